Source: an optimization exercise on an open RTL-to-GDS flow (aim: small area). Production flows keep margins and buffers that such runs may drop.
Only simulation tests tie the RTL to the original design; equivalence was not proved.
Runs are listed by start time; runs that overlapped did not see each other's results, and the first one shown may already differ from the original design.
Not every run is shown, and edits may drop behaviour that the tests do not exercise.
Power is estimated from default activity; no workload was simulated.

==> design/flow/config.mk <==
export PLATFORM = sky130hd
export DESIGN_NAME = rename_regfile
export DESIGN_NICKNAME = rename_regfile
export VERILOG_FILES = /design/flow/design.v
export SDC_FILE = /design/flow/constraint.sdc
export NUM_CORES = 4
export LEC_CHECK = 0
export CAP_MARGIN = 20
export CORE_MARGIN = 2
export CORE_UTILIZATION = 45
export PLACE_DENSITY = 0.6
export SLEW_MARGIN = 20
==> design/flow/constraint.sdc <==
create_clock -name core_clock -period 5.5 [get_ports {clk}]
set_input_delay 1.1000 -clock core_clock [delete_from_list [all_inputs] [get_ports {clk}]]
set_output_delay 1.1000 -clock core_clock [all_outputs]
set_load 0.01 [all_outputs]
==> design/flow/design.v <==
package rf_pkg;
    localparam int DEF_NREG  = 32;
    localparam int DEF_XLEN  = 32;
    localparam int DEF_TAG_W = 4;
    localparam int DEF_IDX_W = $clog2(DEF_NREG);
    typedef logic [DEF_TAG_W-1:0] tag_t;
    typedef struct packed {
        logic [DEF_XLEN-1:0] v1;
        logic [DEF_XLEN-1:0] v2;
        tag_t                q1;
        tag_t                q2;
        logic                busy1;
        logic                busy2;
        tag_t                tag;
    } op_bundle_t;
endpackage
module rf_read_port
#(
    parameter int NREG  = rf_pkg::DEF_NREG,
    parameter int XLEN  = rf_pkg::DEF_XLEN,
    parameter int TAG_W = rf_pkg::DEF_TAG_W,
    parameter int IDX_W = $clog2(NREG)
) (
    input  logic [IDX_W-1:0]            idx,
    input  logic [NREG-1:0][XLEN-1:0]   values,
    input  logic [NREG-1:0]             busys,
    input  logic [NREG-1:0][TAG_W-1:0]  tags,
    input  logic                        cm_valid,
    input  logic [IDX_W-1:0]            cm_rd,
    input  logic [TAG_W-1:0]            cm_tag,
    output logic                        hazard,
    output logic [XLEN-1:0]             v,
    output logic                        b,
    output logic [TAG_W-1:0]            q
);
    logic hit;
    always_comb hit = cm_valid && cm_rd == idx && idx != '0 && busys[idx] && cm_tag == tags[idx];
    always_comb q = tags[idx];
    always_comb v = values[idx];
    always_comb b = busys[idx];
    always_comb hazard = hit;
endmodule
module rename_regfile
#(
    parameter int NREG  = rf_pkg::DEF_NREG,
    parameter int XLEN  = rf_pkg::DEF_XLEN,
    parameter int TAG_W = rf_pkg::DEF_TAG_W,
    parameter int IDX_W = $clog2(NREG)
) (
    input  logic             clk,
    input  logic             rst,
    input  logic             flush,
    input  logic             disp_valid,
    output logic             disp_ready,
    input  logic [IDX_W-1:0] disp_rs1,
    input  logic [IDX_W-1:0] disp_rs2,
    input  logic [IDX_W-1:0] disp_rd,
    input  logic [TAG_W-1:0] disp_tag,
    input  logic             cm_valid,
    input  logic [IDX_W-1:0] cm_rd,
    input  logic [TAG_W-1:0] cm_tag,
    input  logic [XLEN-1:0]  cm_data,
    output logic             op_valid,
    input  logic             op_ready,
    output logic [XLEN-1:0]  op_v1,
    output logic [XLEN-1:0]  op_v2,
    output logic [TAG_W-1:0] op_q1,
    output logic [TAG_W-1:0] op_q2,
    output logic             op_busy1,
    output logic             op_busy2,
    output logic [TAG_W-1:0] op_tag
);
    logic [NREG-1:0][XLEN-1:0]  value;
    logic [NREG-1:0][TAG_W-1:0] tag;
    logic [NREG-1:0]  busy;
    logic [XLEN-1:0]  v1, v2;
    logic [TAG_W-1:0] q1, q2;
    logic             b1, b2, fire, stall;
    logic             hz1, hz2;
    rf_read_port #(.NREG(NREG), .XLEN(XLEN), .TAG_W(TAG_W)) u_rs1 (
        .idx(disp_rs1), .values(value), .busys(busy), .tags(tag),
        .cm_valid(cm_valid), .cm_rd(cm_rd), .cm_tag(cm_tag),
        .hazard(hz1),
        .v(v1), .b(b1), .q(q1)
    );
    rf_read_port #(.NREG(NREG), .XLEN(XLEN), .TAG_W(TAG_W)) u_rs2 (
        .idx(disp_rs2), .values(value), .busys(busy), .tags(tag),
        .cm_valid(cm_valid), .cm_rd(cm_rd), .cm_tag(cm_tag),
        .hazard(hz2),
        .v(v2), .b(b2), .q(q2)
    );
    always_comb stall = hz1 || hz2;
    always_comb disp_ready = !flush && (!op_valid || op_ready) && !stall;
    always_comb fire = disp_valid && disp_ready;
    always_ff @(posedge clk or posedge rst) begin
        if (rst) begin
            busy <= '0;
            for (int i = 0; i < NREG; i++) begin
                value[i] <= '0;
                tag[i]   <= '0;
            end
        end else begin
            for (int i = 1; i < NREG; i++) begin
                if (cm_valid && cm_rd == IDX_W'(i))
                    value[i] <= cm_data;
                if (flush)
                    busy[i] <= 1'b0;
                else if (fire && disp_rd == IDX_W'(i)) begin
                    busy[i] <= 1'b1;
                    tag[i]  <= disp_tag;
                end else if (cm_valid && cm_rd == IDX_W'(i) && cm_tag == tag[i])
                    busy[i] <= 1'b0;
            end
        end
    end
    always_ff @(posedge clk or posedge rst) begin
        if (rst) begin
            op_valid <= 1'b0;
            op_v1    <= '0;
            op_v2    <= '0;
            op_q1    <= '0;
            op_q2    <= '0;
            op_busy1 <= 1'b0;
            op_busy2 <= 1'b0;
            op_tag   <= '0;
        end else if (flush)
            op_valid <= 1'b0;
        else if (fire) begin
            op_valid <= 1'b1;
            op_v1    <= v1;
            op_v2    <= v2;
            op_q1    <= q1;
            op_q2    <= q2;
            op_busy1 <= b1;
            op_busy2 <= b2;
            op_tag   <= disp_tag;
        end else if (op_ready)
            op_valid <= 1'b0;
    end
endmodule
==> design/flow/run.sh <==
#!/bin/bash
# synth_recipe.tcl (not shown) runs the flow's synth.tcl, then flattens the netlist and writes it again
# the make line also repeats each setting of config.mk as NAME=value (left out here)
make -C /OpenROAD-flow-scripts/flow DESIGN_CONFIG=/design/flow/config.mk WORK_HOME=/design/flow/orfs CLKGATE_MAP_FILE= SYNTH_SCRIPT=/design/flow/synth_recipe.tcl finish
==> summary.txt, run 1 <==
die area 151000 sq um; fin crit period 5110 ps; fillers ~12000; Final Cycle Share 0.929; syn nets around 4400; CP endpoint disp_ready; P per Cell Area around 370 nW/um^2; Cells after Synth between 4000 and 5000; Final #Nets ~4300; Critical Path AT 4010 ps; Placed Area about 70000 sq um; antenna violations before repair 9; ys async rst share 1.00; CTS root buffer clkbuf_16; worst hold path class flop to flop; post-synthesis register bit count between 1000 and 1500; largest net degree at the start of global routing approximately 140; post-CTS setup buffer count 0; origin of the worst setup path disp_rs2[3]; simple-gate portion of the synthesized area 0.0272; R2R Path End op_v1[31]$_DFFE_PP0P_; Vert. Die Dim 388 um; Crit Path Class input port to primary output; adder-cell share of the synthesized area 0; final hold slack between 400 and 500 ps; top cells by area, synth dfrtp_1 (46%), mux4_2 (21%), mux2_2 (21%); Total Neg Setup Slack 0 ps; area delta synth->final 12.6%; final hold violations 0; sequential area share after synthesis 0.461; clk buf depth 3; crit path launch type input port; FP Rows around 140; Setup violations, final 0; worst-case reg-to-reg path depth 10; ANT nets after route 0; final core occ 0.509; grt ovf 0; WP data required approximately 4400 ps; Clock Skews 28.7 ps; drt drc 0; Avg Inst Size Synth around 15 sq um; Max Cap Violations 0; drt wl/cell approximately 32 um; Unique masters post-synth between 60 and 70; fmax around 200 MHz; # H-tree levels 4; IO buf count 145; Initial Utilization 0.452; IO Count roughly 150; cts repair resizes 0; EDFF count, synth 0; total number of vias 40500; vias per cell 6.41; Core Area about 150000 sq um; DP HPWL between 100 and 150 mm; CTS tree done; RSZ-0062 raised after global routing no; Synth area leader dfrtp_1; worst slew pin tran 1180 ps; Slew HR 0.216; status complete, no violations; first-pass GRT wire length roughly 300 mm; worst IR drop on VDD around 0.34 mV; post-synth top area share 0.461; final WL between 150 and 200 mm; clk slew on worst S/H paths 60 ps; kind of end point of the critical path primary output; Yosys warnings 2; Post-synth top flop dfrtp_1; largest family of logic cells by synthesized area multiplexers; Hold Buf Count CTS 0; R2R Setup Slk between 1000 and 1500 ps; post-route design area around 75000 sq um; routability cong. slightly below 0.9; CTS Buf Count 143; Compound-Gate Fraction of Synth Area 0.0156; drt pass-1 iters 7; multiplexer share of the synthesized area 0.448; clock latency on the worst-skew pair ~780 ps; Final Slew Violations 0; TritonCTS sink count roughly 1200; Lkg Pwr between 30 and 40 nW; Crit Reg-Reg Startpoint tag[53]$_DFFE_PP0P_; drt initial violations between 3000 and 4000; Synth top cells by count mux2_2 (1233), dfrtp_1 (1226), mux4_2 (634), clkbuf_1 (297), nand2_1 (94); fraction of layout cells with a size suffix above 1 0.541; die width a little under 400 um; XOR/XNOR Fraction of Synth Area 0.0179; most common cell in the netlist mux2_2; GRT Total Usage 0.268; CP max FO 16; synthesized area 66500 sq um; vias in the first global route about 42000
-- sequential cells by signal, indices dropped and copies added, names as in the netlist, 4 cells and up --
| name | flops |
|---|---|
| busy | 31 |
| op_q1 | 4 |
| op_q2 | 4 |
| op_tag | 4 |
| op_v1 | 32 |
| op_v2 | 32 |
| tag | 124 |
| value | 992 |
-- cell type report --
class	count	area (sq um)	area share
flip-flops and latches	1226	30700	0.410
clock inverters	43	654	0.00873
inverters	9	42.5	0.000568
repair buffers	269	2690	0.0359
multi-input cells	2622	34100	0.455
well taps	1930	2410	0.0322
clock buffers	217	4350	0.0581
diodes	3	7.51	0.000100
-- layer usage --
layer | vias up | GRT usage | share of wire
li1 | 16500 | - | -
met1 | 22400 | 0.385 | 0.44
met2 | 1266 | 0.421 | 0.47
met3 | 324 | 0.0431 | 0.055
met4 | 6 | 0.0795 | 0.030
met5 | - | 0 | 0.00020
-- cell usage in the layout (no fill, tap or decap), types with 10 or more instances in the layout --
master / n
a22o_1: 34
a31o_2: 15
and3_4: 12
buf_12: 26
buf_2: 14
buf_4: 98
bufinv_16: 13
clkbuf_1: 31
clkbuf_16: 149
clkbuf_8: 38
clkdlybuf4s50_1: 122
clkinv_2: 17
dfrtp_1: 1226
mux2_1: 18
mux2_2: 1233
mux2_4: 50
mux2i_1: 67
mux4_2: 634
nand2_1: 83
nand2b_1: 15
nand3_1: 45
nand3_2: 10
nand4_1: 10
nor2_1: 50
nor2_4: 12
nor2b_1: 19
nor3_1: 19
nor4_1: 16
o21ai_0: 37
xnor2_1: 54
xor2_1: 82
-- critical path, cell delays in order --
cell             delay [ps]
clkdlybuf4s50_1         460
buf_4                   260
inv_6                    80
mux4_2                  290
a22o_1                  200
a311oi_2                330
o2111ai_1               160
a2111o_1                420
and3_1                  200
clkdlybuf4s50_1         490
-- how the worst min path moves through the flow --
stage                                     start               endpoint  slack (ps)  depth (start not counted)
after floorplan            busy[21]$_DFFE_PP0P_   busy[21]$_DFFE_PP0P_         480                          2
after global placement    op_tag[3]$_DFFE_PP0P_  op_tag[3]$_DFFE_PP0P_         480                          1
after detailed placement  op_tag[3]$_DFFE_PP0P_  op_tag[3]$_DFFE_PP0P_         480                          1
after CTS                 op_tag[3]$_DFFE_PP0P_  op_tag[3]$_DFFE_PP0P_         500                          1
after global routing      op_tag[3]$_DFFE_PP0P_  op_tag[3]$_DFFE_PP0P_         510                          1
final                     op_tag[3]$_DFFE_PP0P_  op_tag[3]$_DFFE_PP0P_         490                          1
-- cells by family (layout without fill, tap and decap cells) --
group                  count (synthesis)  after routing
XOR/XNOR                             136            136
buffers and inverters                462            538
other                                  0              3
multiplexers                        2002           2002
flip-flops                          1226           1226
AND/OR/NAND/NOR                      344            344
AO/OA/AOI/OAI                        140            140
-- power by group --
| part | internal, mW | total, mW | switching, mW | leakage [nW] |
|---|---|---|---|---|
| clock | 6.09 | 10.1 | 3.97 | 2.45 |
| sequential | 10.8 | 12.1 | 1.38 | 15.8 |
| combinational | 3.65 | 5.75 | 2.09 | 13.8 |
-- stage by stage --
stage | power [mW] | cells | setup slack (ps)
floorplan | 16.2 | 4310 | -12540
global placement | 17.9 | 6054 | 454
detailed placement | 18.0 | 6054 | 440
CTS | 28.2 | 6314 | 430
global route | 29.1 | 6316 | 330
finish | 28.0 | 6319 | 390
==> run 2, diff against run 1 <==
==> design/flow/design.v (replaced) <==
package rf_pkg;
    localparam int DEF_NREG  = 32;
    localparam int DEF_XLEN  = 32;
    localparam int DEF_TAG_W = 4;
    localparam int DEF_IDX_W = $clog2(DEF_NREG);
    typedef logic [DEF_TAG_W-1:0] tag_t;
    typedef struct packed {
        logic [DEF_XLEN-1:0] v1;
        logic [DEF_XLEN-1:0] v2;
        tag_t                q1;
        tag_t                q2;
        logic                busy1;
        logic                busy2;
        tag_t                tag;
    } op_bundle_t;
endpackage
module rf_read_port
#(
    parameter int N = 32,
    parameter int W = 32
) (
    input  logic [N-1:0]        sel,
    input  logic [N-1:0][W-1:0] data,
    output logic [W-1:0]        y
);
    always_comb begin
        y = '0;
        for (int i = 0; i < N; i++)
            y = y | (data[i] & {W{sel[i]}});
    end
endmodule
module rename_regfile
#(
    parameter int NREG  = rf_pkg::DEF_NREG,
    parameter int XLEN  = rf_pkg::DEF_XLEN,
    parameter int TAG_W = rf_pkg::DEF_TAG_W,
    parameter int IDX_W = $clog2(NREG)
) (
    input  logic             clk,
    input  logic             rst,
    input  logic             flush,
    input  logic             disp_valid,
    output logic             disp_ready,
    input  logic [IDX_W-1:0] disp_rs1,
    input  logic [IDX_W-1:0] disp_rs2,
    input  logic [IDX_W-1:0] disp_rd,
    input  logic [TAG_W-1:0] disp_tag,
    input  logic             cm_valid,
    input  logic [IDX_W-1:0] cm_rd,
    input  logic [TAG_W-1:0] cm_tag,
    input  logic [XLEN-1:0]  cm_data,
    output logic             op_valid,
    input  logic             op_ready,
    output logic [XLEN-1:0]  op_v1,
    output logic [XLEN-1:0]  op_v2,
    output logic [TAG_W-1:0] op_q1,
    output logic [TAG_W-1:0] op_q2,
    output logic             op_busy1,
    output logic             op_busy2,
    output logic [TAG_W-1:0] op_tag
);
    localparam int NR = NREG - 1;    
    logic [NR-1:0][XLEN-1:0]  value;
    logic [NR-1:0][TAG_W-1:0] tag;
    logic [NR-1:0]            busy, wrt;
    logic [NR-1:0]            we, ren, s1, s2, s1v, s2v;
    logic [NR-1:0][TAG_W:0]   bt;
    logic                     ld, fire, hit, tmatch, bc, hz1, hz2;
    logic [TAG_W:0]           btc, bt1, bt2;
    logic [XLEN-1:0]          v1, v2;
    always_comb ld = !op_valid || op_ready;
    always_comb
        for (int i = 0; i < NR; i++) begin
            we[i]  = cm_valid && cm_rd == IDX_W'(i + 1);
            s1[i]  = ld && disp_rs1 == IDX_W'(i + 1);
            s2[i]  = ld && disp_rs2 == IDX_W'(i + 1);
            s1v[i] = s1[i] && wrt[i];
            s2v[i] = s2[i] && wrt[i];
            bt[i]  = {busy[i], tag[i]};
        end
    rf_read_port #(.N(NR), .W(TAG_W + 1)) u_rc (.sel(we), .data(bt), .y(btc));
    always_comb tmatch = btc[TAG_W-1:0] == cm_tag;
    always_comb hit = btc[TAG_W] && tmatch;
    always_comb hz1 = hit && disp_rs1 == cm_rd;
    always_comb hz2 = hit && disp_rs2 == cm_rd;
    always_comb disp_ready = !flush && ld && !(hz1 || hz2);
    always_comb fire = disp_valid && disp_ready;
    always_comb
        for (int i = 0; i < NR; i++)
            ren[i] = fire && disp_rd == IDX_W'(i + 1);
    rf_read_port #(.N(NR), .W(XLEN))      u_v1 (.sel(s1v), .data(value), .y(v1));
    rf_read_port #(.N(NR), .W(XLEN))      u_v2 (.sel(s2v), .data(value), .y(v2));
    rf_read_port #(.N(NR), .W(TAG_W + 1)) u_t1 (.sel(s1),  .data(bt),    .y(bt1));
    rf_read_port #(.N(NR), .W(TAG_W + 1)) u_t2 (.sel(s2),  .data(bt),    .y(bt2));
    always_ff @(posedge clk)
        for (int i = 0; i < NR; i++) begin
            if (we[i])  value[i] <= cm_data;
            if (ren[i]) tag[i]   <= disp_tag;
        end
    always_ff @(posedge clk or posedge rst)
        if (rst) begin
            wrt  <= '0;
            busy <= '0;
        end else
            for (int i = 0; i < NR; i++) begin
                if (we[i]) wrt[i] <= 1'b1;
                if (flush)
                    busy[i] <= 1'b0;
                else if (ren[i])
                    busy[i] <= 1'b1;
                else if (we[i] && tmatch)
                    busy[i] <= 1'b0;
            end
    always_ff @(posedge clk or posedge rst)
        if (rst)
            op_valid <= 1'b0;
        else
            op_valid <= fire || (!flush && op_valid && !op_ready);
    always_ff @(posedge clk)
        if (ld) begin
            op_v1    <= v1;
            op_v2    <= v2;
            op_q1    <= bt1[TAG_W-1:0];
            op_q2    <= bt2[TAG_W-1:0];
            op_busy1 <= bt1[TAG_W];
            op_busy2 <= bt2[TAG_W];
            op_tag   <= disp_tag;
        end
endmodule
==> run 2 against run 1 <==
  * Flip-flop and latch count increased by 31
  * Final cell count decreased by 12%
  * Register-to-register slack got worse by 100 ps
  * Non-clock buffer count increased by 204
  * Largest cell class is now registers
==> summary.txt, run 2 <==
status complete, no violations; # H-tree levels 4; largest net degree at the start of global routing 64; fraction of layout cells with a size suffix above 1 0.170; clock share of power 0.429; Sequential Power Share 0.507; Slew HR 0.112; Combinational Power Share 0.064; Vert. Die Dim ~350 um; DP HPWL about 160 mm; max reg flops just under 1000; post-route design area about 63000 sq um; top cells by area, synth edfxtp_1 (67%), a22oi_1 (8.1%), a221oi_1 (4.0%); RSZ-0062 raised after global routing no; Yosys warnings 3; Setup violations, final 0; Final Cycle Share 0.946; Clock Skews roughly 25 ps; clk slew on worst S/H paths 70 ps; Synth top cells by count edfxtp_1 (1194), a22oi_1 (571), a221oi_1 (241), a22o_1 (240), clkbuf_1 (221); drt drc 0; post-synthesis register bit count around 1300; clock latency on the worst-skew pair 800 ps; overall power around 22 mW; Post-synth top flop edfxtp_1; Psw 4.90 mW; Placed Instances around 5300; Avg Inst Size Synth approximately 15 sq um; CP max stage delay 470 ps; ys async rst share 0.0501; fin crit period ~5200 ps; crit path cell chain clkdlybuf4s50_1, buf_4, and4b_4, buf_4, nand2_1, inv_2, a22o_1, a2111o_1, or4_4, xnor2_4, nand4_1, nand2_1, inv_1, dlymetal6s2s_1; FP Rows between 100 and 150; fillers 9456; internal power 16.6 mW; die area 121000 sq um; Total Neg Setup Slack 0 ps; biggest registers after layout value x992, tag x124; Crit Path Class input port to primary output; CTS Buf Count ~140; Core Area around 120000 sq um; Max Cap Violations 0; post-synth top area share 0.674; drt wl/cell approximately 49 um; antenna violations before repair 13; commonest non-fill, non-tap cells in the layout edfxtp_1 (1194), a22oi_1 (571), buf_4 (274); grt ovf 0; Final Slew Violations 0; crit path launch type input port; total number of vias 44500; fmax 192 MHz; IO Count around 150; Critical Path AT approximately 4000 ps; slowest CP cell or4_4; Unique masters post-synth 66; vias per cell 8.00; Final #Nets approximately 4000; drt initial violations roughly 11000; kind of end point of the critical path primary output; area delta synth->final 18.7%; drt pass-1 iters 15; CTS tree done; syn nets 3664; most common cell in the netlist edfxtp_1; routability cong. ~1.1; EDFF count, synth roughly 1200; Placed Area 58700 sq um; worst slew pin tran 1330 ps; sequential area share after synthesis 0.703; TritonCTS sink count approximately 1300; final hold violations 0; Synth area leader edfxtp_1; Hold Buf Count CTS 0; Initial Utilization 0.452; synthesized area ~53000 sq um; worst hold path class flop to flop; Sw Share 0.228; final std cells w/o fill 5559; CTS root buffer clkbuf_16; worst IR drop on VDD 0.357 mV; WP data required approximately 4400 ps; P per Cell Area 340 nW/um^2; die width about 350 um; GRT Total Usage 0.438; final WL 270 mm; final core occ 0.537; vias in the first global route 42000; ANT nets after route 0; IO buf count 145; Cells after Synth 3598; Lkg Pwr around 21 nW; most common cell after layout, fill and taps aside edfxtp_1; Most flops, register value; clk buf depth 3; first-pass GRT wire length about 360 mm; CP max FO 8
==> run 2: cell count changes in the layout (fill, tap and decap cells not counted), moves of 76 or more <==
cell      previous run  this run
edfxtp_1             0      1194
a22oi_1              6       571
xor2_1              82         6
nand4_1             10       132
a221oi_1             2       241
buf_4               98       274
mux4_2             634         3
nand3_1             45       175
dfrtp_1           1226        63
a22o_1              34       240
mux2_2            1233         1
==> run 2: worst paths after layout <==
path                                    start             endpoint  slack [ps]  cells past startpoint
hold reg to reg            wrt[0]$_DFFE_PP0N_   wrt[0]$_DFFE_PP0N_         480                      1
hold / removal             wrt[0]$_DFFE_PP0N_   wrt[0]$_DFFE_PP0N_         480                      1
setup / recovery                     cm_rd[1]           disp_ready         300                     14
setup reg to reg           op_valid$_DFF_PP0_   op_v1[5]$_DFFE_PN_        1310                     10
max in group asynchronous                 rst  wrt[14]$_DFFE_PP0P_        3990                      3
min in group asynchronous                 rst   op_valid$_DFF_PP0_         870                      3
==> run 2: critical path: cells and delay by family <==
kind | cells | cell delay (ps)
simple gates | 5 | 1120
buf+inv | 6 | 1040
compound gates | 2 | 630
xor+xnor | 1 | 210
==> run 2: cell families (layout without fill, tap and decap cells) <==
logic type,count (synthesis),after routing,share of synthesized area
DFF,1257,1257,0.703
AOI/OAI and AO/OA,1226,1226,0.187
and+or+nand+nor,749,749,0.0790
buffers and inverters,344,763,0.0266
xor gates and xnor gates,12,12,0.00197
muxes,10,10,0.00261
other,0,6,0
==> run 2: power groups by stage <==
stage	sequential, mW	clock (mW)	combinational [mW]
after floorplan	11.1	0	0.451
after global placement	11.1	0	1.31
after detailed placement	11.1	0	1.30
after CTS	10.9	9.22	1.31
after global routing	10.9	9.62	1.40
final	10.9	9.22	1.37
==> run 2: cell type report <==
class / instances / area [sq um] / share of cell area
Timing Repair Buffer: 473 / 4550 / 0.0720
Sequential cell: 1257 / 37400 / 0.592
Antenna cell: 6 / 15.0 / 0.000238
Tap cell: 1536 / 1920 / 0.0304
Clock buffer: 166 / 3660 / 0.0580
Inverter: 48 / 185 / 0.00293
Clock inverter: 76 / 746 / 0.0118
Multi-Input combinational cell: 1997 / 14700 / 0.232
==> run 2: timing repair <==
action	CTS	global route
gates resized for setup	12	11
pin swaps	4	6
setup buffers	1	4
gates cloned	0	0
setup endpoints to repair	1	1
==> run 2: through the flow <==
| stage | setup WS, ps | hold WS, ps |
|---|---|---|
| 2_1_floorplan | 102 | 440 |
| 3_3_place_gp | -187 | 455 |
| 3_5_place_dp | -166 | 461 |
| 4_1_cts | 11.6 | 477 |
| 5_1_grt | 176 | 493 |
| 6_report | 296 | 480 |
==> run 2: metal layers <==
metal  vias to the layer above  track usage  part of all wire
met5                         -            0           0.00047
met3                      1460        0.190              0.18
met2                      5338        0.600              0.40
met4                        14        0.270             0.081
li1                      16000            -                 -
met1                     21700        0.572              0.34
==> run 3, diff against run 2 <==
--- a/design/flow/design.v
+++ b/design/flow/design.v
@@ -17,17 +17,40 @@
 module rf_read_port
 #(
     parameter int N = 32,
-    parameter int W = 32
+    parameter int W = 32,
+    parameter int G = N / 3
 ) (
     input  logic [N-1:0]        sel,
     input  logic [N-1:0][W-1:0] data,
-    output logic [W-1:0]        y
+    output logic [W-1:0][G-1:0] t
 );
-    always_comb begin
-        y = '0;
-        for (int i = 0; i < N; i++)
-            y = y | (data[i] & {W{sel[i]}});
+    for (genvar b = 0; b < W; b++) begin : g_bit
+        for (genvar g = 0; g < G; g++) begin : g_grp
+            rf_aoi222 u_g (
+                .a0(sel[3*g]),   .b0(data[3*g][b]),
+                .a1(sel[3*g+1]), .b1(data[3*g+1][b]),
+                .a2(sel[3*g+2]), .b2(data[3*g+2][b]),
+                .y(t[b][g]));
+        end
     end
+endmodule
+module rf_aoi222 (
+    input  logic a0, b0, a1, b1, a2, b2,
+    output logic y
+);
+    always_comb y = !((a0 && b0) || (a1 && b1) || (a2 && b2));
+endmodule
+module rf_hold
+#(
+    parameter int W = 32
+) (
+    input  logic         wr,
+    input  logic         keep,
+    input  logic [W-1:0] d,
+    input  logic [W-1:0] q,
+    output logic [W-1:0] y
+);
+    always_comb y = (d & {W{wr}}) | (q & {W{keep}});
 endmodule
 module rename_regfile
 #(
@@ -60,43 +83,78 @@
     output logic [TAG_W-1:0] op_tag
 );
     localparam int NR = NREG - 1;    
-    logic [NR-1:0][XLEN-1:0]  value;
-    logic [NR-1:0][TAG_W-1:0] tag;
+    logic [NR-1:0][XLEN-1:0]  value, value_d;
+    logic [NR-1:0][TAG_W-1:0] tag, tag_d;
     logic [NR-1:0]            busy, wrt;
-    logic [NR-1:0]            we, ren, s1, s2, s1v, s2v;
+    logic [NR-1:0]            cs, we, wen, ren, renn, s1, s2, s1v, s2v;
     logic [NR-1:0][TAG_W:0]   bt;
-    logic                     ld, fire, hit, tmatch, bc, hz1, hz2;
-    logic [TAG_W:0]           btc, bt1, bt2;
-    logic [XLEN-1:0]          v1, v2;
+    logic                     ld, fire, hit, tmatch, hz1, hz2;
+    logic [TAG_W:0]           btc;
+    logic [XLEN-1:0]          v1_d, v2_d;
+    logic [TAG_W:0]           bt1_d, bt2_d;
+    logic [TAG_W-1:0]         op_tag_d;
     always_comb ld = !op_valid || op_ready;
     always_comb
         for (int i = 0; i < NR; i++) begin
-            we[i]  = cm_valid && cm_rd == IDX_W'(i + 1);
+            cs[i]  = cm_rd == IDX_W'(i + 1);
+            we[i]  = cm_valid && cs[i];
+            wen[i] = !we[i];
             s1[i]  = ld && disp_rs1 == IDX_W'(i + 1);
             s2[i]  = ld && disp_rs2 == IDX_W'(i + 1);
             s1v[i] = s1[i] && wrt[i];
             s2v[i] = s2[i] && wrt[i];
             bt[i]  = {busy[i], tag[i]};
         end
-    rf_read_port #(.N(NR), .W(TAG_W + 1)) u_rc (.sel(we), .data(bt), .y(btc));
+    logic [TAG_W:0][9:0] tc;
+    rf_read_port #(.N(NR), .W(TAG_W + 1)) u_rc (.sel(cs), .data(bt), .t(tc));
+    always_comb
+        for (int b = 0; b <= TAG_W; b++)
+            btc[b] = !(&tc[b]) || (cs[30] && bt[30][b]);
     always_comb tmatch = btc[TAG_W-1:0] == cm_tag;
-    always_comb hit = btc[TAG_W] && tmatch;
+    always_comb hit = cm_valid && btc[TAG_W] && tmatch;
     always_comb hz1 = hit && disp_rs1 == cm_rd;
     always_comb hz2 = hit && disp_rs2 == cm_rd;
     always_comb disp_ready = !flush && ld && !(hz1 || hz2);
     always_comb fire = disp_valid && disp_ready;
     always_comb
-        for (int i = 0; i < NR; i++)
-            ren[i] = fire && disp_rd == IDX_W'(i + 1);
-    rf_read_port #(.N(NR), .W(XLEN))      u_v1 (.sel(s1v), .data(value), .y(v1));
-    rf_read_port #(.N(NR), .W(XLEN))      u_v2 (.sel(s2v), .data(value), .y(v2));
-    rf_read_port #(.N(NR), .W(TAG_W + 1)) u_t1 (.sel(s1),  .data(bt),    .y(bt1));
-    rf_read_port #(.N(NR), .W(TAG_W + 1)) u_t2 (.sel(s2),  .data(bt),    .y(bt2));
-    always_ff @(posedge clk)
         for (int i = 0; i < NR; i++) begin
-            if (we[i])  value[i] <= cm_data;
-            if (ren[i]) tag[i]   <= disp_tag;
+            ren[i]  = fire && disp_rd == IDX_W'(i + 1);
+            renn[i] = !ren[i];
         end
+    logic [XLEN-1:0][9:0]  tv1, tv2;
+    logic [TAG_W:0][9:0]   tt1, tt2;
+    logic [NR:0][XLEN-1:0] dv1, dv2;
+    logic [NR:0][TAG_W:0]  dt1, dt2;
+    logic [NR:0]           sv1, sv2, st1, st2;
+    always_comb begin
+        sv1 = {!ld, s1v}; dv1 = {op_v1, value};
+        sv2 = {!ld, s2v}; dv2 = {op_v2, value};
+        st1 = {!ld, s1};  dt1 = {{op_busy1, op_q1}, bt};
+        st2 = {!ld, s2};  dt2 = {{op_busy2, op_q2}, bt};
+    end
+    rf_read_port #(.N(NR + 1), .W(XLEN))      u_v1 (.sel(sv1), .data(dv1), .t(tv1));
+    rf_read_port #(.N(NR + 1), .W(XLEN))      u_v2 (.sel(sv2), .data(dv2), .t(tv2));
+    rf_read_port #(.N(NR + 1), .W(TAG_W + 1)) u_t1 (.sel(st1), .data(dt1), .t(tt1));
+    rf_read_port #(.N(NR + 1), .W(TAG_W + 1)) u_t2 (.sel(st2), .data(dt2), .t(tt2));
+    always_comb begin
+        for (int b = 0; b < XLEN; b++) begin
+            v1_d[b] = !(&tv1[b]) || (sv1[30] && dv1[30][b]) || (sv1[31] && dv1[31][b]);
+            v2_d[b] = !(&tv2[b]) || (sv2[30] && dv2[30][b]) || (sv2[31] && dv2[31][b]);
+        end
+        for (int b = 0; b <= TAG_W; b++) begin
+            bt1_d[b] = !(&tt1[b]) || (st1[30] && dt1[30][b]) || (st1[31] && dt1[31][b]);
+            bt2_d[b] = !(&tt2[b]) || (st2[30] && dt2[30][b]) || (st2[31] && dt2[31][b]);
+        end
+    end
+    rf_hold #(.W(TAG_W)) u_ot (.wr(ld), .keep(!ld), .d(disp_tag), .q(op_tag), .y(op_tag_d));
+    for (genvar i = 0; i < NR; i++) begin : g_row
+        rf_hold #(.W(XLEN))  u_v (.wr(we[i]), .keep(wen[i]), .d(cm_data), .q(value[i]), .y(value_d[i]));
+        rf_hold #(.W(TAG_W)) u_t (.wr(ren[i]), .keep(renn[i]), .d(disp_tag), .q(tag[i]), .y(tag_d[i]));
+    end
+    always_ff @(posedge clk) begin
+        value <= value_d;
+        tag   <= tag_d;
+    end
     always_ff @(posedge clk or posedge rst)
         if (rst) begin
             wrt  <= '0;
@@ -116,14 +174,13 @@
             op_valid <= 1'b0;
         else
             op_valid <= fire || (!flush && op_valid && !op_ready);
-    always_ff @(posedge clk)
-        if (ld) begin
-            op_v1    <= v1;
-            op_v2    <= v2;
-            op_q1    <= bt1[TAG_W-1:0];
-            op_q2    <= bt2[TAG_W-1:0];
-            op_busy1 <= bt1[TAG_W];
-            op_busy2 <= bt2[TAG_W];
-            op_tag   <= disp_tag;
-        end
+    always_ff @(posedge clk) begin
+        op_v1    <= v1_d;
+        op_v2    <= v2_d;
+        op_q1    <= bt1_d[TAG_W-1:0];
+        op_q2    <= bt2_d[TAG_W-1:0];
+        op_busy1 <= bt1_d[TAG_W];
+        op_busy2 <= bt2_d[TAG_W];
+        op_tag   <= op_tag_d;
+    end
 endmodule
==> design/flow/config.mk (replaced) <==
export PLATFORM = sky130hd
export DESIGN_NAME = rename_regfile
export DESIGN_NICKNAME = rename_regfile
export VERILOG_FILES = /design/flow/design.v
export SDC_FILE = /design/flow/constraint.sdc
export NUM_CORES = 4
export LEC_CHECK = 0
export CAP_MARGIN = 0
export CORE_MARGIN = 2
export CORE_UTILIZATION = 50
export CTS_BUF_LIST = sky130_fd_sc_hd__clkbuf_8
export CTS_CLUSTER_DIAMETER = 50
export CTS_CLUSTER_SIZE = 12
export PLACE_DENSITY = 0.6
export SLEW_MARGIN = 0
export SYNTH_HIERARCHICAL = 1
==> run 3 against run 2 <==
  * Still clean on timing, DRC and antenna
  * Global-route usage decreased by 0.60 points
  * Routed wire length decreased by 11%
  * Die area decreased by 13%
  * Final cell count increased by 11%
  * Total power increased by 0.36%
  * First-iteration DRC count decreased by 2.2%
  * Flip-flop and latch count unchanged
  * Core utilization increased by 2.2 points
  * Fmax decreased by 1.9%
  * Critical path type unchanged
  * Largest cell class unchanged
==> summary.txt, run 3 <==
syn nets 4533; Synth area leader dfxtp_1; clk slew on worst S/H paths 80 ps; HP Start value[961]$_DFF_P_; Setup violations, final 0; R2R Setup Slk 1600 ps; biggest registers after layout value x992, tag x124; grt ovf 0; Synth top cells by count dfxtp_1 (1194), a22o_1 (1058), a222oi_1 (790), nand2_1 (250), buf_6 (187); Lkg Pwr around 23 nW; worst hold path class flop to flop; Vert. Die Dim 324 um; crit path cell chain dlygate4sd2_1, nor2b_1, nand2b_1, nor2_1, a222oi_1, nand4_1, or4_1, o211ai_1, nand4_2, a2111oi_4, nor3_1, dlymetal6s2s_1; largest net degree at the start of global routing between 50 and 60; most common cell in the netlist dfxtp_1; area delta synth->final 10.8%; fillers 8988; # H-tree levels 4; final WL between 200 and 250 mm; top cells by area, synth dfxtp_1 (47%), a22o_1 (18%), a222oi_1 (15%); drt wl/cell roughly 40 um; Combinational Power Share 0.126; Placed Instances 5953; Core Area 102000 sq um; vias in the first global route ~45000; sequential area share after synthesis 0.496; FP Rows between 100 and 150; DP HPWL between 150 and 200 mm; Sw Share 0.289; first-pass GRT wire length approximately 340 mm; EDFF count, synth 0; Clock Skews between 50 and 60 ps; Hold Buf Count CTS 0; P per Cell Area about 380 nW/um^2; Sequential Power Share 0.572; max reg flops 992; WP data required between 4000 and 5000 ps; crit path launch type input port; Psw around 6.2 mW; clock share of power 0.303; final std cells w/o fill 6171; fmax 188 MHz; Final Cycle Share 0.965; Crit Reg-Reg Startpoint tag[15]$_DFF_P_; antenna violations before repair 14; fraction of layout cells with a size suffix above 1 0.118; clock latency on the worst-skew pair between 800 and 900 ps; status complete, no violations; worst IR drop on VDD approximately 0.22 mV; CP max FO 5; CTS Buf Count between 100 and 150; Initial Utilization 0.504; final hold violations 0; RSZ-0062 raised after global routing no; ANT nets after route 0; routability cong. between 1 and 1.5; GRT Total Usage 0.432; ys async rst share 0.0501; origin of the worst setup path cm_rd[4]; post-synthesis register bit count approximately 1300; Crit Path Class input port to primary output; most common cell after layout, fill and taps aside dfxtp_1; synthesized area approximately 51000 sq um; Most flops, register value; Slew HR 0.194; CTS root buffer clkbuf_8; Critical Path AT approximately 4200 ps; die area between 100000 and 150000 sq um; Max Cap Violations 0; CP max stage delay approximately 470 ps; Avg Inst Size Synth 11.5 sq um; internal power around 15 mW; final hold slack about 450 ps; drt pass-1 iters 13; total number of vias just under 50000; clk buf depth 3; Final #Nets 4793; commonest non-fill, non-tap cells in the layout dfxtp_1 (1194), a22o_1 (1058), a222oi_1 (790); IO Count around 150; Post-synth top flop dfxtp_1; Final Slew Violations 0; kind of end point of the critical path primary output; Cells after Synth ~4500; TritonCTS sink count ~1300; Unique masters post-synth between 40 and 50; Yosys warnings 10; CTS tree done; die width around 320 um; slowest CP cell a222oi_1; IO buf count 145; drt drc 0; worst slew pin tran 1200 ps; fin crit period approximately 5300 ps; drt initial violations about 11000; vias per cell 7.95; post-synth top area share 0.465
[run 3: cell count changes after synthesis, moves of 133 or more]
cell      before   now
dfxtp_1        0  1194
edfxtp_1    1194     0
a22o_1       240  1058
a222oi_1      74   790
a22oi_1      571     0
a221oi_1     241     0
nand2_1       60   250
buf_6          6   187
clkbuf_1     221    58
nand3_1      175    42
[run 3: what timing repair did]
item / 4_1_cts / 5_1_grt
setup buffers: 2 / 0
endpoints found under the setup margin: 1 / 1
pin swaps: 5 / 11
gates resized for setup: 10 / 4
[run 3: layout make-up]
type / instances / area, sq um / share of cell area
well taps: 1368 / 1710 / 0.0301
diodes: 4 / 10.0 / 0.000176
clock inverters: 48 / 453 / 0.00796
inverters: 35 / 131 / 0.00231
clock buffers: 164 / 2260 / 0.0397
multi-input cells: 2885 / 23200 / 0.408
flip-flops and latches: 1257 / 25500 / 0.448
repair buffers: 410 / 3650 / 0.0643
[run 3: path summary, 6_finish.rpt]
path	to	depth (start not counted)
max	disp_ready	12
max reg2reg	tag[86]$_DFF_P_	10
max in group asynchronous	wrt[30]$_DFFE_PP0P_	3
min in group asynchronous	busy[16]$_DFFE_PP0P_	2
min	op_v1[1]$_DFF_P_	2
min reg2reg	op_v1[1]$_DFF_P_	2
[run 3: through the flow]
step | setup slack (ps) | util | TNS, ps | cell area [sq um] | total power, mW
finish | 194 | 0.558 | 0 | 56900 | 21.6
global route | 115 | 0.558 | 0 | 56900 | 22.2
CTS | 18.9 | 0.558 | 0 | 56900 | 21.4
detailed placement | -328 | 0.531 | -4390 | 54100 | 15.0
global placement | -321 | 0.531 | -4940 | 54100 | 15.0
floorplan | 353 | - | 0 | 51400 | 13.7
[run 3: critical path: cells and delay by family]
kind            cells  cell delay (ps)
buf+inv             2              510
simple gates        7             1490
compound gates      3             1100
[run 3: routing by layer]
metal	vias to the layer above	track usage	wire (um)
li1	20000	-	-
met5	-	0	112
met2	4076	0.643	103000
met1	24100	0.548	87900
met3	813	0.0995	28700
met4	18	0.323	20500
[run 3: logic make-up (layout without fill, tap and decap cells)]
logic type | after synthesis | count (layout) | synth area share
AOI/OAI and AO/OA | 2061 | 2061 | 0.369
buffers and inverters | 325 | 657 | 0.0540
xor gates and xnor gates | 10 | 10 | 0.00171
other | 0 | 4 | 0
and+or+nand+nor | 814 | 814 | 0.0792
DFF | 1257 | 1257 | 0.496
[run 3: power groups by stage]
stage / Clock, mW / Sequential, mW / Combinational [mW]
finish: 6.53 / 12.3 / 2.71
global route: 6.89 / 12.5 / 2.86
CTS: 6.55 / 12.2 / 2.64
detailed placement: 0 / 12.4 / 2.64
global placement: 0 / 12.4 / 2.55
floorplan: 0 / 12.0 / 1.73
[run 3: Yosys stat by module (local to each module, per instance), a selection]
module | flip-flops and latches | copies in the design | cell area [sq um] | cells inside
rename_regfile | 1257 | 1 | 31500 | 2371
rf_aoi222 | 0 | 790 | 10.0 | 1
==> run 4, diff against run 3 <==
==> design/flow/flow/run.sh (new file) <==
#!/bin/bash
# Standard layout, with smaller port buffers and a clock tree without dummy loads.
set -euo pipefail
bash standard.sh \
  'BUFFER_PORTS_ARGS=-buffer_cell sky130_fd_sc_hd__buf_1' \
  'CTS_ARGS=-sink_clustering_enable -repair_clock_nets -dont_use_dummy_load -sink_clustering_size 12 -sink_clustering_max_diameter 50 -buf_list {sky130_fd_sc_hd__clkbuf_8}' \
  finish > flow_standard.log 2>&1
==> design/flow/standard.sh (new file) <==
#!/bin/bash
# synth_recipe.tcl (not shown) runs the flow's synth.tcl, then flattens the netlist and writes it again
# the make line also repeats each setting of config.mk as NAME=value (left out here)
make -C /OpenROAD-flow-scripts/flow DESIGN_CONFIG=/design/flow/config.mk WORK_HOME=/design/flow/orfs CLKGATE_MAP_FILE= SYNTH_SCRIPT=/design/flow/synth_recipe.tcl "${@:-finish}"
removed: design/flow/run.sh
==> run 4 against run 3 <==
  * Worst setup slack gained 19 ps
  * Die area is the same
  * Core utilization shrank 2.3 points
  * Design area shrank 4.1%
  * Synthesized cell count is the same
  * First-iteration DRC count grew 1.3%
  * Sequential share of layout area grew 1.9 points
  * Combinational power shrank 6%
  * Largest power group unchanged
==> summary.txt, run 4 <==
area delta synth->final 6.25%; drt initial violations ~11000; Hold Buf Count CTS 0; Cells after Synth approximately 4500; IO buf count 145; post-route design area approximately 55000 sq um; Sequential Power Share 0.606; Avg Inst Size Synth 11.5 sq um; worst IR drop on VDD between 0.2 and 0.25 mV; busiest layer in global routing met2; most common cell in the netlist dfxtp_1; clock latency on the worst-skew pair about 880 ps; worst hold path class input port to asynchronous set/reset pin; post-synth top area share 0.465; clk slew on worst S/H paths 80 ps; status complete, no violations; ANT nets after route 0; fin crit period around 5300 ps; Yosys warnings 10; Lkg Pwr 22.0 nW; FP Rows about 120; kind of end point of the critical path primary output; Crit Path Class input port to primary output; CTS tree done; synthesized area ~51000 sq um; Final Cycle Share 0.961; Critical Path AT 4190 ps; met3 Track Usage GR 0.112; Combinational Power Share 0.125; CTS root buffer clkbuf_8; routability cong. 1.04; max reg flops between 900 and 1000; die width 324 um; final WL roughly 240 mm; fraction of layout cells with a size suffix above 1 0.0989; biggest registers after layout value x992, tag x124; worst slew pin tran roughly 1200 ps; multi-input logic area around 23000 sq um; Post-synth top flop dfxtp_1; Core Area a little over 100000 sq um; GR Layer Usage met1 0.551; Setup violations, final 0; clk buf depth 3; CP max FO 12; Psw 5.97 mW; crit path launch type input port; syn nets about 4500; final hold violations 0; largest net degree at the start of global routing 73; internal power between 10 and 15 mW; clock share of power 0.268; Vert. Die Dim approximately 320 um; P per Cell Area between 300 and 400 nW/um^2; GR Util met2 0.648; CTS Buf Count approximately 140; ys async rst share 0.0501; Final #Nets between 4000 and 5000; DP HPWL 157 mm; IO Count between 100 and 150; post-synthesis register bit count 1257; sequential area share after synthesis 0.496; Most flops, register value; TritonCTS sink count approximately 1300; vias in the first global route 45000; grt ovf 0; Max Cap Violations 0; Clock Skews ~73 ps; top cells by area, synth dfxtp_1 (47%), a22o_1 (18%), a222oi_1 (15%); most common cell after layout, fill and taps aside dfxtp_1; commonest non-fill, non-tap cells in the layout dfxtp_1 (1194), a22o_1 (1058), a222oi_1 (790); RSZ-0062 raised after global routing no; # H-tree levels 4; antenna violations before repair 15; Unique masters post-synth 45; first-pass GRT wire length between 300 and 400 mm; Total Neg Setup Slack 0 ps; fillers between 9000 and 10000; EDFF count, synth 0; Initial Utilization 0.504; die area 105000 sq um; Final Slew Violations 0; register area about 25000 sq um; total number of vias approximately 49000; Synth area leader dfxtp_1; Synth top cells by count dfxtp_1 (1194), a22o_1 (1058), a222oi_1 (790), nand2_1 (250), buf_6 (187); fmax about 190 MHz; Slew HR 0.169; Placed Area around 53000 sq um; drt pass-1 iters 17; WP data required around 4400 ps; vias per cell around 8.1; drt wl/cell approximately 40 um; drt drc 0; Sw Share 0.294; post-CTS setup buffer count 0; GRT Total Usage 0.438; cts repair resizes 0
-- run 4: cell count changes in the layout (fill, tap and decap cells not counted), sizes merged --
cell / delta
diode: +2
clkbuf: -5
clkinvlp: -4
inv: -27
bufinv: -7
buf: +40
clkdlybuf4s50: -139
clkinv: -10
dlymetal6s2s: -1
dlygate4sd2: -3
-- run 4: stage by stage --
step                      total power [mW]  setup slack (ps)   util  hold WS, ps  std cells
after floorplan                       13.7               353      -          435       4467
after global placement                14.8               201  0.517          448       5873
after detailed placement              14.9               167  0.517          449       5873
after CTS                             20.2               171  0.535          380       6011
after global routing                  21.0              33.0  0.535          427       6015
final                                 20.3               213  0.536          387       6017
-- run 4: worst max-delay path: stages --
cell	delay [ps]
clkbuf_2	190
nor2b_1	220
nand2b_1	190
nor2_1	140
a222oi_1	520
nand4_1	260
or4_1	510
o211ai_1	220
nand4_2	150
a2111oi_4	410
nor3_1	100
buf_1	160
-- run 4: Yosys stat by module, one instance, submodules excluded, excerpt --
module,flops+latches,cells inside,area (sq um),copies in the design
rf_aoi222,0,1,10.0,790
rename_regfile,1257,2371,31500,1
-- run 4: final cells by class --
| class | instances | area share |
|---|---|---|
| Multi-Input combinational cell | 2885 | 0.425 |
| Sequential cell | 1257 | 0.467 |
| Antenna cell | 6 | 0.000275 |
| Timing Repair Buffer | 328 | 0.0391 |
| Inverter | 35 | 0.00241 |
| Tap cell | 1368 | 0.0314 |
| Clock buffer | 138 | 0.0348 |
-- run 4: worst paths after layout --
path                                        endpoint  cells past startpoint  slack (ps)                from
worst max-delay path                      disp_ready                     12         210            cm_rd[2]
worst min-delay path            busy[10]$_DFFE_PP0P_                      2         390                 rst
worst max register to register      op_v1[3]$_DFF_P_                     10        1530  op_valid$_DFF_PP0_
worst min register to register      op_v1[6]$_DFF_P_                      2         410  value[966]$_DFF_P_
max in group asynchronous       busy[30]$_DFFE_PP0P_                      3        4040                 rst
min in group core_clock             op_v1[6]$_DFF_P_                      2         410  value[966]$_DFF_P_
-- run 4: per-layer routing --
metal  vias up  routed length [um]
li1      19800                   -
met2      4080              104000
met1     23700               88600
met5         -                 103
met3       868               30000
met4        14               20800
-- run 4: power by group through the flow --
stage	logic, mW	registers (mW)	clock network, mW
after floorplan	1.73	12.0	0
after global placement	2.39	12.4	0
after detailed placement	2.47	12.4	0
after CTS	2.47	12.2	5.48
after global routing	2.69	12.5	5.82
final	2.54	12.3	5.45
-- run 4: kinds of logic after synthesis --
logic type      Yosys count  share of synthesized area
simple gates            814                     0.0792
buf+inv                 325                     0.0540
compound gates         2061                      0.369
xor+xnor                 10                    0.00171
flops                  1257                      0.496
==> run 5, diff against run 4 <==
--- a/design/flow/design.v
+++ b/design/flow/design.v
@@ -24,21 +24,29 @@
     input  logic [N-1:0][W-1:0] data,
     output logic [W-1:0][G-1:0] t
 );
+    logic [G-1:0][W-1:0] tg;
+    for (genvar g = 0; g < G; g++) begin : g_grp
+        rf_aoi222 #(.W(W)) u_g (
+            .a0(sel[3*g]),   .b0(data[3*g]),
+            .a1(sel[3*g+1]), .b1(data[3*g+1]),
+            .a2(sel[3*g+2]), .b2(data[3*g+2]),
+            .y(tg[g]));
+    end
     for (genvar b = 0; b < W; b++) begin : g_bit
-        for (genvar g = 0; g < G; g++) begin : g_grp
-            rf_aoi222 u_g (
-                .a0(sel[3*g]),   .b0(data[3*g][b]),
-                .a1(sel[3*g+1]), .b1(data[3*g+1][b]),
-                .a2(sel[3*g+2]), .b2(data[3*g+2][b]),
-                .y(t[b][g]));
+        for (genvar g = 0; g < G; g++) begin : g_t
+            assign t[b][g] = tg[g][b];
         end
     end
 endmodule
-module rf_aoi222 (
-    input  logic a0, b0, a1, b1, a2, b2,
-    output logic y
+module rf_aoi222
+#(
+    parameter int W = 32
+) (
+    input  logic         a0, a1, a2,
+    input  logic [W-1:0] b0, b1, b2,
+    output logic [W-1:0] y
 );
-    always_comb y = !((a0 && b0) || (a1 && b1) || (a2 && b2));
+    always_comb y = ~((b0 & {W{a0}}) | (b1 & {W{a1}}) | (b2 & {W{a2}}));
 endmodule
 module rf_hold
 #(
@@ -107,9 +115,9 @@
         end
     logic [TAG_W:0][9:0] tc;
     rf_read_port #(.N(NR), .W(TAG_W + 1)) u_rc (.sel(cs), .data(bt), .t(tc));
-    always_comb
-        for (int b = 0; b <= TAG_W; b++)
-            btc[b] = !(&tc[b]) || (cs[30] && bt[30][b]);
+    for (genvar b = 0; b <= TAG_W; b++) begin : g_cb
+        assign btc[b] = !(&tc[b]) || (cs[30] && bt[30][b]);
+    end
     always_comb tmatch = btc[TAG_W-1:0] == cm_tag;
     always_comb hit = cm_valid && btc[TAG_W] && tmatch;
     always_comb hz1 = hit && disp_rs1 == cm_rd;
@@ -136,15 +144,13 @@
     rf_read_port #(.N(NR + 1), .W(XLEN))      u_v2 (.sel(sv2), .data(dv2), .t(tv2));
     rf_read_port #(.N(NR + 1), .W(TAG_W + 1)) u_t1 (.sel(st1), .data(dt1), .t(tt1));
     rf_read_port #(.N(NR + 1), .W(TAG_W + 1)) u_t2 (.sel(st2), .data(dt2), .t(tt2));
-    always_comb begin
-        for (int b = 0; b < XLEN; b++) begin
-            v1_d[b] = !(&tv1[b]) || (sv1[30] && dv1[30][b]) || (sv1[31] && dv1[31][b]);
-            v2_d[b] = !(&tv2[b]) || (sv2[30] && dv2[30][b]) || (sv2[31] && dv2[31][b]);
-        end
-        for (int b = 0; b <= TAG_W; b++) begin
-            bt1_d[b] = !(&tt1[b]) || (st1[30] && dt1[30][b]) || (st1[31] && dt1[31][b]);
-            bt2_d[b] = !(&tt2[b]) || (st2[30] && dt2[30][b]) || (st2[31] && dt2[31][b]);
-        end
+    for (genvar b = 0; b < XLEN; b++) begin : g_vb
+        assign v1_d[b] = !(&tv1[b]) || (sv1[30] && dv1[30][b]) || (sv1[31] && dv1[31][b]);
+        assign v2_d[b] = !(&tv2[b]) || (sv2[30] && dv2[30][b]) || (sv2[31] && dv2[31][b]);
+    end
+    for (genvar b = 0; b <= TAG_W; b++) begin : g_tb
+        assign bt1_d[b] = !(&tt1[b]) || (st1[30] && dt1[30][b]) || (st1[31] && dt1[31][b]);
+        assign bt2_d[b] = !(&tt2[b]) || (st2[30] && dt2[30][b]) || (st2[31] && dt2[31][b]);
     end
     rf_hold #(.W(TAG_W)) u_ot (.wr(ld), .keep(!ld), .d(disp_tag), .q(op_tag), .y(op_tag_d));
     for (genvar i = 0; i < NR; i++) begin : g_row
==> design/flow/flow/run.sh (replaced) <==
#!/bin/bash
# Standard layout, with smaller port buffers and a clock tree of clkbuf_8 without dummy loads.
set -euo pipefail
bash standard.sh \
  'BUFFER_PORTS_ARGS=-buffer_cell sky130_fd_sc_hd__buf_1' \
  'CTS_ARGS=-sink_clustering_enable -repair_clock_nets -dont_use_dummy_load -sink_clustering_size 16 -sink_clustering_max_diameter 50 -buf_list {sky130_fd_sc_hd__clkbuf_8}' \
  finish > flow_standard.log 2>&1
==> design/flow/config.mk (replaced) <==
export PLATFORM = sky130hd
export DESIGN_NAME = rename_regfile
export DESIGN_NICKNAME = rename_regfile
export VERILOG_FILES = /design/flow/design.v
export SDC_FILE = /design/flow/constraint.sdc
export NUM_CORES = 4
export LEC_CHECK = 0
export CAP_MARGIN = 0
export CORE_MARGIN = 2
export CORE_UTILIZATION = 58
export PLACE_DENSITY = 0.68
export SLEW_MARGIN = 0
export SYNTH_HIERARCHICAL = 1
==> run 5 against run 4 <==
  * Routed wire length down 2.9%
  * Die area decreased by 11%
  * Clock skew is 13 ps higher
  * Via count rose by 3.4%
  * Clock power shrank 3%
  * Flip-flop and latch count unchanged
  * Sequential share of layout area is 0.29 points higher
==> summary.txt, run 5 <==
Avg Inst Size Synth around 11 sq um; FP Rows 110; antenna violations before repair 16; Placed Instances approximately 5700; Final #Nets roughly 4700; fillers approximately 7600; Hold Path Depth 2; most common cell in the netlist dfxtp_1; post-synth top area share 0.451; final std cells w/o fill around 6000; # H-tree levels 4; drt initial violations between 10000 and 15000; TritonCTS sink count approximately 1300; largest family of logic cells by synthesized area compound AO/OA/AOI/OAI gates; Crit Path Class input port to primary output; IO Count around 150; Max Cap Violations 0; Setup violations, final 0; Combinational Power Share 0.126; clk slew on worst S/H paths roughly 80 ps; final hold violations 0; Cells after Synth 4647; total number of vias 50200; vias per cell about 8.6; sequential area share after synthesis 0.481; Lkg Pwr between 20 and 25 nW; Hold Buf Count CTS 0; GRT Total Usage 0.479; largest net degree at the start of global routing between 60 and 70; Most flops, register value; overall power 20.1 mW; most common cell after layout, fill and taps aside dfxtp_1; CTS Buf Count around 130; commonest non-fill, non-tap cells in the layout dfxtp_1 (1194), a22o_1 (1058), a222oi_1 (790); worst slew pin tran approximately 1300 ps; grt ovf 0; post-synthesis register bit count around 1300; Placed Area approximately 52000 sq um; WP data required 4400 ps; final WL 236 mm; clock latency on the worst-skew pair between 800 and 900 ps; routability cong. 1.02; drt wl/cell between 40 and 50 um; ANT nets after route 0; adder-cell share of the synthesized area 0; fmax 188 MHz; Clock Skews between 80 and 90 ps; biggest registers after layout value x992, tag x124; fraction of layout cells with a size suffix above 1 0.103; area delta synth->final 2.30%; Compound-Gate Fraction of Synth Area 0.357; worst IR drop on VDD around 0.27 mV; die area ~94000 sq um; Slew HR 0.119; status complete, no violations; DP HPWL about 150 mm; multiplexer share of the synthesized area 0; synthesized area around 53000 sq um; worst-case reg-to-reg path depth 10; Total Neg Setup Slack 0 ps; P per Cell Area 371 nW/um^2; RSZ-0062 raised after global routing no; ys async rst share 0.0501; CTS root buffer clkbuf_8; simple-gate portion of the synthesized area 0.0768; fin crit period ~5300 ps; Unique masters post-synth between 40 and 50; Sw Share 0.293; clk buf depth 3; Post-synth top flop dfxtp_1; die width just over 300 um; clock share of power 0.264; first-pass GRT wire length between 300 and 400 mm; Critical Path AT 4210 ps; internal power between 10 and 15 mW; vias in the first global route 45900; Psw 5.91 mW; Yosys warnings 11; drt drc 0; Final Slew Violations 0; Synth area leader dfxtp_1; Sequential Power Share 0.610; Final Cycle Share 0.965; Initial Utilization 0.587; Core Area ~90000 sq um; IO buf count 145; kind of end point of the critical path primary output; post-route design area 54200 sq um; crit path launch type input port; syn nets about 4700; max reg flops roughly 1000; CTS tree done; Synth top cells by count dfxtp_1 (1194), a22o_1 (1058), a222oi_1 (790), buf_6 (307), nand2_1 (250); drt pass-1 iters 17; CP max FO 8; top cells by area, synth dfxtp_1 (45%), a22o_1 (17%), a222oi_1 (15%); worst hold path class flop to flop; EDFF count, synth 0; XOR/XNOR Fraction of Synth Area 0.00165; Vert. Die Dim ~310 um
## run 5: changes by cell type after synthesis, sizes merged
| cell | delta |
|---|---|
| buf | +180 |
## run 5: path summary, 6_finish.rpt
check / to / slack, ps / start
worst max-delay path: disp_ready / 190 / cm_rd[4]
worst min-delay path: op_v2[27]$_DFF_P_ / 450 / value[987]$_DFF_P_
worst max register to register: op_v1[24]$_DFF_P_ / 1440 / op_valid$_DFF_PP0_
worst min register to register: op_v2[27]$_DFF_P_ / 450 / value[987]$_DFF_P_
max in group asynchronous: busy[17]$_DFFE_PP0P_ / 4340 / rst
min in group asynchronous: wrt[26]$_DFFE_PP0P_ / 480 / rst
## run 5: timing repair
item	CTS	global route
gates resized for setup	0	1
endpoints found under the setup margin	0	1
hold endpoints to repair	0	0
setup buffers	0	0
## run 5: metal layers
layer,part of all wire,vias to the layer above,GRT usage
met5,0.00037,-,0.00155
li1,-,19800,-
met4,0.064,14,0.263
met1,0.36,24400,0.626
met3,0.17,1060,0.200
met2,0.40,4904,0.665
## run 5: logic make-up after synthesis
| kind of cell | Yosys count |
|---|---|
| and+or+nand+nor | 814 |
| xor gates and xnor gates | 10 |
| DFF | 1257 |
| buffers and inverters | 505 |
| AOI/OAI and AO/OA | 2061 |
## run 5: final cells by class
type                    instances  area, sq um  area share
diodes                         11         27.5    0.000508
clock buffers                 132         1820      0.0335
inverters                      35          133     0.00245
multi-input cells            2885        23200       0.428
flip-flops and latches       1257        25500       0.470
well taps                    1176         1470      0.0271
repair buffers                341         2070      0.0383
## run 5: power groups by stage
stage / combinational (mW) / sequential, mW / clock (mW)
2_1_floorplan: 1.74 / 12.0 / 0
3_3_place_gp: 2.34 / 12.4 / 0
3_5_place_dp: 2.42 / 12.4 / 0
4_1_cts: 2.43 / 12.2 / 5.27
5_1_grt: 2.67 / 12.5 / 5.64
6_report: 2.54 / 12.3 / 5.31
## run 5: per-stage QoR
step                setup WS, ps   util  hold WS, ps
detailed placement           220  0.580          448
floorplan                    374      -          435
global route                58.2  0.600          473
finish                       194  0.601          454
global placement             257  0.580          446
CTS                          209  0.600          458
## run 5: worst max-delay path: stages
cell and delay, ps:
buf_1 230, buf_4 250, nor2b_1 160, nand2b_1 190
nor2_1 150, a222oi_1 340, nand4_1 280, or4_1 470
o211ai_1 210, nand4_2 160, a2111oi_4 410, nor3_1 100
buf_1 160
==> run 6, diff against run 5 <==
==> design/flow/flow/run.sh (replaced) <==
#!/bin/bash
# Standard layout, with smaller port buffers and a clock tree of clkbuf_4 without dummy loads.
set -euo pipefail
bash standard.sh \
  'BUFFER_PORTS_ARGS=-buffer_cell sky130_fd_sc_hd__buf_1' \
  'CTS_ARGS=-sink_clustering_enable -repair_clock_nets -dont_use_dummy_load -sink_clustering_size 8 -sink_clustering_max_diameter 40 -buf_list {sky130_fd_sc_hd__clkbuf_4}' \
  finish > flow_standard.log 2>&1
==> run 6 against run 5 <==
  * First-iteration DRC count fell by 4.9%
  * Core utilization fell by 0.42 points
  * Combinational power is essentially flat
  * Clock-buffer cell count is 57 higher
  * Global-route usage grew 0.070 points
  * Sequential share of layout area rose by 0.33 points
  * Critical path type unchanged
  * Critical endpoint unchanged
  * Highest routed layer unchanged
==> summary.txt, run 6 <==
Combinational Power Share 0.130; clk slew on worst S/H paths approximately 80 ps; Vert. Die Dim between 300 and 400 um; top cells by area, synth dfxtp_1 (45%), a22o_1 (17%), a222oi_1 (15%); post-synth top area share 0.451; first-pass GRT wire length 331 mm; CP most frequent cell buf_1; most common cell after layout, fill and taps aside dfxtp_1; clock share of power 0.243; DP HPWL 147 mm; RSZ-0062 raised after global routing no; R2R Setup Slk between 1000 and 1500 ps; vias per cell 8.53; CTS tree done; syn nets ~4700; kind of end point of the critical path primary output; die width between 300 and 400 um; worst slew pin tran between 1000 and 1500 ps; FP Rows 110; # H-tree levels 4; Sequential Power Share 0.627; post-synthesis register bit count between 1000 and 1500; final hold violations 0; Synth area leader dfxtp_1; drt drc 0; Setup violations, final 0; Max Cap Violations 0; Final #Nets roughly 4800; max reg flops a little under 1000; ANT nets after route 0; final WL 237 mm; Most flops, register value; sequential area share after synthesis 0.481; Lkg Pwr between 20 and 25 nW; fraction of layout cells with a size suffix above 1 0.114; biggest registers after layout value x992, tag x124; Final Slew Violations 0; routability cong. just over 1; drt initial violations between 10000 and 15000; worst hold path class input port to asynchronous set/reset pin; P per Cell Area approximately 360 nW/um^2; GRT Total Usage 0.480; IO buf count ~150; largest net degree at the start of global routing 64; origin of the worst setup path cm_rd[4]; EDFF count, synth 0; Psw just under 6 mW; commonest non-fill, non-tap cells in the layout dfxtp_1 (1194), a22o_1 (1058), a222oi_1 (790); antenna violations before repair 26; Cells after Synth between 4000 and 5000; drt pass-1 iters 15; final std cells w/o fill just under 6000; vias in the first global route about 46000; drt wl/cell 40.2 um; most common cell in the netlist dfxtp_1; simple-gate portion of the synthesized area 0.0768; Initial Utilization 0.587; clk buf depth 3; IO Count approximately 150; adder-cell share of the synthesized area 0; Crit Path Class input port to primary output; XOR/XNOR Fraction of Synth Area 0.00165; WP data required about 4400 ps; Avg Inst Size Synth 11.4 sq um; internal power between 10 and 15 mW; status complete, no violations; slowest CP cell or4_1; CP max stage delay 460 ps; fmax about 190 MHz; Final Cycle Share 0.964; fillers just under 8000; crit path launch type input port; Slew HR 0.122; synthesized area approximately 53000 sq um; Post-synth top flop dfxtp_1; Placed Instances between 5000 and 6000; Compound-Gate Fraction of Synth Area 0.357; multiplexer share of the synthesized area 0; CP max FO 8; fin crit period approximately 5300 ps; Yosys warnings 11; area delta synth->final 1.59%; worst-case reg-to-reg path depth 10; ys async rst share 0.0501; worst IR drop on VDD 0.250 mV; post-CTS setup buffer count 0; crit path cell chain buf_1, buf_4, nor2b_1, nand2b_1, nor2_1, a222oi_1, nand4_1, or4_1, o211ai_1, nand4_2, a2111oi_4, nor3_1, buf_1; TritonCTS sink count around 1300; die area between 90000 and 100000 sq um; Unique masters post-synth 45; Clock Skews 98.2 ps; grt ovf 0; total number of vias ~50000; Core Area around 90000 sq um; Crit Reg-Reg Startpoint op_valid$_DFF_PP0_; clock latency on the worst-skew pair 1260 ps; Critical Path AT approximately 4200 ps; Total Neg Setup Slack 0 ps; R2R Path End op_v1[24]$_DFF_P_; largest family of logic cells by synthesized area compound AO/OA/AOI/OAI gates; CTS Buf Count between 150 and 200; CTS root buffer clkbuf_4; Synth top cells by count dfxtp_1 (1194), a22o_1 (1058), a222oi_1 (790), buf_6 (307), nand2_1 (250); Sw Share 0.303
[run 6: worst max-delay path by stage]
stage,end,slack (ps),cells after the start
finish,disp_ready,200,13
global route,disp_ready,60,13
CTS,disp_ready,210,13
detailed placement,disp_ready,220,13
global placement,disp_ready,260,13
floorplan,disp_ready,370,14
[run 6: cell type report]
type	count	area, sq um	share of cell area
sequential	1257	25500	0.473
multi-input combinational	2885	23200	0.431
timing repair buffer	341	2070	0.0385
tap	1176	1470	0.0273
clock buffer	189	1420	0.0263
inverter	35	133	0.00246
antenna	20	50.0	0.000929
[run 6: kinds of logic (layout without fill, tap and decap cells)]
logic type / Yosys count / after routing
and+or+nand+nor: 814 / 814
AOI/OAI and AO/OA: 2061 / 2061
xor gates and xnor gates: 10 / 10
buffers and inverters: 505 / 565
other: 0 / 20
DFF: 1257 / 1257
[run 6: critical path: cells and delay by family]
family	cells	cell delay [ps]
and+or+nand+nor	7	1460
buffers and inverters	3	640
AOI/OAI and AO/OA	3	990
[run 6: repair_timing]
action | CTS | global route
hold buffers | 0 | 0
setup endpoints to repair | 0 | 1
gates resized for setup | 0 | 1
[run 6: power groups by stage]
stage | clock network (mW) | logic, mW | registers [mW]
2_1_floorplan | 0 | 1.74 | 12.0
3_3_place_gp | 0 | 2.34 | 12.4
3_5_place_dp | 0 | 2.42 | 12.4
4_1_cts | 4.71 | 2.42 | 12.2
5_1_grt | 5.11 | 2.67 | 12.4
6_report | 4.77 | 2.54 | 12.3
[run 6: layer usage]
layer | routed length (um) | global-route usage | up-vias
met2 | 94300 | 0.663 | 5034
met5 | 145 | 0 | -
li1 | - | - | 20000
met3 | 41600 | 0.205 | 1081
met1 | 86200 | 0.625 | 24200
met4 | 15000 | 0.269 | 22
[run 6: per-stage QoR]
stage	instance area (sq um)	worst slack [ps]	total power [mW]	util	hold WS, ps
floorplan	53000	374	13.7	-	435
CTS	53800	209	19.3	0.596	117
finish	53800	197	19.6	0.596	80.3
global route	53800	58.2	20.2	0.596	192
global placement	52400	257	14.7	0.580	446
detailed placement	52400	220	14.8	0.580	448
==> run 7, diff against run 6 <==
==> design/flow/flow/run.sh (replaced) <==
#!/bin/bash
# Standard layout, with smaller port buffers and a clock tree of large leaf buffers without dummy loads.
set -euo pipefail
bash standard.sh \
  'BUFFER_PORTS_ARGS=-buffer_cell sky130_fd_sc_hd__buf_1' \
  'CTS_ARGS=-sink_clustering_enable -repair_clock_nets -dont_use_dummy_load -sink_clustering_size 28 -sink_clustering_max_diameter 100 -buf_list {sky130_fd_sc_hd__clkbuf_16}' \
  finish > flow_standard.log 2>&1
--- a/design/flow/config.mk
+++ b/design/flow/config.mk
@@ -7,7 +7,7 @@
 export LEC_CHECK = 0
 export CAP_MARGIN = 0
 export CORE_MARGIN = 2
-export CORE_UTILIZATION = 58
-export PLACE_DENSITY = 0.68
+export CORE_UTILIZATION = 52
+export PLACE_DENSITY = 0.62
 export SLEW_MARGIN = 0
 export SYNTH_HIERARCHICAL = 1
==> run 7 against run 6 <==
  * Worst hold slack improved by 220 ps
  * Still clean on timing, DRC and antenna
  * Final cell count increased by 0.46%
  * Die area increased by 11%
  * Clock-buffer cell count decreased by 138
  * Combinational power about the same
  * Clock power decreased by 3%
  * Design area increased by 0.13%
  * Clock skew decreased by 30 ps
==> summary.txt, run 7 <==
TritonCTS sink count between 1000 and 1500; syn nets ~4700; post-synthesis register bit count around 1300; wl on met1 92.5 mm; vias per cell around 8.4; Max Cap Violations 0; final hold violations 0; first-pass GRT wire length 340 mm; fmax 189 MHz; CTS tree done; Synth area leader dfxtp_1; met2 routed WL between 90 and 100 mm; Sequential Power Share 0.632; worst IR drop on VDD 0.326 mV; WP data required 4400 ps; Sw Share 0.292; kind of end point of the critical path primary output; Avg Inst Size Synth between 10 and 15 sq um; clock share of power 0.238; routability cong. a little under 1; EDFF count, synth 0; IO Count 146; Unique masters post-synth 45; drt initial violations 13000; Post-synth top flop dfxtp_1; status complete, no violations; antenna violations before repair 24; Total Neg Setup Slack 0 ps; most common cell after layout, fill and taps aside dfxtp_1; DP HPWL 152 mm; Cells after Synth around 4600; grt ovf 0; uppermost routed layer met5; Clock Skews ~68 ps; internal power 13.8 mW; GRT Total Usage 0.449; Core Area between 100000 and 150000 sq um; CTS Buf Count just over 50; RSZ-0062 raised after global routing no; Vert. Die Dim ~320 um; final WL 247 mm; ANT nets after route 0; ys async rst share 0.0501; drt drc 0; Lkg Pwr about 22 nW; Combinational Power Share 0.130; Synth top cells by count dfxtp_1 (1194), a22o_1 (1058), a222oi_1 (790), buf_6 (307), nand2_1 (250); top cells by area, synth dfxtp_1 (45%), a22o_1 (17%), a222oi_1 (15%); worst hold path class input port to asynchronous set/reset pin; Hold Buf Count CTS 0; worst-case reg-to-reg path depth 10; IO buf count 145; CP max FO 10; Final #Nets about 4600; total number of vias about 50000; synthesized area roughly 53000 sq um; routed wl met3 38.8 mm; post-CTS setup buffer count 0; CTS root buffer clkbuf_16; Final Slew Violations 0; FP Rows between 100 and 150; fin crit period 5300 ps; Setup violations, final 0; sequential area share after synthesis 0.481; # H-tree levels 2; P per Cell Area between 300 and 400 nW/um^2; fraction of layout cells with a size suffix above 1 0.0877; drt pass-1 iters 15; max reg flops between 900 and 1000; most common cell in the netlist dfxtp_1; crit path launch type input port; biggest registers after layout value x992, tag x124; vias in the first global route between 40000 and 50000; clk slew on worst S/H paths around 100 ps; area delta synth->final 1.72%; Most flops, register value; clock latency on the worst-skew pair about 720 ps; final hold slack approximately 300 ps; worst slew pin tran ~1400 ps; die area ~100000 sq um; Critical Path AT ~4200 ps; Final Cycle Share 0.964; clk buf depth 3; Psw around 5.7 mW; commonest non-fill, non-tap cells in the layout dfxtp_1 (1194), a22o_1 (1058), a222oi_1 (790); Initial Utilization 0.522; Slew HR 0.0866; die width roughly 320 um; largest net degree at the start of global routing 64; drt wl/cell roughly 42 um; post-synth top area share 0.451; Yosys warnings 11; Crit Path Class input port to primary output
[run 7: cell count changes in the layout (fill, tap and decap cells not counted)]
cell / previous run / this run
and3_2: 23 / 30
nand2_2: 24 / 27
buf_12: 3 / 11
nand2b_1: 41 / 40
and2_2: 15 / 22
and2_1: 18 / 11
and3_1: 26 / 19
diode_2: 20 / 11
buf_4: 193 / 167
nand2_1: 226 / 223
clkbuf_4: 189 / 0
clkbuf_16: 0 / 51
nand2b_2: 0 / 1
[run 7: cell type report]
type	instances	area (sq um)
Tap cell	1368	1710
Antenna cell	11	27.5
Multi-Input combinational cell	2885	23200
Timing Repair Buffer	323	2040
Sequential cell	1257	25500
Fill cell	9007	47500
Clock buffer	51	1280
Inverter	35	133
[run 7: logic make-up after synthesis]
family | after synthesis | share of synthesized area
AO/OA/AOI/OAI | 2061 | 0.357
XOR/XNOR | 10 | 0.00165
buffers and inverters | 505 | 0.0835
flip-flops | 1257 | 0.481
AND/OR/NAND/NOR | 814 | 0.0768
[run 7: repair_timing]
item	in CTS	in global routing
gates resized for setup	0	3
endpoints found under the hold margin	0	0
setup endpoints to repair	0	1
[run 7: worst paths after layout]
kind | startpoint | endpoint | slack (ps)
setup / recovery | cm_rd[2] | disp_ready | 200
hold / removal | rst | busy[30]$_DFFE_PP0P_ | 300
setup reg to reg | op_valid$_DFF_PP0_ | op_v2[29]$_DFF_P_ | 1530
hold reg to reg | value[964]$_DFF_P_ | op_v1[4]$_DFF_P_ | 460
max in group asynchronous | rst | busy[13]$_DFFE_PP0P_ | 4080
min in group core_clock | value[964]$_DFF_P_ | op_v1[4]$_DFF_P_ | 460
[run 7: power by group through the flow]
| stage | registers, mW | clock network [mW] | logic, mW |
|---|---|---|---|
| 3_5_place_dp | 12.4 | 0 | 2.43 |
| 4_1_cts | 12.2 | 4.61 | 2.43 |
| 6_report | 12.3 | 4.63 | 2.53 |
| 5_1_grt | 12.4 | 4.90 | 2.66 |
| 3_3_place_gp | 12.4 | 0 | 2.36 |
| 2_1_floorplan | 12.0 | 0 | 1.74 |
[run 7: layer usage]
layer / track usage / up-vias
li1: - / 19600
met1: 0.602 / 24300
met2: 0.622 / 4751
met3: 0.158 / 920
met4: 0.254 / 36
met5: 0.00231 / -
[run 7: worst max-delay path, cell delays in order]
cell and delay, ps:
clkbuf_2 210, buf_4 200, nand2_1 190, nor2_1 110, and2_1 220, a222oi_1 380
nand2_1 170, or4_1 530, o211ai_1 200, nand4_2 190, a2111oi_4 440, nor3_1 90
buf_1 170
[run 7: stage by stage]
step / setup WS [ps] / util / power [mW] / instance area (sq um) / instances
floorplan: 374 / - / 13.7 / 53000 / 4647
global placement: 92.1 / 0.519 / 14.7 / 52600 / 5868
detailed placement: 145 / 0.519 / 14.8 / 52600 / 5868
CTS: 142 / 0.531 / 19.2 / 53900 / 5919
global route: 25.6 / 0.531 / 20.0 / 53900 / 5919
finish: 198 / 0.531 / 19.4 / 53900 / 5930
==> run 8, diff against run 7 <==
--- a/design/flow/design.v
+++ b/design/flow/design.v
@@ -93,8 +93,9 @@
     localparam int NR = NREG - 1;    
     logic [NR-1:0][XLEN-1:0]  value, value_d;
     logic [NR-1:0][TAG_W-1:0] tag, tag_d;
-    logic [NR-1:0]            busy, wrt;
-    logic [NR-1:0]            cs, we, wen, ren, renn, s1, s2, s1v, s2v;
+    logic [NR-1:0]            busy;
+    logic [NR-1:0]            cs, we, keep, ren, renn, s1, s2;
+    logic                     first;
     logic [NR-1:0][TAG_W:0]   bt;
     logic                     ld, fire, hit, tmatch, hz1, hz2;
     logic [TAG_W:0]           btc;
@@ -106,11 +107,9 @@
         for (int i = 0; i < NR; i++) begin
             cs[i]  = cm_rd == IDX_W'(i + 1);
             we[i]  = cm_valid && cs[i];
-            wen[i] = !we[i];
-            s1[i]  = ld && disp_rs1 == IDX_W'(i + 1);
-            s2[i]  = ld && disp_rs2 == IDX_W'(i + 1);
-            s1v[i] = s1[i] && wrt[i];
-            s2v[i] = s2[i] && wrt[i];
+            keep[i] = !we[i] && !first;
+            s1[i]  = ld && !first && disp_rs1 == IDX_W'(i + 1);
+            s2[i]  = ld && !first && disp_rs2 == IDX_W'(i + 1);
             bt[i]  = {busy[i], tag[i]};
         end
     logic [TAG_W:0][9:0] tc;
@@ -135,8 +134,8 @@
     logic [NR:0][TAG_W:0]  dt1, dt2;
     logic [NR:0]           sv1, sv2, st1, st2;
     always_comb begin
-        sv1 = {!ld, s1v}; dv1 = {op_v1, value};
-        sv2 = {!ld, s2v}; dv2 = {op_v2, value};
+        sv1 = {!ld, s1}; dv1 = {op_v1, value};
+        sv2 = {!ld, s2}; dv2 = {op_v2, value};
         st1 = {!ld, s1};  dt1 = {{op_busy1, op_q1}, bt};
         st2 = {!ld, s2};  dt2 = {{op_busy2, op_q2}, bt};
     end
@@ -154,7 +153,7 @@
     end
     rf_hold #(.W(TAG_W)) u_ot (.wr(ld), .keep(!ld), .d(disp_tag), .q(op_tag), .y(op_tag_d));
     for (genvar i = 0; i < NR; i++) begin : g_row
-        rf_hold #(.W(XLEN))  u_v (.wr(we[i]), .keep(wen[i]), .d(cm_data), .q(value[i]), .y(value_d[i]));
+        rf_hold #(.W(XLEN))  u_v (.wr(we[i]), .keep(keep[i]), .d(cm_data), .q(value[i]), .y(value_d[i]));
         rf_hold #(.W(TAG_W)) u_t (.wr(ren[i]), .keep(renn[i]), .d(disp_tag), .q(tag[i]), .y(tag_d[i]));
     end
     always_ff @(posedge clk) begin
@@ -163,11 +162,9 @@
     end
     always_ff @(posedge clk or posedge rst)
         if (rst) begin
-            wrt  <= '0;
             busy <= '0;
         end else
             for (int i = 0; i < NR; i++) begin
-                if (we[i]) wrt[i] <= 1'b1;
                 if (flush)
                     busy[i] <= 1'b0;
                 else if (ren[i])
@@ -175,6 +172,11 @@
                 else if (we[i] && tmatch)
                     busy[i] <= 1'b0;
             end
+    always_ff @(posedge clk or posedge rst)
+        if (rst)
+            first <= 1'b1;
+        else
+            first <= 1'b0;
     always_ff @(posedge clk or posedge rst)
         if (rst)
             op_valid <= 1'b0;
==> run 8 against run 7 <==
  * Critical endpoint unchanged
  * Critical path depth is 2 lower
  * Highest routed layer unchanged
  * Synthesized cell count is 3.1% lower
  * Register-to-register slack better by 200 ps
  * Final cell count is 3.1% lower
  * Combinational power is 56% lower
  * Global-route usage is 0.77 points higher
  * Critical path type unchanged
==> summary.txt, run 8 <==
TritonCTS sink count about 1200; overall power around 15 mW; die area between 100000 and 150000 sq um; sequential area share after synthesis 0.479; Worst Setup Slack, final 139 ps; Crit Path Class input port to primary output; routability cong. about 1; max reg flops a little under 1000; clock latency on the worst-skew pair between 700 and 800 ps; Hold Buf Count CTS 0; post-synth top area share 0.463; CTS root buffer clkbuf_16; Clock Skews about 80 ps; EDFF count, synth 0; fin crit period 5360 ps; Post-synth top flop dfxtp_1; DP HPWL 151 mm; clk slew on worst S/H paths between 100 and 150 ps; post-CTS setup buffer count 0; Vert. Die Dim about 320 um; IO buf count 145; Cells after Synth between 4000 and 5000; worst slew pin tran between 1000 and 1500 ps; synthesized area 51600 sq um; final hold slack approximately 460 ps; Yosys warnings 11; Final #Nets between 4000 and 5000; ys async rst share 0.0269; ANT nets after route 0; total number of vias 49000; grt ovf 0; CP max FO 9; P per Cell Area 280 nW/um^2; status complete, no violations; post-synthesis register bit count 1227; drt pass-1 iters 15; Core Area around 98000 sq um; Place WS between 300 and 400 ps; most common cell in the netlist dfxtp_1; IO Count between 100 and 150; area delta synth->final 3.71%; vias in the first global route approximately 45000; RSZ-0062 raised after global routing no; Critical Path AT 4260 ps; Lkg Pwr around 19 nW; final WL 245 mm; Initial Utilization 0.524; Setup violations, final 0; most common cell after layout, fill and taps aside dfxtp_1; CTS Buf Count 50; crit path launch type input port; drt wl/cell between 40 and 50 um; drt initial violations approximately 13000; FP Rows between 100 and 150; drt drc 0; Slew HR 0.0335; die width 319 um; final core occ 0.544; kind of end point of the critical path primary output; cts repair resizes 0; vias per cell 8.53; biggest registers after layout value x992, tag x124; worst hold path class flop to flop; final hold violations 0; commonest non-fill, non-tap cells in the layout dfxtp_1 (1194), a22o_1 (1058), a222oi_1 (790); fmax around 190 MHz; Synth area leader dfxtp_1; GRT Total Usage 0.457; Max Cap Violations 0; top cells by area, synth dfxtp_1 (46%), a22o_1 (18%), a222oi_1 (15%); Final Cycle Share 0.975; Most flops, register value; # H-tree levels 2; fraction of layout cells with a size suffix above 1 0.106; antenna violations before repair 15; Avg Inst Size Synth about 11 sq um; largest net degree at the start of global routing 76; clk buf depth 3; worst IR drop on VDD ~0.24 mV; first-pass GRT wire length 339 mm; Total Neg Setup Slack 0 ps; syn nets ~4600; Final Slew Violations 0; WP data required 4400 ps; CTS tree done; Unique masters post-synth 47; Synth top cells by count dfxtp_1 (1194), a22o_1 (1058), a222oi_1 (790), buf_6 (309), nand2_1 (246)
==> run 8: changes by cell type in the layout (fill, tap and decap cells not counted), sizes merged, moves of 31 or more <==
cell and delta:
nor2 +55, buf +55, and2 -31, and3 -44
dfrtp -31
==> run 8: cell type report <==
cell class / count / area (sq um)
tap: 1287 / 1610
timing repair buffer: 365 / 2400
inverter: 5 / 20.0
fill: 8679 / 44900
clock buffer: 50 / 1250
antenna: 12 / 30.0
sequential: 1227 / 24700
multi-input combinational: 2800 / 23500
==> run 8: layer usage <==
layer / GRT usage / wire [um] / vias up
met5: 0.00236 / 120 / -
li1: - / - / 19300
met1: 0.583 / 89000 / 23800
met3: 0.162 / 37100 / 1120
met4: 0.294 / 18400 / 16
met2: 0.652 / 99900 / 4758
==> run 8: final timing paths <==
kind	start	to	slack, ps	depth (start not counted)
worst min register to register	value[974]$_DFF_P_	op_v2[14]$_DFF_P_	460	2
max in group asynchronous	rst	busy[19]$_DFFE_PP0P_	4580	3
worst max register to register	op_valid$_DFF_PP0_	op_v2[15]$_DFF_P_	1730	9
worst min-delay path	value[974]$_DFF_P_	op_v2[14]$_DFF_P_	460	2
worst max-delay path	cm_rd[3]	disp_ready	140	11
min in group asynchronous	rst	busy[1]$_DFFE_PP0P_	520	3
==> run 8: cells by family (layout without fill, tap and decap cells) <==
logic type                Yosys count  in the layout  synth area share
AOI/OAI and AO/OA                2061           2061             0.369
DFF                              1227           1227             0.479
and+or+nand+nor                   728            728            0.0668
buffers and inverters             474            420            0.0838
xor gates and xnor gates           10             10           0.00170
other                               1             13         0.0000727
==> run 8: report_power, final <==
| group | switching (mW) | total [mW] | internal (mW) |
|---|---|---|---|
| combinational | 0.840 | 1.11 | 0.267 |
| clock | 2.90 | 4.53 | 1.64 |
| sequential | 0.262 | 9.36 | 9.10 |
| total | 4.00 | 15.0 | 11.0 |
==> run 8: worst max-delay path, cell delays in order <==
cell and delay (ps):
buf_1 460, nand2b_1 280, nor2_1 130, a222oi_1 580, nand4_1 240, or4_1 510
o211ai_1 220, nand4_2 180, nor4_4 310, nor3_1 80, buf_1 150
==> run 8: metrics by stage <==
| stage | std cells | area, sq um |
|---|---|---|
| 3_5_place_dp | 5684 | 52200 |
| 6_report | 5746 | 53500 |
| 2_1_floorplan | 4501 | 51600 |
| 4_1_cts | 5734 | 53500 |
| 5_1_grt | 5734 | 53500 |
| 3_3_place_gp | 5684 | 52200 |
==> run 9, diff against run 8 <==
--- a/design/flow/config.mk
+++ b/design/flow/config.mk
@@ -7,7 +7,7 @@
 export LEC_CHECK = 0
 export CAP_MARGIN = 0
 export CORE_MARGIN = 2
-export CORE_UTILIZATION = 52
-export PLACE_DENSITY = 0.62
+export CORE_UTILIZATION = 48
+export PLACE_DENSITY = 0.58
 export SLEW_MARGIN = 0
 export SYNTH_HIERARCHICAL = 1
==> run 9 against run 8 <==
  * Fmax grew 2.6%
  * Synthesized cell count is the same
  * Clock skew shrank 8.9 ps
  * Global-route usage is 5.1 points lower
  * Register-to-register slack got worse by 60 ps
  * Critical path depth stayed put
  * Combinational power down 5%
  * First-iteration DRC count down 7.7%
  * Critical path type unchanged
  * Clock power about the same
  * Design area grew 0.10%
  * Flip-flop and latch count stayed put
==> summary.txt, run 9 <==
worst IR drop on VDD 0.212 mV; met3 Track Usage GR 0.124; worst hold path class flop to flop; die width 332 um; Sequential Power Share 0.626; P per Cell Area 279 nW/um^2; Crit Path Class input port to primary output; area delta synth->final 3.82%; sequential area share after synthesis 0.479; R2R Setup Slk 1670 ps; Setup violations, final 0; Post-synth top flop dfxtp_1; Core Area 107000 sq um; IO Count ~150; worst slew pin tran 1350 ps; commonest non-fill, non-tap cells in the layout dfxtp_1 (1194), a22o_1 (1058), a222oi_1 (790); kind of end point of the critical path primary output; slowest CP cell a222oi_1; antenna violations before repair 7; die area about 110000 sq um; Synth area leader dfxtp_1; CP max FO 6; drt drc 0; Slew HR 0.0967; GR Layer Usage met1 0.548; crit path cell chain buf_1, or2_1, nor2_1, a222oi_1, nand4_1, or4_1, o211ai_1, nand4_2, nor4_4, nor3_1, buf_1; internal power 11.0 mW; most common cell in the netlist dfxtp_1; first-pass GRT wire length between 300 and 400 mm; FP Rows 120; Cells after Synth roughly 4500; status complete, no violations; Synth top cells by count dfxtp_1 (1194), a22o_1 (1058), a222oi_1 (790), buf_6 (309), nand2_1 (246); crit path launch type input port; max reg flops approximately 1000; Vert. Die Dim approximately 330 um; Final Cycle Share 0.950; drt initial violations around 12000; fmax between 150 and 200 MHz; busiest layer in global routing met2; CP max stage delay between 500 and 600 ps; final hold violations 0; post-synth top area share 0.463; CTS tree done; fraction of layout cells with a size suffix above 1 0.105; DP HPWL 146 mm; Psw 3.98 mW; synthesized area ~52000 sq um; clock latency on the worst-skew pair 720 ps; WP data required between 4000 and 5000 ps; fillers just under 10000; final hold slack around 460 ps; most common cell after layout, fill and taps aside dfxtp_1; # H-tree levels 2; clk buf depth 3; CTS Buf Count 50; Final #Nets between 4000 and 5000; final core occ 0.501; post-CTS setup buffer count 0; Max Cap Violations 0; top cells by area, synth dfxtp_1 (46%), a22o_1 (18%), a222oi_1 (15%); total number of vias between 40000 and 50000; clock share of power 0.304; Critical Path AT 4120 ps; clk slew on worst S/H paths approximately 120 ps; ys async rst share 0.0269; drt wl/cell a little over 40 um; GRT Total Usage 0.406; Unique masters post-synth 47; largest net degree at the start of global routing 95; Total Neg Setup Slack 0 ps; Crit path max-delay family simple AND/OR/NAND/NOR gates; syn nets around 4600; Clock Skews ~70 ps; post-synthesis register bit count between 1000 and 1500; TritonCTS sink count between 1000 and 1500; drt pass-1 iters 15; Final Slew Violations 0; CTS root buffer clkbuf_16; Avg Inst Size Synth between 10 and 15 sq um; biggest registers after layout value x992, tag x124; grt ovf 0; Buf/Inv on CP 2; Yosys warnings 11; routability cong. roughly 0.96; vias in the first global route 44100; GR Util met2 0.569; final WL 237 mm; ANT nets after route 0; Initial Utilization 0.483; Most flops, register value; Sw Share 0.266; vias per cell 8.22; EDFF count, synth 0; Combinational Power Share 0.070; CP most frequent cell buf_1; Lkg Pwr about 19 nW; RSZ-0062 raised after global routing no; fin crit period about 5200 ps; IO buf count 145
run 9: cell types whose count changed in the layout (fill, tap and decap cells not counted), sizes merged:
cell / delta
diode: -8
clkbuf: +30
buf: -71
run 9: path summary, 6_finish.rpt:
kind	startpoint	endpoint	cells past startpoint
max in group asynchronous	rst	busy[25]$_DFFE_PP0P_	3
min reg2reg	value[981]$_DFF_P_	op_v1[21]$_DFF_P_	2
max	cm_rd[0]	disp_ready	11
min	value[981]$_DFF_P_	op_v1[21]$_DFF_P_	2
max reg2reg	op_valid$_DFF_PP0_	op_v1[27]$_DFF_P_	11
min in group asynchronous	rst	busy[0]$_DFFE_PP0P_	3
run 9: tightest hold or removal path: stages (launching register included):
cell and delay, ps:
dfxtp_1 340, nand2_1 60, nand2_1 40
run 9: layer usage:
metal,share of wire,vias to the layer above
li1,-,19200
met5,0.00030,-
met4,0.068,10
met3,0.15,790
met2,0.40,4253
met1,0.38,23500
run 9: metrics by stage:
stage               std cells  power [mW]  instance area [sq um]  setup WS, ps
floorplan                4501        9.97                  51600           412
global placement         5759        10.5                  52300           216
detailed placement       5759        10.5                  52300           221
CTS                      5809        14.9                  53600           195
global route             5809        15.3                  53600           152
finish                   5813        15.0                  53600           277
run 9: logic make-up after synthesis:
kind of cell           after synthesis  synth area share
AO/OA/AOI/OAI                     2061             0.369
flip-flops                        1227             0.479
AND/OR/NAND/NOR                    728            0.0668
buffers and inverters              474            0.0838
XOR/XNOR                            10           0.00170
other                                1         0.0000727
run 9: power by group through the flow:
| stage | combinational, mW | sequential, mW | clock, mW |
|---|---|---|---|
| 2_1_floorplan | 0.530 | 9.44 | 0 |
| 6_report | 1.05 | 9.36 | 4.55 |
| 3_5_place_dp | 0.998 | 9.54 | 0 |
| 5_1_grt | 1.06 | 9.38 | 4.83 |
| 3_3_place_gp | 0.994 | 9.55 | 0 |
| 4_1_cts | 1.00 | 9.34 | 4.54 |
run 9: area by class of cell:
class	count	area, sq um	share of cell area
Timing Repair Buffer	324	2330	0.0435
Inverter	5	20.0	0.000374
Antenna cell	4	10.0	0.000187
Sequential cell	1227	24700	0.462
Clock buffer	50	1250	0.0234
Tap cell	1403	1760	0.0328
Multi-Input combinational cell	2800	23500	0.438
run 9: what timing repair did:
item                       4_1_cts  5_1_grt
gates resized for setup          0        4
hold endpoints to repair         0        0
setup endpoints to repair        0        1
hold buffers                     0        0
==> run 10, diff against run 9 <==
--- a/design/flow/design.v
+++ b/design/flow/design.v
@@ -59,6 +59,24 @@
     output logic [W-1:0] y
 );
     always_comb y = (d & {W{wr}}) | (q & {W{keep}});
+endmodule
+module rf_nor2
+#(
+    parameter int W = 31
+) (
+    input  logic [W-1:0] a, b,
+    output logic [W-1:0] y
+);
+    always_comb y = ~(a | b);
+endmodule
+module rf_nand2
+#(
+    parameter int W = 31
+) (
+    input  logic [W-1:0] a, b,
+    output logic [W-1:0] y
+);
+    always_comb y = ~(a & b);
 endmodule
 module rename_regfile
 #(
@@ -103,15 +121,43 @@
     logic [TAG_W:0]           bt1_d, bt2_d;
     logic [TAG_W-1:0]         op_tag_d;
     always_comb ld = !op_valid || op_ready;
-    always_comb
+    logic [3:0] h1n, h2n, hcn, hwn, hrn, hr;
+    logic [7:0] l1n, l2n, lcn, lrn, lr;
+    logic [NR-1:0] x1n, x2n, xcn, xwn, xrn, xr, y1n, y2n, ycn, yrn, yr, firsts;
+    always_comb begin
+        for (int h = 0; h < 4; h++) begin
+            h1n[h] = !(ld && !first && disp_rs1[4:3] == 2'(h));
+            h2n[h] = !(ld && !first && disp_rs2[4:3] == 2'(h));
+            hcn[h] = !(cm_rd[4:3] == 2'(h));
+            hwn[h] = !(cm_valid && cm_rd[4:3] == 2'(h));
+            hr[h]  = fire && disp_rd[4:3] == 2'(h);
+            hrn[h] = !hr[h];
+        end
+        for (int l = 0; l < 8; l++) begin
+            l1n[l] = !(disp_rs1[2:0] == 3'(l));
+            l2n[l] = !(disp_rs2[2:0] == 3'(l));
+            lcn[l] = !(cm_rd[2:0] == 3'(l));
+            lr[l]  = disp_rd[2:0] == 3'(l);
+            lrn[l] = !lr[l];
+        end
         for (int i = 0; i < NR; i++) begin
-            cs[i]  = cm_rd == IDX_W'(i + 1);
-            we[i]  = cm_valid && cs[i];
-            keep[i] = !we[i] && !first;
-            s1[i]  = ld && !first && disp_rs1 == IDX_W'(i + 1);
-            s2[i]  = ld && !first && disp_rs2 == IDX_W'(i + 1);
+            x1n[i] = h1n[(i + 1) / 8];  y1n[i] = l1n[(i + 1) % 8];
+            x2n[i] = h2n[(i + 1) / 8];  y2n[i] = l2n[(i + 1) % 8];
+            xcn[i] = hcn[(i + 1) / 8];  ycn[i] = lcn[(i + 1) % 8];
+            xwn[i] = hwn[(i + 1) / 8];
+            xrn[i] = hrn[(i + 1) / 8];  yrn[i] = lrn[(i + 1) % 8];
+            xr[i]  = hr[(i + 1) / 8];   yr[i]  = lr[(i + 1) % 8];
+            firsts[i] = first;
             bt[i]  = {busy[i], tag[i]};
         end
+    end
+    rf_nor2  #(.W(NR)) u_s1   (.a(x1n), .b(y1n), .y(s1));
+    rf_nor2  #(.W(NR)) u_s2   (.a(x2n), .b(y2n), .y(s2));
+    rf_nor2  #(.W(NR)) u_cs   (.a(xcn), .b(ycn), .y(cs));
+    rf_nor2  #(.W(NR)) u_we   (.a(xwn), .b(ycn), .y(we));
+    rf_nor2  #(.W(NR)) u_keep (.a(we),  .b(firsts), .y(keep));
+    rf_nor2  #(.W(NR)) u_ren  (.a(xrn), .b(yrn), .y(ren));
+    rf_nand2 #(.W(NR)) u_renn (.a(xr),  .b(yr),  .y(renn));
     logic [TAG_W:0][9:0] tc;
     rf_read_port #(.N(NR), .W(TAG_W + 1)) u_rc (.sel(cs), .data(bt), .t(tc));
     for (genvar b = 0; b <= TAG_W; b++) begin : g_cb
@@ -123,11 +169,6 @@
     always_comb hz2 = hit && disp_rs2 == cm_rd;
     always_comb disp_ready = !flush && ld && !(hz1 || hz2);
     always_comb fire = disp_valid && disp_ready;
-    always_comb
-        for (int i = 0; i < NR; i++) begin
-            ren[i]  = fire && disp_rd == IDX_W'(i + 1);
-            renn[i] = !ren[i];
-        end
     logic [XLEN-1:0][9:0]  tv1, tv2;
     logic [TAG_W:0][9:0]   tt1, tt2;
     logic [NR:0][XLEN-1:0] dv1, dv2;
--- a/design/flow/config.mk
+++ b/design/flow/config.mk
@@ -7,7 +7,7 @@
 export LEC_CHECK = 0
 export CAP_MARGIN = 0
 export CORE_MARGIN = 2
-export CORE_UTILIZATION = 48
-export PLACE_DENSITY = 0.58
+export CORE_UTILIZATION = 52
+export PLACE_DENSITY = 0.62
 export SLEW_MARGIN = 0
 export SYNTH_HIERARCHICAL = 1
==> run 10 against run 9 <==
  * The layout now fails its checks (max-capacitance violations)
  * Combinational power up 6%
  * Total power grew 0.63%
  * Core utilization up 4.1 points
  * First-iteration DRC count rose by 7.3%
  * Fmax fell by 0.83%
  * Sequential share of layout area up 0.43 points
  * Area after synthesis fell by 0.75%
  * Non-clock buffer count up 28
  * Flip-flop and latch count unchanged
  * Final cell count shrank 1.5%
  * Largest cell class unchanged
==> summary.txt, run 10 <==
status failed layout checks; Failed Checks max-capacitance violations; worst hold path class flop to flop; RSZ-0062 raised after global routing no; Setup violations, final 0; fin crit period between 5000 and 6000 ps; simple-gate portion of the synthesized area 0.0577; vias in the first global route 44900; XOR/XNOR Fraction of Synth Area 0.00239; most common cell after layout, fill and taps aside dfxtp_1; fraction of layout cells with a size suffix above 1 0.106; Lkg Pwr approximately 19 nW; CP max FO 10; final hold violations 0; largest net degree at the start of global routing 46; IO Count 146; syn nets between 4000 and 5000; worst slew pin tran ~1500 ps; post-synth top area share 0.467; IO buf count 145; most common cell in the netlist dfxtp_1; Final Slew Violations 2; Synth top cells by count dfxtp_1 (1194), a22o_1 (1058), a222oi_1 (790), buf_6 (306), nor2_1 (227); post-CTS setup buffer count 0; total number of vias 48500; area delta synth->final 3.63%; GRT Total Usage 0.452; Vert. Die Dim 318 um; Cells after Synth between 4000 and 5000; drt initial violations 13000; DP HPWL between 100 and 150 mm; sequential area share after synthesis 0.483; routability cong. just under 1; vias per cell ~8.5; Clock Skews 68.3 ps; cts repair resizes 0; Max Cap Violations 1; clk slew on worst S/H paths 80 ps; Most flops, register value; commonest non-fill, non-tap cells in the layout dfxtp_1 (1194), a22o_1 (1058), a222oi_1 (790); WP data required between 4000 and 5000 ps; overall power ~15 mW; clock latency on the worst-skew pair roughly 730 ps; fmax around 190 MHz; multiplexer share of the synthesized area 0; Hold Path Depth 2; drt pass-1 iters 17; worst-case reg-to-reg path depth 8; final core occ 0.542; final hold slack approximately 460 ps; Crit Path Class input port to primary output; Synth area leader dfxtp_1; Hold Buf Count CTS 0; Compound-Gate Fraction of Synth Area 0.373; drt drc 0; ys async rst share 0.0269; die width ~320 um; first-pass GRT wire length ~330 mm; CTS Buf Count 50; grt ovf 0; synthesized area between 50000 and 60000 sq um; ANT nets after route 0; top cells by area, synth dfxtp_1 (47%), a22o_1 (18%), a222oi_1 (15%); CTS root buffer clkbuf_16; Initial Utilization 0.523; antenna violations before repair 10; Final #Nets about 4500; kind of end point of the critical path primary output; Unique masters post-synth 39; post-synthesis register bit count ~1200; Avg Inst Size Synth about 11 sq um; biggest registers after layout value x992, tag x124; clk buf depth 3; Total Neg Setup Slack 0 ps; final WL around 240 mm; TritonCTS sink count roughly 1200; EDFF count, synth 0; P per Cell Area around 280 nW/um^2; adder-cell share of the synthesized area 0; worst IR drop on VDD 0.263 mV; # H-tree levels 2; crit path launch type input port; largest family of logic cells by synthesized area compound AO/OA/AOI/OAI gates; Yosys warnings 13; Slew HR -0.0173; Critical Path AT between 4000 and 5000 ps; Final Cycle Share 0.958; max reg flops 992; Core Area approximately 100000 sq um; Post-synth top flop dfxtp_1; CTS tree done; FP Rows around 120; drt wl/cell between 40 and 50 um; die area 101000 sq um
[run 10: cells by family (layout without fill, tap and decap cells)]
logic type / after synthesis / after routing
AOI/OAI and AO/OA: 2105 / 2105
DFF: 1227 / 1227
and+or+nand+nor: 635 / 635
buffers and inverters: 475 / 443
xor gates and xnor gates: 14 / 14
other: 1 / 13
[run 10: area by class of cell]
type,instances,area (sq um)
fill,8626,44900
sequential,1227,24700
multi-input combinational,2755,23100
timing repair buffer,352,2160
tap,1287,1610
clock buffer,50,1250
inverter,41,155
antenna,12,30.0
[run 10: worst max-delay path, cell delays in order]
cell and delay [ps]:
buf_1 420, or3_1 500, nor2_1 210, a222oi_1 430, nand4_1 180, a2111oi_1 460, xnor2_1 250, nor4_4 70
a211oi_1 310, buf_1 220
[run 10: report_power, final]
group,total (mW),switching [mW],internal (mW)
logic,1.11,0.836,0.275
registers,9.40,0.287,9.12
clock network,4.55,2.91,1.64
total,15.1,4.03,11.0
[run 10: metrics by stage]
| stage | cell area [sq um] | std cells | worst slack [ps] |
|---|---|---|---|
| 2_1_floorplan | 51200 | 4457 | 848 |
| 3_3_place_gp | 51800 | 5662 | 269 |
| 6_report | 53100 | 5724 | 233 |
| 5_1_grt | 53100 | 5713 | 24.7 |
| 4_1_cts | 53100 | 5712 | 279 |
| 3_5_place_dp | 51800 | 5662 | 215 |
[run 10: layer usage]
layer	part of all wire	vias to the layer above	GRT usage
met3	0.16	1178	0.185
met5	0.00014	-	0.00236
met2	0.40	4826	0.636
met1	0.36	23300	0.563
met4	0.080	6	0.304
li1	-	19100	-
[run 10: final timing paths]
path                                       start                   end  slack, ps
worst max register to register   first$_DFF_PP1_      op_v2[0]$_DFF_P_        650
min in group asynchronous                    rst  busy[21]$_DFFE_PP0P_        500
worst max-delay path                    cm_rd[0]            disp_ready        230
worst min register to register  op_busy1$_DFF_P_      op_busy1$_DFF_P_        460
max in group asynchronous                    rst  busy[17]$_DFFE_PP0P_       4580
worst min-delay path            op_busy1$_DFF_P_      op_busy1$_DFF_P_        460
==> run 11, diff against run 10 <==
--- a/design/flow/design.v
+++ b/design/flow/design.v
@@ -112,7 +112,8 @@
     logic [NR-1:0][XLEN-1:0]  value, value_d;
     logic [NR-1:0][TAG_W-1:0] tag, tag_d;
     logic [NR-1:0]            busy;
-    logic [NR-1:0]            cs, we, keep, ren, renn, s1, s2;
+    logic [NR-1:0]            cs, we, ren, renn, s1, s2;
+    logic [NR-1:0]            s1a, s2a, wa, ka, kb;
     logic                     first;
     logic [NR-1:0][TAG_W:0]   bt;
     logic                     ld, fire, hit, tmatch, hz1, hz2;
@@ -152,10 +153,14 @@
         end
     end
     rf_nor2  #(.W(NR)) u_s1   (.a(x1n), .b(y1n), .y(s1));
+    rf_nor2  #(.W(NR)) u_s1a  (.a(x1n), .b(y1n), .y(s1a));
     rf_nor2  #(.W(NR)) u_s2   (.a(x2n), .b(y2n), .y(s2));
+    rf_nor2  #(.W(NR)) u_s2a  (.a(x2n), .b(y2n), .y(s2a));
     rf_nor2  #(.W(NR)) u_cs   (.a(xcn), .b(ycn), .y(cs));
     rf_nor2  #(.W(NR)) u_we   (.a(xwn), .b(ycn), .y(we));
-    rf_nor2  #(.W(NR)) u_keep (.a(we),  .b(firsts), .y(keep));
+    rf_nor2  #(.W(NR)) u_wa   (.a(xwn), .b(ycn), .y(wa));
+    rf_nor2  #(.W(NR)) u_ka   (.a(wa),  .b(firsts), .y(ka));
+    rf_nor2  #(.W(NR)) u_kb   (.a(we),  .b(firsts), .y(kb));
     rf_nor2  #(.W(NR)) u_ren  (.a(xrn), .b(yrn), .y(ren));
     rf_nand2 #(.W(NR)) u_renn (.a(xr),  .b(yr),  .y(renn));
     logic [TAG_W:0][9:0] tc;
@@ -173,18 +178,33 @@
     logic [TAG_W:0][9:0]   tt1, tt2;
     logic [NR:0][XLEN-1:0] dv1, dv2;
     logic [NR:0][TAG_W:0]  dt1, dt2;
-    logic [NR:0]           sv1, sv2, st1, st2;
+    logic [NR:0]           sv1, sv2, sv1a, sv2a, st1, st2;
+    localparam int H = XLEN / 2;
+    logic [NR:0][H-1:0]    dv1a, dv1b, dv2a, dv2b;
+    logic [H-1:0][9:0]     tv1a, tv1b, tv2a, tv2b;
     always_comb begin
-        sv1 = {!ld, s1}; dv1 = {op_v1, value};
-        sv2 = {!ld, s2}; dv2 = {op_v2, value};
+        sv1 = {!ld, s1}; sv1a = {!ld, s1a}; dv1 = {op_v1, value};
+        sv2 = {!ld, s2}; sv2a = {!ld, s2a}; dv2 = {op_v2, value};
+        for (int i = 0; i <= NR; i++) begin
+            dv1a[i] = dv1[i][H-1:0]; dv1b[i] = dv1[i][XLEN-1:H];
+            dv2a[i] = dv2[i][H-1:0]; dv2b[i] = dv2[i][XLEN-1:H];
+        end
+        tv1 = {tv1b, tv1a};
+        tv2 = {tv2b, tv2a};
         st1 = {!ld, s1};  dt1 = {{op_busy1, op_q1}, bt};
         st2 = {!ld, s2};  dt2 = {{op_busy2, op_q2}, bt};
     end
-    rf_read_port #(.N(NR + 1), .W(XLEN))      u_v1 (.sel(sv1), .data(dv1), .t(tv1));
-    rf_read_port #(.N(NR + 1), .W(XLEN))      u_v2 (.sel(sv2), .data(dv2), .t(tv2));
+    rf_read_port #(.N(NR + 1), .W(H))         u_v1a (.sel(sv1a), .data(dv1a), .t(tv1a));
+    rf_read_port #(.N(NR + 1), .W(H))         u_v1b (.sel(sv1),  .data(dv1b), .t(tv1b));
+    rf_read_port #(.N(NR + 1), .W(H))         u_v2a (.sel(sv2a), .data(dv2a), .t(tv2a));
+    rf_read_port #(.N(NR + 1), .W(H))         u_v2b (.sel(sv2),  .data(dv2b), .t(tv2b));
     rf_read_port #(.N(NR + 1), .W(TAG_W + 1)) u_t1 (.sel(st1), .data(dt1), .t(tt1));
     rf_read_port #(.N(NR + 1), .W(TAG_W + 1)) u_t2 (.sel(st2), .data(dt2), .t(tt2));
-    for (genvar b = 0; b < XLEN; b++) begin : g_vb
+    for (genvar b = 0; b < H; b++) begin : g_vb
+        assign v1_d[b] = !(&tv1[b]) || (sv1a[30] && dv1[30][b]) || (sv1a[31] && dv1[31][b]);
+        assign v2_d[b] = !(&tv2[b]) || (sv2a[30] && dv2[30][b]) || (sv2a[31] && dv2[31][b]);
+    end
+    for (genvar b = H; b < XLEN; b++) begin : g_vbh
         assign v1_d[b] = !(&tv1[b]) || (sv1[30] && dv1[30][b]) || (sv1[31] && dv1[31][b]);
         assign v2_d[b] = !(&tv2[b]) || (sv2[30] && dv2[30][b]) || (sv2[31] && dv2[31][b]);
     end
@@ -194,7 +214,8 @@
     end
     rf_hold #(.W(TAG_W)) u_ot (.wr(ld), .keep(!ld), .d(disp_tag), .q(op_tag), .y(op_tag_d));
     for (genvar i = 0; i < NR; i++) begin : g_row
-        rf_hold #(.W(XLEN))  u_v (.wr(we[i]), .keep(keep[i]), .d(cm_data), .q(value[i]), .y(value_d[i]));
+        rf_hold #(.W(H)) u_va (.wr(wa[i]), .keep(ka[i]), .d(cm_data[H-1:0]), .q(value[i][H-1:0]), .y(value_d[i][H-1:0]));
+        rf_hold #(.W(H)) u_vb (.wr(we[i]), .keep(kb[i]), .d(cm_data[XLEN-1:H]), .q(value[i][XLEN-1:H]), .y(value_d[i][XLEN-1:H]));
         rf_hold #(.W(TAG_W)) u_t (.wr(ren[i]), .keep(renn[i]), .d(disp_tag), .q(tag[i]), .y(tag_d[i]));
     end
     always_ff @(posedge clk) begin
--- a/design/flow/config.mk
+++ b/design/flow/config.mk
@@ -7,7 +7,7 @@
 export LEC_CHECK = 0
 export CAP_MARGIN = 0
 export CORE_MARGIN = 2
-export CORE_UTILIZATION = 52
-export PLACE_DENSITY = 0.62
+export CORE_UTILIZATION = 48
+export PLACE_DENSITY = 0.58
 export SLEW_MARGIN = 0
 export SYNTH_HIERARCHICAL = 1
==> run 11 against run 10 <==
  * The run now finishes clean
  * Die area is 11% higher
  * Final cell count is 5.4% higher
  * Fmax decreased by 2.6%
  * Clock power is essentially flat
  * Critical path depth did not move
  * Worst setup slack got worse by 140 ps
  * Critical path type unchanged
  * Highest routed layer unchanged
==> summary.txt, run 11 <==
fraction of layout cells with a size suffix above 1 0.173; Setup violations, final 0; Cells after Synth between 4000 and 5000; drt pass-1 iters 14; IO buf count 145; drt drc 0; worst slew pin tran between 1000 and 1500 ps; ANT nets after route 0; Final Slew Violations 0; Synth area leader dfxtp_1; Clock Skews 62.3 ps; sequential area share after synthesis 0.471; CTS Buf Count slightly above 50; Core Area roughly 110000 sq um; antenna violations before repair 10; Yosys warnings 13; Max Cap Violations 0; most common cell in the netlist dfxtp_1; first-pass GRT wire length 314 mm; clock latency on the worst-skew pair 720 ps; CP max FO 8; final hold slack approximately 470 ps; DP HPWL 148 mm; Final #Nets ~4700; worst IR drop on VDD 0.249 mV; kind of end point of the critical path primary output; TritonCTS sink count 1227; die area ~110000 sq um; Post-synth top flop dfxtp_1; top cells by area, synth dfxtp_1 (46%), a222oi_1 (15%), a22o_1 (12%); P per Cell Area 279 nW/um^2; syn nets about 4600; clk slew on worst S/H paths around 110 ps; total number of vias around 47000; worst hold path class flop to flop; cts repair resizes 0; biggest registers after layout value x992, tag x124; max reg flops ~1000; Hold Buf Count CTS 0; # H-tree levels 2; fin crit period between 5000 and 6000 ps; ys async rst share 0.0269; most common cell after layout, fill and taps aside dfxtp_1; Total Neg Setup Slack 0 ps; Slew HR 0.110; synthesized area 52500 sq um; crit path launch type input port; largest net degree at the start of global routing 68; Unique masters post-synth 40; drt wl/cell about 37 um; clk buf depth 3; Lkg Pwr between 15 and 20 nW; Crit Path Class input port to primary output; Initial Utilization 0.483; area delta synth->final 2.50%; post-synth top area share 0.456; Final Cycle Share 0.983; EDFF count, synth 0; post-CTS setup buffer count 0; status complete, no violations; post-synthesis register bit count ~1200; commonest non-fill, non-tap cells in the layout dfxtp_1 (1194), a222oi_1 (790), a22o_1 (748); IO Count roughly 150; routability cong. just under 1; Synth top cells by count dfxtp_1 (1194), a222oi_1 (790), a22o_1 (748), a22o_2 (372), nor2_1 (351); drt initial violations approximately 11000; grt ovf 0; CTS tree done; Most flops, register value; Avg Inst Size Synth 11.4 sq um; FP Rows between 100 and 150; CTS root buffer clkbuf_16; die width between 300 and 400 um; final WL between 200 and 250 mm; RSZ-0062 raised after global routing no; WP data required 4400 ps; GRT Total Usage 0.374; Vert. Die Dim about 330 um; R2R Setup Slk 1440 ps; fmax 185 MHz; vias per cell roughly 7.7; vias in the first global route 43100; Critical Path AT between 4000 and 5000 ps; final hold violations 0
run 11: path summary, 6_finish.rpt:
path                       depth (start not counted)               start                  end
setup / recovery                                  10            cm_rd[2]           disp_ready
hold / removal                                     2    op_v2[8]$_DFF_P_     op_v2[8]$_DFF_P_
setup reg to reg                                  10  op_valid$_DFF_PP0_    op_v1[11]$_DFF_P_
hold reg to reg                                    2    op_v2[8]$_DFF_P_     op_v2[8]$_DFF_P_
max in group asynchronous                          3                 rst      first$_DFF_PP1_
min in group asynchronous                          3                 rst  busy[5]$_DFFE_PP0P_
run 11: logic make-up (layout without fill, tap and decap cells):
family,Yosys count,count (layout),share of synthesized area
simple gates,759,759,0.0652
other cells,1,6,0.0000715
flops,1227,1227,0.471
buf+inv,477,508,0.0890
compound gates,2105,2105,0.372
xor+xnor,14,14,0.00234
run 11: worst max-delay path: stages:
cell	delay, ps
buf_1	370
nand3b_1	540
nor2_1	230
a222oi_1	390
nand4_1	200
a2111oi_1	470
xnor2_1	250
nor4_4	60
a211oi_1	420
buf_1	250
run 11: power breakdown:
| group | total (mW) | internal, mW | switching (mW) |
|---|---|---|---|
| Sequential | 9.39 | 9.12 | 0.271 |
| Combinational | 1.04 | 0.283 | 0.761 |
| Clock | 4.55 | 1.67 | 2.88 |
run 11: metal layers:
metal	global-route usage	part of all wire
met4	0.173	0.053
met2	0.593	0.45
met1	0.496	0.39
met3	0.0642	0.11
met5	0	0.000095
run 11: layout make-up:
type                       instances  area [sq um]
antenna                            5          12.5
clock buffer                      51          1280
fill                            9970         54900
inverter                          41           155
multi-input combinational       2879         23200
sequential                      1227         24700
tap                             1414          1770
timing repair buffer             416          2620
run 11: metrics by stage:
| step | utilization | setup WS, ps | area, sq um | power (mW) | instances |
|---|---|---|---|---|---|
| after floorplan | - | 755 | 52500 | 10.1 | 4583 |
| after global placement | 0.483 | 317 | 52500 | 10.6 | 5977 |
| after detailed placement | 0.483 | 235 | 52500 | 10.6 | 5977 |
| after CTS | 0.495 | 243 | 53800 | 15.0 | 6028 |
| after global routing | 0.495 | 6.89 | 53800 | 15.4 | 6033 |
| final | 0.495 | 93.9 | 53800 | 15.0 | 6033 |
==> run 12, diff against run 11 <==
--- a/design/flow/design.v
+++ b/design/flow/design.v
@@ -212,11 +212,22 @@
         assign bt1_d[b] = !(&tt1[b]) || (st1[30] && dt1[30][b]) || (st1[31] && dt1[31][b]);
         assign bt2_d[b] = !(&tt2[b]) || (st2[30] && dt2[30][b]) || (st2[31] && dt2[31][b]);
     end
-    rf_hold #(.W(TAG_W)) u_ot (.wr(ld), .keep(!ld), .d(disp_tag), .q(op_tag), .y(op_tag_d));
+    logic ldn;
+    always_comb ldn = !ld;
+    for (genvar b = 0; b < TAG_W; b++) begin : g_otbit
+        rf_hold #(.W(1)) u_ot (.wr(ld), .keep(ldn), .d(disp_tag[b]), .q(op_tag[b]), .y(op_tag_d[b]));
+    end
     for (genvar i = 0; i < NR; i++) begin : g_row
-        rf_hold #(.W(H)) u_va (.wr(wa[i]), .keep(ka[i]), .d(cm_data[H-1:0]), .q(value[i][H-1:0]), .y(value_d[i][H-1:0]));
-        rf_hold #(.W(H)) u_vb (.wr(we[i]), .keep(kb[i]), .d(cm_data[XLEN-1:H]), .q(value[i][XLEN-1:H]), .y(value_d[i][XLEN-1:H]));
-        rf_hold #(.W(TAG_W)) u_t (.wr(ren[i]), .keep(renn[i]), .d(disp_tag), .q(tag[i]), .y(tag_d[i]));
+        for (genvar b = 0; b < XLEN; b++) begin : g_vbit
+            if (b < H) begin : g_lo
+                rf_hold #(.W(1)) u_v (.wr(wa[i]), .keep(ka[i]), .d(cm_data[b]), .q(value[i][b]), .y(value_d[i][b]));
+            end else begin : g_hi
+                rf_hold #(.W(1)) u_v (.wr(we[i]), .keep(kb[i]), .d(cm_data[b]), .q(value[i][b]), .y(value_d[i][b]));
+            end
+        end
+        for (genvar b = 0; b < TAG_W; b++) begin : g_tbit
+            rf_hold #(.W(1)) u_t (.wr(ren[i]), .keep(renn[i]), .d(disp_tag[b]), .q(tag[i][b]), .y(tag_d[i][b]));
+        end
     end
     always_ff @(posedge clk) begin
         value <= value_d;
==> run 12 against run 11 <==
  * Still clean
  * Sequential power about the same
  * Routed wire length up 3.2%
  * Design area is 0.71% lower
  * Area after synthesis down 6.7%
  * Critical endpoint unchanged
==> summary.txt, run 12 <==
XOR/XNOR Fraction of Synth Area 0.00250; Unique masters post-synth 38; simple-gate portion of the synthesized area 0.0698; worst slew pin tran ~1400 ps; register area approximately 25000 sq um; final core occ 0.526; Post-synth top flop dfxtp_1; DP HPWL ~150 mm; Psw just under 4 mW; EDFF count, synth 0; Combinational Power Share 0.072; die area 105000 sq um; largest net degree at the start of global routing 79; largest family of logic cells by synthesized area compound AO/OA/AOI/OAI gates; Critical Path AT approximately 4100 ps; Core Area 101000 sq um; ys async rst share 0.0269; GRT Total Usage 0.416; sequential area share after synthesis 0.505; Final Cycle Share 0.950; kind of end point of the critical path primary output; RSZ-0062 raised after global routing no; adder-cell share of the synthesized area 0; fin crit period 5220 ps; Sequential Power Share 0.628; top cells by area, synth dfxtp_1 (49%), a22o_1 (20%), a222oi_1 (16%); worst hold path class flop to flop; multiplexer share of the synthesized area 0; worst IR drop on VDD 0.221 mV; total number of vias between 40000 and 50000; Sw Share 0.262; final hold slack between 400 and 500 ps; Hold Buf Count CTS 0; multi-input logic area approximately 23000 sq um; Vert. Die Dim ~320 um; Final Slew Violations 0; Cells after Synth between 4000 and 5000; P per Cell Area approximately 280 nW/um^2; FP Rows between 100 and 150; drt wl/cell about 38 um; fraction of layout cells with a size suffix above 1 0.0986; commonest non-fill, non-tap cells in the layout dfxtp_1 (1194), a22o_1 (1120), a222oi_1 (790); post-route design area 53400 sq um; syn nets around 4400; Yosys warnings 12; area delta synth->final 9.02%; Setup violations, final 0; CTS Buf Count 51; clk slew on worst S/H paths ~90 ps; final WL ~230 mm; Worst Setup Slack, final between 200 and 300 ps; clock latency on the worst-skew pair 720 ps; Compound-Gate Fraction of Synth Area 0.389; TritonCTS sink count between 1000 and 1500; Slew HR 0.0894; drt initial violations between 10000 and 15000; most common cell in the netlist dfxtp_1; Final #Nets between 4000 and 5000; clock share of power 0.301; post-CTS setup buffer count 0; cts repair resizes 0; IO Count around 150; synthesized area between 40000 and 50000 sq um; ANT nets after route 0; Synth area leader dfxtp_1; max reg flops about 1000; grt ovf 0; Most flops, register value; biggest registers after layout value x992, tag x124; Placed Area ~52000 sq um; WP data required about 4400 ps; Avg Inst Size Synth approximately 11 sq um; vias in the first global route 43200; most common cell after layout, fill and taps aside dfxtp_1; internal power between 10 and 15 mW; clk buf depth 3; antenna violations before repair 15; Crit Path Class input port to primary output; Max Cap Violations 0; fillers 9172; Place WS around 360 ps; CTS tree done; post-synth top area share 0.488; first-pass GRT wire length between 300 and 400 mm; Clock Skews approximately 60 ps; drt drc 0; crit path launch type input port; # H-tree levels 2; CP max FO 10; CTS root buffer clkbuf_16; Lkg Pwr about 19 nW; Initial Utilization 0.483; Total Neg Setup Slack 0 ps; Synth top cells by count dfxtp_1 (1194), a22o_1 (1120), a222oi_1 (790), nor2_1 (351), nand2_1 (196); IO buf count around 150; fmax ~190 MHz; final hold violations 0; status complete, no violations; drt pass-1 iters 12; post-synthesis register bit count ~1200; die width 323 um; vias per cell slightly below 8; routability cong. 0.998
run 12: changes by cell type in the layout (fill, tap and decap cells not counted), moves of 13 or more:
| cell | change |
|---|---|
| a22o_1 | +372 |
| nor2_2 | +17 |
| buf_4 | +13 |
| nor2_1 | -17 |
| a22o_2 | -372 |
run 12: power by group through the flow:
stage | clock network [mW] | registers (mW) | logic, mW
after floorplan | 0 | 9.47 | 0.473
final | 4.52 | 9.42 | 1.07
after detailed placement | 0 | 9.60 | 1.03
after global placement | 0 | 9.61 | 1.02
after CTS | 4.56 | 9.40 | 1.03
after global routing | 4.82 | 9.44 | 1.10
run 12: path summary, 6_finish.rpt:
check / startpoint / slack (ps) / end / cells past startpoint
worst min register to register: op_v1[18]$_DFF_P_ / 470 / op_v1[18]$_DFF_P_ / 2
min in group asynchronous: rst / 520 / busy[29]$_DFFE_PP0P_ / 3
worst max register to register: op_valid$_DFF_PP0_ / 1230 / op_v2[2]$_DFF_P_ / 8
max in group asynchronous: rst / 4500 / busy[15]$_DFFE_PP0P_ / 3
worst max-delay path: cm_rd[4] / 280 / disp_ready / 10
worst min-delay path: op_v1[18]$_DFF_P_ / 470 / op_v1[18]$_DFF_P_ / 2
run 12: layout make-up:
cell class | count | area share
multi-input combinational | 2879 | 0.427
sequential | 1227 | 0.463
inverter | 41 | 0.00288
antenna | 5 | 0.000234
tap | 1368 | 0.0321
timing repair buffer | 429 | 0.0510
clock buffer | 51 | 0.0239
run 12: per-layer routing:
metal / vias to the layer above / track usage / wire, um
li1: 19600 / - / -
met1: 23400 / 0.549 / 86700
met2: 3820 / 0.613 / 96100
met3: 709 / 0.106 / 29000
met4: 18 / 0.246 / 15600
met5: - / 0 / 104
run 12: logic make-up (layout without fill, tap and decap cells):
family          Yosys count  count (layout)
simple gates            759             759
buf+inv                 229             521
other cells               1               6
flops                  1227            1227
xor+xnor                 14              14
compound gates         2105            2105
run 12: critical path, stage by stage:
cell	delay [ps]
buf_1	330
nand2b_1	460
nor2_1	180
a222oi_1	440
nand4_1	190
a2111oi_1	490
xnor2_1	240
nor4_4	60
a211oi_1	240
buf_1	380
run 12: stage by stage:
stage	std cells	total power, mW
4_1_cts	5995	15.0
5_1_grt	5997	15.4
2_1_floorplan	4335	9.95
3_5_place_dp	5944	10.6
3_3_place_gp	5944	10.6
6_report	6000	15.0
==> run 13, diff against run 12 <==
--- a/design/flow/design.v
+++ b/design/flow/design.v
@@ -112,8 +112,7 @@
     logic [NR-1:0][XLEN-1:0]  value, value_d;
     logic [NR-1:0][TAG_W-1:0] tag, tag_d;
     logic [NR-1:0]            busy;
-    logic [NR-1:0]            cs, we, ren, renn, s1, s2;
-    logic [NR-1:0]            s1a, s2a, wa, ka, kb;
+    logic [NR-1:0]            cs, we, keep, ren, renn, s1, s2;
     logic                     first;
     logic [NR-1:0][TAG_W:0]   bt;
     logic                     ld, fire, hit, tmatch, hz1, hz2;
@@ -153,14 +152,10 @@
         end
     end
     rf_nor2  #(.W(NR)) u_s1   (.a(x1n), .b(y1n), .y(s1));
-    rf_nor2  #(.W(NR)) u_s1a  (.a(x1n), .b(y1n), .y(s1a));
     rf_nor2  #(.W(NR)) u_s2   (.a(x2n), .b(y2n), .y(s2));
-    rf_nor2  #(.W(NR)) u_s2a  (.a(x2n), .b(y2n), .y(s2a));
     rf_nor2  #(.W(NR)) u_cs   (.a(xcn), .b(ycn), .y(cs));
     rf_nor2  #(.W(NR)) u_we   (.a(xwn), .b(ycn), .y(we));
-    rf_nor2  #(.W(NR)) u_wa   (.a(xwn), .b(ycn), .y(wa));
-    rf_nor2  #(.W(NR)) u_ka   (.a(wa),  .b(firsts), .y(ka));
-    rf_nor2  #(.W(NR)) u_kb   (.a(we),  .b(firsts), .y(kb));
+    rf_nor2  #(.W(NR)) u_keep (.a(we),  .b(firsts), .y(keep));
     rf_nor2  #(.W(NR)) u_ren  (.a(xrn), .b(yrn), .y(ren));
     rf_nand2 #(.W(NR)) u_renn (.a(xr),  .b(yr),  .y(renn));
     logic [TAG_W:0][9:0] tc;
@@ -178,33 +173,18 @@
     logic [TAG_W:0][9:0]   tt1, tt2;
     logic [NR:0][XLEN-1:0] dv1, dv2;
     logic [NR:0][TAG_W:0]  dt1, dt2;
-    logic [NR:0]           sv1, sv2, sv1a, sv2a, st1, st2;
-    localparam int H = XLEN / 2;
-    logic [NR:0][H-1:0]    dv1a, dv1b, dv2a, dv2b;
-    logic [H-1:0][9:0]     tv1a, tv1b, tv2a, tv2b;
+    logic [NR:0]           sv1, sv2, st1, st2;
     always_comb begin
-        sv1 = {!ld, s1}; sv1a = {!ld, s1a}; dv1 = {op_v1, value};
-        sv2 = {!ld, s2}; sv2a = {!ld, s2a}; dv2 = {op_v2, value};
-        for (int i = 0; i <= NR; i++) begin
-            dv1a[i] = dv1[i][H-1:0]; dv1b[i] = dv1[i][XLEN-1:H];
-            dv2a[i] = dv2[i][H-1:0]; dv2b[i] = dv2[i][XLEN-1:H];
-        end
-        tv1 = {tv1b, tv1a};
-        tv2 = {tv2b, tv2a};
+        sv1 = {!ld, s1}; dv1 = {op_v1, value};
+        sv2 = {!ld, s2}; dv2 = {op_v2, value};
         st1 = {!ld, s1};  dt1 = {{op_busy1, op_q1}, bt};
         st2 = {!ld, s2};  dt2 = {{op_busy2, op_q2}, bt};
     end
-    rf_read_port #(.N(NR + 1), .W(H))         u_v1a (.sel(sv1a), .data(dv1a), .t(tv1a));
-    rf_read_port #(.N(NR + 1), .W(H))         u_v1b (.sel(sv1),  .data(dv1b), .t(tv1b));
-    rf_read_port #(.N(NR + 1), .W(H))         u_v2a (.sel(sv2a), .data(dv2a), .t(tv2a));
-    rf_read_port #(.N(NR + 1), .W(H))         u_v2b (.sel(sv2),  .data(dv2b), .t(tv2b));
+    rf_read_port #(.N(NR + 1), .W(XLEN))      u_v1 (.sel(sv1), .data(dv1), .t(tv1));
+    rf_read_port #(.N(NR + 1), .W(XLEN))      u_v2 (.sel(sv2), .data(dv2), .t(tv2));
     rf_read_port #(.N(NR + 1), .W(TAG_W + 1)) u_t1 (.sel(st1), .data(dt1), .t(tt1));
     rf_read_port #(.N(NR + 1), .W(TAG_W + 1)) u_t2 (.sel(st2), .data(dt2), .t(tt2));
-    for (genvar b = 0; b < H; b++) begin : g_vb
-        assign v1_d[b] = !(&tv1[b]) || (sv1a[30] && dv1[30][b]) || (sv1a[31] && dv1[31][b]);
-        assign v2_d[b] = !(&tv2[b]) || (sv2a[30] && dv2[30][b]) || (sv2a[31] && dv2[31][b]);
-    end
-    for (genvar b = H; b < XLEN; b++) begin : g_vbh
+    for (genvar b = 0; b < XLEN; b++) begin : g_vb
         assign v1_d[b] = !(&tv1[b]) || (sv1[30] && dv1[30][b]) || (sv1[31] && dv1[31][b]);
         assign v2_d[b] = !(&tv2[b]) || (sv2[30] && dv2[30][b]) || (sv2[31] && dv2[31][b]);
     end
@@ -219,11 +199,7 @@
     end
     for (genvar i = 0; i < NR; i++) begin : g_row
         for (genvar b = 0; b < XLEN; b++) begin : g_vbit
-            if (b < H) begin : g_lo
-                rf_hold #(.W(1)) u_v (.wr(wa[i]), .keep(ka[i]), .d(cm_data[b]), .q(value[i][b]), .y(value_d[i][b]));
-            end else begin : g_hi
-                rf_hold #(.W(1)) u_v (.wr(we[i]), .keep(kb[i]), .d(cm_data[b]), .q(value[i][b]), .y(value_d[i][b]));
-            end
+            rf_hold #(.W(1)) u_v (.wr(we[i]), .keep(keep[i]), .d(cm_data[b]), .q(value[i][b]), .y(value_d[i][b]));
         end
         for (genvar b = 0; b < TAG_W; b++) begin : g_tbit
             rf_hold #(.W(1)) u_t (.wr(ren[i]), .keep(renn[i]), .d(disp_tag[b]), .q(tag[i][b]), .y(tag_d[i][b]));
--- a/design/flow/config.mk
+++ b/design/flow/config.mk
@@ -5,7 +5,7 @@
 export SDC_FILE = /design/flow/constraint.sdc
 export NUM_CORES = 4
 export LEC_CHECK = 0
-export CAP_MARGIN = 0
+export CAP_MARGIN = 5
 export CORE_MARGIN = 2
 export CORE_UTILIZATION = 48
 export PLACE_DENSITY = 0.58
==> run 13 against run 12 <==
  * Total power is 0.74% higher
  * Critical path depth stayed put
  * Largest cell class unchanged
  * Final cell count is 3.3% lower
  * Combinational power hardly changed
  * Synthesized cell count is 1.5% lower
  * Die area is 0.17% higher
  * Global-route usage is 1.1 points higher
  * Routed wire length is 3.8% higher
==> summary.txt, run 13 <==
Slew HR 0.0688; total number of vias ~47000; largest net degree at the start of global routing 67; CP most frequent cell buf_1; post-route design area 53300 sq um; Final Cycle Share 0.946; clk slew on worst S/H paths about 110 ps; area delta synth->final 8.61%; vias per cell between 8 and 9; worst IR drop on VDD ~0.24 mV; clock latency on the worst-skew pair ~730 ps; most common cell after layout, fill and taps aside dfxtp_1; CTS root buffer clkbuf_16; RSZ-0062 raised after global routing no; crit path cell chain buf_1, or3b_2, nor2_1, a222oi_1, nand4_1, a2111oi_2, xnor2_1, nor4_4, a211oi_1, buf_1; commonest non-fill, non-tap cells in the layout dfxtp_1 (1194), a22o_1 (1120), a222oi_1 (790); CP max FO 10; EDFF count, synth 0; Final #Nets 4494; first-pass GRT wire length 325 mm; top cells by area, synth dfxtp_1 (49%), a22o_1 (20%), a222oi_1 (16%); Placed Instances roughly 5700; drt wl/cell slightly above 40 um; final hold slack around 470 ps; routability cong. 0.997; final hold violations 0; final core occ 0.524; IO buf count 145; P per Cell Area between 200 and 300 nW/um^2; vias in the first global route between 40000 and 50000; worst hold path class flop to flop; crit path launch type input port; CTS Buf Count between 50 and 60; Synth area leader dfxtp_1; Lkg Pwr ~19 nW; die area ~100000 sq um; drt drc 0; Most flops, register value; clk buf depth 3; fillers about 9000; ANT nets after route 0; drt initial violations around 12000; DP HPWL around 140 mm; fin crit period around 5200 ps; final std cells w/o fill between 5000 and 6000; internal power 11.1 mW; worst slew pin tran 1390 ps; sequential area share after synthesis 0.504; post-synthesis register bit count 1227; Avg Inst Size Synth 11.5 sq um; Place WS around 260 ps; Final Slew Violations 0; register area between 20000 and 25000 sq um; Critical Path AT 4100 ps; GRT Total Usage 0.427; Total Neg Setup Slack 0 ps; Worst Setup Slack, final about 300 ps; status complete, no violations; Sw Share 0.268; multi-input logic area about 23000 sq um; final WL 236 mm; TritonCTS sink count roughly 1200; # H-tree levels 2; clock share of power 0.304; Vert. Die Dim ~320 um; slowest CP cell or3b_2; IO Count about 150; post-CTS setup buffer count 0; ys async rst share 0.0269; overall power around 15 mW; drt pass-1 iters 13; Placed Area around 52000 sq um; Core Area roughly 100000 sq um; Hold Buf Count CTS 0; Cells after Synth 4271; fmax a little under 200 MHz; WP data required between 4000 and 5000 ps; Unique masters post-synth 38; Setup violations, final 0; Crit Reg-Reg Startpoint op_valid$_DFF_PP0_; fraction of layout cells with a size suffix above 1 0.0926; CP max stage delay ~520 ps; grt ovf 0; Clock Skews around 64 ps; post-synth top area share 0.487; CTS tree done; Synth top cells by count dfxtp_1 (1194), a22o_1 (1120), a222oi_1 (790), nor2_1 (227), nand2_1 (196); Post-synth top flop dfxtp_1; syn nets between 4000 and 5000; Crit Path Class input port to primary output; HP Start op_v1[28]$_DFF_P_; kind of end point of the critical path primary output; max reg flops between 900 and 1000; Sequential Power Share 0.623; synthesized area 49100 sq um; Combinational Power Share 0.073; cts repair resizes 0; antenna violations before repair 8; origin of the worst setup path cm_rd[1]; Psw just over 4 mW; die width approximately 320 um; most common cell in the netlist dfxtp_1; Max Cap Violations 0; Initial Utilization 0.483; biggest registers after layout value x992, tag x124; FP Rows 117; Yosys warnings 12
## run 13: cell types whose count changed in the layout (fill, tap and decap cells not counted), sizes merged
cell,change
nor2,-124
buf,-51
clkbuf,-26
diode,+1
## run 13: final cells by class
cell class,count,share of cell area
multi-input combinational,2755,0.433
inverter,41,0.00291
antenna,6,0.000282
sequential,1227,0.464
timing repair buffer,352,0.0434
tap,1368,0.0321
clock buffer,51,0.0240
## run 13: cells by family (layout without fill, tap and decap cells)
kind of cell / Yosys count / after routing / share of synthesized area
AOI/OAI and AO/OA: 2105 / 2105 / 0.388
xor gates and xnor gates: 14 / 14 / 0.00250
buffers and inverters: 289 / 444 / 0.0447
DFF: 1227 / 1227 / 0.504
other: 1 / 7 / 0.0000764
and+or+nand+nor: 635 / 635 / 0.0602
## run 13: power by group through the flow
stage / clock network, mW / logic [mW] / registers (mW)
5_1_grt: 4.89 / 1.11 / 9.43
4_1_cts: 4.60 / 1.06 / 9.39
6_report: 4.61 / 1.10 / 9.42
3_5_place_dp: 0 / 1.06 / 9.59
2_1_floorplan: 0 / 0.466 / 9.47
3_3_place_gp: 0 / 1.05 / 9.60
## run 13: path summary, 6_finish.rpt
path | end | slack (ps) | cells past startpoint
max | disp_ready | 300 | 10
min | op_v1[28]$_DFF_P_ | 470 | 2
max reg2reg | op_v1[23]$_DFF_P_ | 1400 | 10
min reg2reg | op_v1[28]$_DFF_P_ | 470 | 2
max in group asynchronous | busy[5]$_DFFE_PP0P_ | 4490 | 3
min in group asynchronous | busy[23]$_DFFE_PP0P_ | 530 | 3
## run 13: routing by layer
metal / up-vias / GRT usage / routed length [um]
li1: 19100 / - / -
met5: - / 0.00139 / 41
met3: 761 / 0.105 / 32600
met4: 6 / 0.248 / 15600
met2: 4342 / 0.617 / 98800
met1: 23300 / 0.578 / 89200
## run 13: critical path: cells and delay by family
kind                      cells  cell delay [ps]
AOI/OAI and AO/OA             3              960
xor gates and xnor gates      1              180
buffers and inverters         2              530
and+or+nand+nor               4             1330

-- separate check: timing with driven ports --
In the flow no input, the clock included, has a driving cell. The finished layouts below were timed again as built, in two steps. Step 1, drivers: a clkbuf_16 drives clk and a buf_2 each remaining input, both assumed. Step 2 moves the port delays by t, midway between the first and last clock arrival at a register: inputs arrive t later, outputs are due t later. That takes back most of the time a late clock gives input paths. Three values: ideal, step 1, step 2; two values: the first two.
run	shift t [ns]	slack for setup (ns)	hold WS [ns]	worst slew at a driven data input, ns	cell pins on the clock port's net
run 1	0.843	0.390 / 0.332 / 0.332	0.491 / 0.491 / 0.491	0.15	1
run 2	0.857	0.296 / 0.259 / 0.020	0.480 / 0.480 / 0.480	0.25	1
run 3	0.911	0.194 / 0.177 / 0.085	0.451 / 0.451 / 0.451	0.06	1
run 4	0.910	0.213 / 0.182 / 0.182	0.387 / 0.336 / 0.409	0.12	1
run 5	0.903	0.194 / 0.145 / 0.145	0.454 / 0.431 / 0.454	0.11	1
run 6	1.287	0.197 / 0.143 / 0.143	0.080 / 0.027 / 0.440	0.11	1
run 7	0.762	0.198 / 0.157 / 0.157	0.301 / 0.252 / 0.456	0.12	1
run 8	0.770	0.139 / 0.116 / 0.116	0.462 / 0.462 / 0.462	0.21	1
run 9	0.766	0.277 / 0.255 / 0.255	0.457 / 0.452 / 0.457	0.15	1
run 10	0.768	0.233 / 0.207 / 0.070	0.462 / 0.450 / 0.462	0.12	1
run 11	0.773	0.094 / 0.046 / 0.007	0.467 / 0.422 / 0.467	0.15	1
run 12	0.764	0.275 / 0.136 / 0.136	0.466 / 0.465 / 0.466	0.16	1
run 13	0.760	0.298 / 0.270 / 0.100	0.468 / 0.468 / 0.468	0.14	1
The setup slack of run 2, which loses most, moves by -0.037 ns with the drivers and by -0.276 ns with both steps.
